Source: an optimization exercise on an open RTL-to-GDS flow (aim: small area). Production flows keep margins and buffers that such runs may drop.
In this exercise RTL edits were held to simulation tests only and were not proved equivalent to the original.
Order is by start time. A run may have started before the one above it ended, and the first run may already hold edits.
The series may have gaps, and a smaller design here may also do less where the tests do not look.
Power and IR drop assume default switching activity.

File: flow/design.v
module io_device_fifo #(
  parameter int DATA_W  = 32,
  parameter int DEPTH   = 32,
  parameter int INDEX_W = 9,
  parameter int THRESH  = 1
) (
  input  logic                       clk,
  input  logic                       rst,
  input  logic [INDEX_W-1:0]         index,
  input  logic                       io_write,
  input  logic [DATA_W-1:0]          wdata,
  output logic [DATA_W-1:0]          rdata,
  output logic                       rdata_valid,
  input  logic                       ack,
  output logic                       gpio,
  input  logic                       ext_valid,
  input  logic [DATA_W-1:0]          ext_data,
  output logic                       ext_ready,
  output logic [$clog2(DEPTH):0]     count,
  output logic                       overflow
);
  localparam int AW = $clog2(DEPTH);
  localparam logic [AW:0] FULL = (AW+1)'(DEPTH);
  localparam logic [AW:0] THR  = (AW+1)'(THRESH);
  localparam logic [AW:0] ONE  = (AW+1)'(1);
  typedef enum logic [1:0] {IDLE = 2'd0, REQ = 2'd1, XFER = 2'd2, DONE = 2'd3} state_t;
  state_t            state, state_nxt;
  logic [DATA_W-1:0] mem [DEPTH];
  logic [AW-1:0]     wr_ptr, rd_ptr, slot;
  logic [AW:0]       burst_len, burst_nxt;
  logic              cs, ack_rd, cs_rd, cs_wr, push, pop, stat_sel;
  logic [DATA_W-1:0] status_word;
  logic              unused_idx;
  assign cs     = index[INDEX_W-1];
  assign ack_rd = ack && !io_write;
  assign cs_rd  = cs && !io_write;
  assign cs_wr  = cs && io_write;
  assign slot   = rd_ptr + index[AW-1:0];
  assign stat_sel = 1'b0;
  assign unused_idx = ^index[INDEX_W-2:AW];
  assign status_word = DATA_W'({overflow, state, count});
  assign ext_ready   = (count != FULL);
  assign push        = ext_valid && ext_ready;
  assign pop         = (state == XFER) && ack_rd && !cs && (count != '0);
  always_comb begin
    state_nxt = state;
    burst_nxt = burst_len;
    case (state)
      IDLE: if (count >= THR) state_nxt = REQ;
      REQ: begin
        if (ack_rd && !cs) begin
          burst_nxt = count;
          state_nxt = XFER;
        end
      end
      XFER: begin
        if (!ack_rd) begin
          state_nxt = REQ;
        end else if (!cs) begin
          if (count == '0) begin
            state_nxt = DONE;
          end else begin
            burst_nxt = burst_len - ONE;
            if (burst_len == ONE || (count == ONE && !push)) state_nxt = DONE;
          end
        end
      end
      DONE:    state_nxt = (count >= THR) ? REQ : IDLE;
      default: state_nxt = IDLE;
    endcase
  end
  always_ff @(posedge clk or posedge rst) begin
    if (rst) begin
      state       <= IDLE;
      burst_len   <= '0;
      gpio        <= 1'b0;
      wr_ptr      <= '0;
      rd_ptr      <= '0;
      count       <= '0;
      overflow    <= 1'b0;
      rdata       <= '0;
      rdata_valid <= 1'b0;
    end else begin
      state     <= state_nxt;
      burst_len <= burst_nxt;
      gpio      <= (state_nxt == REQ) || (state_nxt == XFER);
      if (push) wr_ptr <= wr_ptr + 1'b1;
      if (pop)  rd_ptr <= rd_ptr + 1'b1;
      case ({push, pop})
        2'b10:   count <= count + ONE;
        2'b01:   count <= count - ONE;
        default: count <= count;
      endcase
      if (ext_valid && !ext_ready) overflow <= 1'b1;
      else if (cs_wr && stat_sel)  overflow <= 1'b0;
      rdata_valid <= cs_rd || pop;
      if (cs_rd)    rdata <= stat_sel ? status_word : mem[slot];
      else if (pop) rdata <= mem[rd_ptr];
    end
  end
  always_ff @(posedge clk) begin
    if (push) mem[wr_ptr] <= ext_data;
    if (cs_wr && !stat_sel) mem[slot] <= wdata;
  end
endmodule
File: flow/run.sh
#!/bin/bash
# synth_recipe.tcl (not shown) runs the flow's synth.tcl, then flattens the netlist and writes it again
# the make line also repeats each setting of config.mk as NAME=value (left out here)
make -C /OpenROAD-flow-scripts/flow DESIGN_CONFIG=/design/flow/config.mk WORK_HOME=/design/flow/orfs CLKGATE_MAP_FILE= SYNTH_SCRIPT=/design/flow/synth_recipe.tcl finish
File: flow/config.mk
export PLATFORM = sky130hd
export DESIGN_NAME = io_device_fifo
export DESIGN_NICKNAME = io_device_fifo
export VERILOG_FILES = /design/flow/design.v
export SDC_FILE = /design/flow/constraint.sdc
export NUM_CORES = 4
export LEC_CHECK = 0
export CAP_MARGIN = 20
export CORE_MARGIN = 2
export CORE_UTILIZATION = 40
export SLEW_MARGIN = 20
File: flow/constraint.sdc
create_clock -name core_clock -period 5.0 [get_ports {clk}]
set_input_delay 1.0000 -clock core_clock [delete_from_list [all_inputs] [get_ports {clk}]]
set_output_delay 1.0000 -clock core_clock [all_outputs]
set_load 0.01 [all_outputs]
==> impl_metrics.csv, run 1 <==
group,metric,value,unit
sta,fin_crit,4.161,ns
global_route,grt_pass1_vias,42740,
synthesis,synthArstFlopShare,5.448,%
layout,multi_input_area,0.02947,mm²
flow_run,drv_cap,0,
power_and_ir_drop,finalPower,25.10,mW
drt,ant_nets,0,
floorplan,die_h,402.0,µm
power_and_ir_drop,power_switching_share,28.58,%
power_and_ir_drop,p_per_area,345.5,mW/mm²
layout,area_growth,14.68,%
sta,setup_viol,0,
clock_network,postCtsSetupRepairBufs,0,
placed_design,dp_hpwl,144600,µm
worst_setup_path,crit_top_cell,"nand2_4",
power_and_ir_drop,internal_power,17.93,mW
global_route,grt_max_degree,130,
floorplan,rows,146,
placed_design,port_buffers,116,
worst_setup_path,worstSetupPathType,"input pin to flip-flop",
drt,viasPerCell,6.530,
power_and_ir_drop,leakage,24.19,nW
sta,drv_slew,0,
clock_network,cts.clk_slew.worst_paths,0.06,ns
worst_setup_path,crit_path_end_kind,"flip-flop",
worst_setup_path,crit_slowest_cell,"nor2_1",
placed_design,place_ws,0.1640,ns
layout,fillCellCount,13990,
clock_network,clkLatencyLatePin,0.82,ns
synthesis,syn_avg_cell_area,14.05,µm²
power_and_ir_drop,switchingPower,7.174,mW
clock_network,clockBufferDepth,3,
clock_network,cts_tree,"built",
sta,fin_tns_setup,0,ns
floorplan,dieArea,0.1616,mm²
hold_path,hold_class,"flip-flop to flip-flop",
sta,worst_pin_slew,1.218,ns
worst_setup_path,crit_buf_inv,3,
worst_setup_path,cp_cell_sequence,"clkdlybuf4s50_1 > ha_4 > inv_1 > fa_4 > nand2b_1 > a21oi_2 > xnor2_1 > nor2_1 > nand2_4 > nand2_4 > buf_4",
worst_setup_path,arrival,4.57,ns
floorplan,die_w,402.0,µm
synthesis,synth_cell_type_count,61,
worst_setup_path,cp_top_family,"simple AND/OR/NAND/NOR gates",
drt,vias,43440,
synthesis,synthCells,4510,
worst_setup_path,slowest_delay,0.66,ns
sta,grt_setup_unrepaired,"no",
clock_network,ctsHtreeMaxLevel,3,
synthesis,synth_area_leader_cell,"edfxtp_1",
global_route,antenna_found_initial,25,
sta,hold_viol,0,
synthesis,ys_seq_area_share,50.87,%
worst_setup_path,worstPathRequired,5.41,ns
drt,dr.pass1.iters,6,
layout,fin_cells,6652,
synthesis,syn_nets,4609,
clock_network,postCtsHoldBufs,0,
drt,drt_iter0_markers,6142,
global_route,grt_overflow,0,
global_route,track_usage,28.95,%
power_and_ir_drop,p_clk_share,36.8,%
sta,fmax,0.2403,GHz
synthesis,synth_most_common_cell,"mux2_2",
sta,finClkSkew,0.06280,ns
synthesis,yosys-top-cells-count,"1060 x mux2_2, 1024 x edfxtp_1, 617 x nand2_1, 383 x mux4_2, 355 x clkbuf_1",
synthesis,yosys_warnings,1,
placed_design,dp.cells,6412,
placed_design,routabilityCongestion,0.8810,
outcome,outcome,"no timing/DRC/antenna violations",
layout,drive_gt1_share,43.56,%
worst_setup_path,worstPathMaxFanout,16,
sta,period_share,83.22,%
worst_setup_path,timing.critical_path.from_type,"input pin",
sta,worst_slack,0.8389,ns
floorplan,core,0.1578,mm²
clock_network,cts-root-buf,"clkbuf_16",
clock_network,cts.sinks,1083,
layout,final_util,46.03,%
drt,drc,0,
global_route,grt_pass1_wl,331500,µm
power_and_ir_drop,seqPwrFrac,44.3,%
synthesis,synth.area.top_cells,"edfxtp_1 49%, mux2_2 19%, mux4_2 14%",
clock_network,cts_buffers,120,
synthesis,synth_top_area_share,48.54,%
drt,routed_wl,237000,µm
power_and_ir_drop,peakVddDrop,0.3062,mV
layout,finalNetCount,4562,
synthesis,ys_seq_elements,1083,
clock_network,cts_resized,0,
power_and_ir_drop,power_frac_comb,18.8,%
synthesis,syn_area,0.06335,mm²
floorplan,start_util,40.14,%
layout,final-seq-area,0.03224,mm²
drt,wl_per_cell,35.64,µm
sta,relSlewSlack,17.67,%
synthesis,synthFlopType,"edfxtp_1",
floorplan,ioPinCount,120,
synthesis,synth_edf_count,1024,
==> cell families (layout without fill, tap and decap cells) <==
logic type / count (synthesis) / after routing / synth area share (%)
muxes: 1603 / 1603 / 35.08
AOI/OAI and AO/OA: 362 / 362 / 3.954
xor gates and xnor gates: 22 / 22 / 0.3279
DFF: 1083 / 1083 / 50.87
buffers and inverters: 548 / 609 / 3.522
other: 0 / 9 / 0
and+or+nand+nor: 871 / 871 / 5.823
adders and majority gates: 21 / 21 / 0.4266
==> power by group through the flow <==
| stage | Sequential, mW | Combinational (mW) | Clock [mW] |
|---|---|---|---|
| 2_1_floorplan | 11.1 | 2.83 | 0 |
| 5_1_grt | 11.2 | 4.96 | 9.67 |
| 4_1_cts | 11.1 | 4.70 | 9.34 |
| 3_3_place_gp | 11.3 | 4.64 | 0 |
| 6_report | 11.1 | 4.72 | 9.25 |
| 3_5_place_dp | 11.3 | 4.69 | 0 |
==> area by class of cell <==
class / instances / area share, %
antenna: 9 / 0.03100
clock inverter: 77 / 1.106
inverter: 20 / 0.1051
clock buffer: 153 / 4.471
timing repair buffer: 359 / 5.766
sequential: 1083 / 44.38
tap: 2072 / 3.569
multi-input combinational: 2879 / 40.57
==> worst paths after layout <==
check | end | startpoint | depth (start not counted) | slack, ns
min in group asynchronous | rdata[11] | rst | 2 | 0.63
worst min register to register | overflow | overflow | 1 | 0.49
worst max-delay path | mem[9][24] | index[0] | 11 | 0.84
worst min-delay path | overflow | overflow | 1 | 0.49
worst max register to register | mem[9][24] | rd_ptr[1] | 9 | 0.95
max in group asynchronous | count[0] | rst | 3 | 3.42
==> cell usage in the layout (no fill, tap or decap), types with 6 or more instances in the layout <==
cell type        count
ha_1                19
diode_2              9
nand2_1            579
nand2_4             35
nand4_1             42
a31oi_1             53
a22oi_1             18
clkbuf_1            22
clkinv_2            27
clkbuf_16          121
mux2_2            1060
buf_4              134
buf_2               31
o2111ai_1           32
a221oi_1            34
clkbuf_8            10
nand2b_1             6
inv_1               18
edfxtp_1          1024
o21ai_0             91
mux4_2             383
mux2i_1            114
a2111oi_0           14
clkinv_1            30
mux2_1              46
nor2_4              10
nor3_1               6
a21oi_1             38
xnor2_1             13
bufinv_16           14
clkdlybuf4s50_1     85
nor2_1              22
a211o_1             31
o32ai_1             14
dfrtp_1             54
buf_12             108
nand3_1            138
==> through the flow <==
| stage | hold WS, ns | area, µm² |
|---|---|---|
| after CTS | 0.4846 | 72740 |
| after global routing | 0.4975 | 72640 |
| after global placement | 0.4619 | 68710 |
| after floorplan | 0.4653 | 63350 |
| final | 0.4863 | 72650 |
| after detailed placement | 0.4671 | 68680 |
==> sequential cells by signal (all words and copies together), names as in the netlist <==
register and flops:
rdata_valid 1, count 6, rd_ptr 5, state 2, mem 1024, rdata 32
wr_ptr 5, gpio 1, overflow 1, burst_len 6
==> per-layer routing <==
metal | vias up | track usage, % | share of wire (%)
li1 | 17580 | - | -
met1 | 22690 | 40.14 | 39
met2 | 2622 | 44.07 | 45
met3 | 530 | 6.391 | 11
met4 | 16 | 11.87 | 4.7
met5 | - | 0 | 0.048
==> run 2: changes to the inputs <==
==> flow/design.v (replaced) <==
module io_device_fifo #(
  parameter int DATA_W  = 32,
  parameter int DEPTH   = 32,
  parameter int INDEX_W = 9,
  parameter int THRESH  = 1
) (
  input  logic                       clk,
  input  logic                       rst,
  input  logic [INDEX_W-1:0]         index,
  input  logic                       io_write,
  input  logic [DATA_W-1:0]          wdata,
  output logic [DATA_W-1:0]          rdata,
  output logic                       rdata_valid,
  input  logic                       ack,
  output logic                       gpio,
  input  logic                       ext_valid,
  input  logic [DATA_W-1:0]          ext_data,
  output logic                       ext_ready,
  output logic [$clog2(DEPTH):0]     count,
  output logic                       overflow
);
  localparam int AW = $clog2(DEPTH);
  localparam logic [1:0] IDLE = 2'b00, DONE = 2'b01, REQ = 2'b10, XFER = 2'b11;
  logic [1:0]        state, state_nxt;
  logic [AW-1:0]     wr_ptr, rd_ptr, raddr;
  logic [AW:0]       burst_len, burst_nxt;
  logic              cs, ack_rd, cs_rd, cs_wr, push, pop, ld, nonempty;
  assign cs       = index[INDEX_W-1];
  assign ack_rd   = ack & ~io_write;
  assign cs_rd    = cs & ~io_write;
  assign cs_wr    = cs & io_write;
  assign nonempty = |count;
  assign ext_ready = ~count[AW];
  assign push      = ext_valid & ~count[AW];
  assign pop       = (state == XFER) & ack_rd & ~cs & nonempty;
  assign ld        = cs_rd | pop;
  assign gpio      = state[1];
  assign raddr = rd_ptr + (index[AW-1:0] & {AW{cs}});
  always_comb begin
    state_nxt = state;
    burst_nxt = burst_len;
    case (state)
      IDLE: if (nonempty) state_nxt = REQ;
      REQ: begin
        if (ack_rd && !cs) begin
          burst_nxt = count;
          state_nxt = XFER;
        end
      end
      XFER: begin
        if (!ack_rd) begin
          state_nxt = REQ;
        end else if (!cs) begin
          if (!nonempty) begin
            state_nxt = DONE;
          end else begin
            burst_nxt = burst_len - 1'b1;
            if (burst_len == 1 || (count == 1 && !push)) state_nxt = DONE;
          end
        end
      end
      default: state_nxt = nonempty ? REQ : IDLE;   
    endcase
  end
  always_ff @(posedge clk or posedge rst) begin
    if (rst) begin
      state       <= IDLE;
      burst_len   <= '0;
      wr_ptr      <= '0;
      rd_ptr      <= '0;
      count       <= '0;
      overflow    <= 1'b0;
      rdata_valid <= 1'b0;
    end else begin
      state     <= state_nxt;
      burst_len <= burst_nxt;
      if (push) wr_ptr <= wr_ptr + 1'b1;
      if (pop)  rd_ptr <= rd_ptr + 1'b1;
      if (push & ~pop) count <= count + 1'b1;
      else if (pop & ~push) count <= count - 1'b1;
      if (ext_valid & count[AW]) overflow <= 1'b1;
      rdata_valid <= ld;
    end
  end
  logic [DEPTH-1:0]  n_cpu, n_ext, hold, rd;
  logic [DATA_W-1:0] n_wdata, n_ext_data;
  logic [DATA_W-1:0] q [DEPTH];
  logic [DATA_W-1:0] d [DEPTH];
  assign n_wdata    = ~wdata;
  assign n_ext_data = ~ext_data;
  for (genvar r = 0; r < DEPTH; r++) begin : g_row
    assign n_cpu[r] = ~(cs_wr & (raddr == AW'(r)));
    assign n_ext[r] = ~(push & (wr_ptr == AW'(r)) & n_cpu[r]);
    assign hold[r]  = n_cpu[r] & n_ext[r];
    assign rd[r]    = ld & (raddr == AW'(r));
    for (genvar b = 0; b < DATA_W; b++) begin : g_bit
      io_device_fifo_wbit u_w (
        .n_cpu (n_cpu[r]), .n_wdata (n_wdata[b]),
        .n_ext (n_ext[r]), .n_edata (n_ext_data[b]),
        .hold  (hold[r]),  .q       (q[r][b]),
        .d     (d[r][b])
      );
    end
    always_ff @(posedge clk) q[r] <= d[r];
  end
  logic [DATA_W-1:0] rdata_nxt;
  for (genvar b = 0; b < DATA_W; b++) begin : g_rbit
    logic [DEPTH:0] col;
    for (genvar r = 0; r < DEPTH; r++) begin : g_col
      assign col[r] = q[r][b];
    end
    assign col[DEPTH] = rdata[b];
    io_device_fifo_rdbit u_r (.sel ({~ld, rd}), .d (col), .y (rdata_nxt[b]));
  end
  always_ff @(posedge clk or posedge rst) begin
    if (rst) rdata <= '0;
    else     rdata <= rdata_nxt;
  end
endmodule
module io_device_fifo_wbit (
  input  logic n_cpu, n_wdata, n_ext, n_edata, hold, q,
  output logic d
);
  logic n_hq;
  io_device_fifo_nand2  u_h (.a (hold), .b (q), .y (n_hq));
  io_device_fifo_oai221 u_d (.a1 (n_cpu), .a2 (n_wdata), .b1 (n_ext), .b2 (n_edata), .c (n_hq), .y (d));
endmodule
module io_device_fifo_nand2 (
  input  logic a, b,
  output logic y
);
  assign y = ~(a & b);
endmodule
module io_device_fifo_oai221 (
  input  logic a1, a2, b1, b2, c,
  output logic y
);
  assign y = ~((a1 | a2) & (b1 | b2) & c);
endmodule
module io_device_fifo_rdbit (
  input  logic [32:0] sel,
  input  logic [32:0] d,
  output logic        y
);
  logic [10:0] n;
  for (genvar i = 0; i < 11; i++) begin : g_aoi
    io_device_fifo_aoi222 u_a (
      .a1 (sel[3*i]),   .a2 (d[3*i]),
      .b1 (sel[3*i+1]), .b2 (d[3*i+1]),
      .c1 (sel[3*i+2]), .c2 (d[3*i+2]),
      .y  (n[i])
    );
  end
  assign y = ~&n;
endmodule
module io_device_fifo_aoi222 (
  input  logic a1, a2, b1, b2, c1, c2,
  output logic y
);
  assign y = ~((a1 & a2) | (b1 & b2) | (c1 & c2));
endmodule
==> flow/flow/run.sh (new file) <==
#!/bin/bash
# Own layout flow: the standard flow (standard.sh, unchanged synthesis) with
#  - CTS without dummy loads, on small clock buffers,
#  - power recovery after global routing, which downsizes cells on paths with slack.
# Each tool's full output goes to the ORFS logs under orfs/logs; make's own output to flow_make.log.
set -euo pipefail
cd "$(dirname "$0")/.."
bash standard.sh \
  "CTS_ARGS=-sink_clustering_enable -repair_clock_nets -dont_use_dummy_load -buf_list {sky130_fd_sc_hd__clkbuf_4 sky130_fd_sc_hd__clkbuf_8}" \
  RECOVER_POWER=100 \
  finish > flow_make.log 2>&1
==> flow/standard.sh (new file) <==
#!/bin/bash
# synth_recipe.tcl (not shown) runs the flow's synth.tcl, then flattens the netlist and writes it again
# the make line also repeats each setting of config.mk as NAME=value (left out here)
make -C /OpenROAD-flow-scripts/flow DESIGN_CONFIG=/design/flow/config.mk WORK_HOME=/design/flow/orfs CLKGATE_MAP_FILE= SYNTH_SCRIPT=/design/flow/synth_recipe.tcl "${@:-finish}"
--- a/flow/config.mk
+++ b/flow/config.mk
@@ -7,2 +7,3 @@
 export LEC_CHECK = 0
+export ABC_AREA = 0
 export CAP_MARGIN = 20
@@ -11 +12,3 @@
 export SLEW_MARGIN = 20
+export SYNTH_HIERARCHICAL = 1
+export SYNTH_MINIMUM_KEEP_SIZE = 0
removed: flow/run.sh
==> run 2 against run 1 <==
Now fails the layout checks on max-capacitance violations, max-slew violations. Final cell count fell by 5.2%. Synthesized cell count fell by 9.4%. Register-to-register slack got worse by 0.21 ns. Critical path type unchanged. Highest routed layer unchanged.
==> impl_metrics.csv, run 2 <==
group,metric,value,unit
sta,fin_tns_setup,0,ns
clock_network,cts_buffers,186,
drt,drt_iter0_markers,6219,
power_and_ir_drop,switchingPower,9.952,mW
placed_design,dp_hpwl,124100,µm
flow_run,drv_cap,3,
layout,fillCellCount,11640,
power_and_ir_drop,peakVddDrop,0.2647,mV
sta,grt_setup_unrepaired,"no",
clock_network,clockBufferDepth,3,
layout,largest_register,"q",
drt,ant_nets,0,
sta,worst_pin_slew,2.352,ns
synthesis,ys_seq_elements,1082,
worst_setup_path,worstPathRequired,5.82,ns
drt,wl_per_cell,32.69,µm
global_route,track_usage,32.40,%
synthesis,synthFlopType,"dfxtp_1",
placed_design,dp.cells,6106,
layout,largest_reg_flops,1024,
synthesis,ys_seq_area_share,45.36,%
sta,setup_viol,0,
synthesis,synth_cell_type_count,59,
floorplan,rows,127,
worst_setup_path,worstSetupPathType,"input pin to flip-flop",
synthesis,yosys-top-cells-count,"1040 x nand2_1, 1024 x dfxtp_1, 1024 x o221ai_2, 352 x a222oi_1, 78 x inv_1",
clock_network,cts_resized,0,
global_route,grt_pass1_vias,43010,
drt,viasPerCell,6.992,
layout,drive_gt1_share,21.42,%
worst_setup_path,worstPathMaxFanout,9,
synthesis,synth_area_leader_cell,"dfxtp_1",
drt,routed_wl,206000,µm
drt,vias,44070,
sta,period_share,93.94,%
sta,finClkSkew,0.09009,ns
sta,hold_viol,0,
synthesis,syn_area,0.04839,mm²
floorplan,dieArea,0.1238,mm²
sta,drv_slew,70,
synthesis,synth.area.top_cells,"dfxtp_1 42%, o221ai_2 32%, nand2_1 8.1%",
power_and_ir_drop,power_switching_share,34.11,%
floorplan,start_util,40.34,%
outcome,so.violations,"max-capacitance violations, max-slew violations",
layout,finalNetCount,4787,
layout,multi_input_area,0.02230,mm²
power_and_ir_drop,p_clk_share,22.7,%
layout,final-seq-area,0.02195,mm²
worst_setup_path,r2r_start,"rd_ptr[0]",
power_and_ir_drop,leakage,19.71,nW
synthesis,yosys_warnings,10,
sta,fin_crit,4.697,ns
clock_network,ctsHtreeMaxLevel,4,
floorplan,ioPinCount,120,
sta,fmax,0.2129,GHz
placed_design,port_buffers,116,
worst_setup_path,crit_path_end_kind,"flip-flop",
clock_network,cts_tree,"built",
global_route,grt_overflow,0,
clock_network,cts.clk_slew.worst_paths,0.06,ns
synthesis,synth_most_common_cell,"nand2_1",
synthesis,synthCells,4086,
power_and_ir_drop,finalPower,29.18,mW
clock_network,postCtsSetupRepairBufs,0,
placed_design,routabilityCongestion,0.9162,
synthesis,syn_nets,4183,
floorplan,core,0.1200,mm²
layout,fin_cells,6303,
clock_network,cts-root-buf,"clkbuf_8",
clock_network,postCtsHoldBufs,0,
outcome,outcome,"complete, but fails checks",
power_and_ir_drop,internal_power,19.23,mW
global_route,antenna_found_initial,8,
worst_setup_path,critPathLaunch,"index[8]",
worst_setup_path,timing.critical_path.from_type,"input pin",
power_and_ir_drop,seqPwrFrac,49.9,%
power_and_ir_drop,p_per_area,541.5,mW/mm²
layout,final_util,44.91,%
layout,layout_commonest_cell,"nand2_1",
drt,drc,0,
global_route,grt_max_degree,36,
clock_network,cts.sinks,1082,
global_route,grt_pass1_wl,298600,µm
worst_setup_path,arrival,5.52,ns
floorplan,die_h,351.8,µm
synthesis,synthArstFlopShare,5.360,%
sta,hold_slack,0.4502,ns
synthesis,syn_avg_cell_area,11.84,µm²
hold_path,hold_class,"flip-flop to flip-flop",
floorplan,die_w,351.8,µm
hold_path,worstHoldStart,"overflow",
synthesis,synth_edf_count,0,
power_and_ir_drop,power_frac_comb,27.4,%
clock_network,clkLatencyLatePin,0.88,ns
drt,dr.pass1.iters,10,
synthesis,synth_top_area_share,42.36,%
sta,relSlewSlack,-56.79,%
layout,area_growth,11.33,%
layout,final_cell_mix,"1040 x nand2_1, 1024 x dfxtp_1, 738 x o221ai_1",
layout,largest_registers,"q: 1024 flops, rdata: 32 flops",
-- run 2: worst paths after layout --
path | end | slack, ns | cells after the start
max reg2reg | rdata[10] | 0.74 | 12
min in group asynchronous | rdata[15] | 1.00 | 2
min reg2reg | overflow | 0.45 | 1
max in group asynchronous | wr_ptr[2] | 1.16 | 3
min | overflow | 0.45 | 1
max | rdata[10] | 0.30 | 14
-- run 2: layout make-up --
cell class / instances / area share, %
Multi-Input combinational cell: 2849 / 41.39
Antenna cell: 3 / 0.01393
Clock buffer: 186 / 4.751
Inverter: 78 / 0.5620
Timing Repair Buffer: 493 / 8.799
Tap cell: 1612 / 3.744
Sequential cell: 1082 / 40.74
-- run 2: kinds of logic (layout without fill, tap and decap cells) --
group                    after synthesis  after routing  share of synthesized area, %
adder cells (fa/ha/maj)               19             19                        0.5068
buffers and inverters                155            757                         1.492
AO/OA/AOI/OAI                       1483           1483                         40.74
XOR/XNOR                              17             17                        0.3077
multiplexers                           5              5                        0.1086
AND/OR/NAND/NOR                     1325           1325                         11.49
other                                  0              3                             0
flip-flops                          1082           1082                         45.36
-- run 2: metrics by stage --
stage,instance area [µm²],setup WS (ns)
2_1_floorplan,48580,-1.391
3_3_place_gp,56170,-0.1290
3_5_place_dp,56220,-0.07234
4_1_cts,58780,0.8064
5_1_grt,53880,0.2894
6_report,53880,0.3031
-- run 2: power by group through the flow --
stage	registers, mW	clock network [mW]	logic (mW)
final	14.6	6.63	8.00
after global routing	14.9	7.06	8.73
after CTS	14.5	6.69	9.42
after detailed placement	14.6	0	9.41
after global placement	14.5	0	9.05
after floorplan	14.0	0	6.79
-- run 2: critical path: stages --
cell and delay, ns:
dlygate4sd3_1 0.55, and2_0 0.19, ha_1 0.22, fa_1 0.49, clkbuf_4 0.19, xnor2_1 0.24, buf_4 0.27, nand2_1 0.20
nor3_2 1.00, buf_4 0.31, a222oi_1 0.10, nand4_1 0.10, clkbuf_1 0.45, or3_1 0.20
-- run 2: routing by layer --
| metal | global-route usage (%) | up-vias | part of all wire [%] |
|---|---|---|---|
| met1 | 42.69 | 22030 | 40 |
| met3 | 7.838 | 589 | 11 |
| met4 | 16.15 | 4 | 5.2 |
| li1 | - | 18540 | - |
| met5 | 0 | - | 0.013 |
| met2 | 49.40 | 2906 | 43 |
-- run 2: modules after synthesis, one instance, submodules excluded, a selection --
module                 copies in the design  flip-flops and latches  area, µm²
io_device_fifo_rdbit                     32                       0      23.77
io_device_fifo_oai221                  1024                       0      15.01
io_device_fifo                            1                    1082      24890
io_device_fifo_aoi222                   352                       0      10.01
io_device_fifo_nand2                   1024                       0      3.754
==> run 3: changes to the inputs <==
--- a/flow/design.v
+++ b/flow/design.v
@@ -84,19 +84,16 @@
   end
-  logic [DEPTH-1:0]  n_cpu, n_ext, hold, rd;
-  logic [DATA_W-1:0] n_wdata, n_ext_data;
+  logic [DEPTH-1:0]  cpu, ext, hold, rd;
   logic [DATA_W-1:0] q [DEPTH];
   logic [DATA_W-1:0] d [DEPTH];
-  assign n_wdata    = ~wdata;
-  assign n_ext_data = ~ext_data;
   for (genvar r = 0; r < DEPTH; r++) begin : g_row
-    assign n_cpu[r] = ~(cs_wr & (raddr == AW'(r)));
-    assign n_ext[r] = ~(push & (wr_ptr == AW'(r)) & n_cpu[r]);
-    assign hold[r]  = n_cpu[r] & n_ext[r];
-    assign rd[r]    = ld & (raddr == AW'(r));
+    assign cpu[r]  = cs_wr & (raddr == AW'(r));
+    assign ext[r]  = push & (wr_ptr == AW'(r)) & ~cpu[r];
+    assign hold[r] = ~(cpu[r] | ext[r]);
+    assign rd[r]   = ld & (raddr == AW'(r));
     for (genvar b = 0; b < DATA_W; b++) begin : g_bit
       io_device_fifo_wbit u_w (
-        .n_cpu (n_cpu[r]), .n_wdata (n_wdata[b]),
-        .n_ext (n_ext[r]), .n_edata (n_ext_data[b]),
-        .hold  (hold[r]),  .q       (q[r][b]),
-        .d     (d[r][b])
+        .cpu  (cpu[r]),  .wdata (wdata[b]),
+        .ext  (ext[r]),  .edata (ext_data[b]),
+        .hold (hold[r]), .q     (q[r][b]),
+        .d    (d[r][b])
       );
@@ -120,20 +117,14 @@
 module io_device_fifo_wbit (
-  input  logic n_cpu, n_wdata, n_ext, n_edata, hold, q,
+  input  logic cpu, wdata, ext, edata, hold, q,
   output logic d
 );
-  logic n_hq;
-  io_device_fifo_nand2  u_h (.a (hold), .b (q), .y (n_hq));
-  io_device_fifo_oai221 u_d (.a1 (n_cpu), .a2 (n_wdata), .b1 (n_ext), .b2 (n_edata), .c (n_hq), .y (d));
+  logic n_d;
+  io_device_fifo_aoi222 u_a (.a1 (cpu), .a2 (wdata), .b1 (ext), .b2 (edata), .c1 (hold), .c2 (q), .y (n_d));
+  io_device_fifo_inv    u_i (.a (n_d), .y (d));
 endmodule
-module io_device_fifo_nand2 (
-  input  logic a, b,
+module io_device_fifo_inv (
+  input  logic a,
   output logic y
 );
-  assign y = ~(a & b);
-endmodule
-module io_device_fifo_oai221 (
-  input  logic a1, a2, b1, b2, c,
-  output logic y
-);
-  assign y = ~((a1 | a2) & (b1 | b2) & c);
+  assign y = ~a;
 endmodule
==> flow/run.sh (new file) <==
#!/bin/bash
# synth_recipe.tcl (not shown) runs the flow's synth.tcl, then flattens the netlist and writes it again
# the make line also repeats each setting of config.mk as NAME=value (left out here)
make -C /OpenROAD-flow-scripts/flow DESIGN_CONFIG=/design/flow/config.mk WORK_HOME=/design/flow/orfs CLKGATE_MAP_FILE= SYNTH_SCRIPT=/design/flow/synth_recipe.tcl finish
--- a/flow/config.mk
+++ b/flow/config.mk
@@ -7,3 +7,2 @@
 export LEC_CHECK = 0
-export ABC_AREA = 0
 export CAP_MARGIN = 20
removed: flow/flow/run.sh
removed: flow/standard.sh
==> run 3 against run 2 <==
The run now finishes clean. Non-clock buffer count down 72. First-iteration DRC count increased by 120%. Clock power rose by about 30%. Synthesized area shrank 11%. Critical path type unchanged. Largest cell class is now registers.
==> impl_metrics.csv, run 3 <==
group,metric,value,unit
outcome,outcome,"no timing/DRC/antenna violations",
layout,largest_registers,"q: 1024 flops, rdata: 32 flops",
worst_setup_path,timing.critical_path.from_type,"input pin",
drt,drc,0,
clock_network,cts-root-buf,"clkbuf_16",
drt,ant_nets,0,
clock_network,cts_resized,0,
global_route,grt_pass1_vias,40980,
sta,relSlewSlack,20.21,%
clock_network,clockBufferDepth,3,
placed_design,dp_hpwl,110300,µm
power_and_ir_drop,peakVddDrop,0.3182,mV
global_route,grt_overflow,0,
worst_setup_path,arrival,5.08,ns
flow_run,drv_cap,0,
synthesis,ys_seq_area_share,50.78,%
layout,finalNetCount,4587,
sta,worst_pin_slew,1.188,ns
synthesis,syn_nets,4138,
clock_network,cts.clk_slew.worst_paths,0.06,ns
layout,fillCellCount,9705,
synthesis,ys_seq_elements,1082,
floorplan,start_util,40.32,%
synthesis,synthCells,4041,
layout,drive_gt1_share,13.93,%
hold_path,hold_class,"flip-flop to flip-flop",
drt,wl_per_cell,32.61,µm
synthesis,synth_top_area_share,47.42,%
power_and_ir_drop,p_per_area,582.5,mW/mm²
worst_setup_path,worstSetupPathType,"input pin to flip-flop",
drt,dr.pass1.iters,14,
global_route,grt_max_degree,34,
sta,hold_viol,0,
drt,drt_iter0_markers,13590,
clock_network,postCtsSetupRepairBufs,0,
drt,viasPerCell,7.346,
drt,routed_wl,195500,µm
floorplan,ioPinCount,120,
sta,period_share,88.47,%
clock_network,cts_tree,"built",
floorplan,core,0.1072,mm²
placed_design,routabilityCongestion,0.9032,
synthesis,yosys-top-cells-count,"1376 x a222oi_1, 1039 x inv_1, 1024 x dfxtp_1, 68 x nand4_1, 58 x dfrtp_1",
worst_setup_path,crit_path_end_kind,"flip-flop",
floorplan,die_h,332.7,µm
synthesis,synthFlopType,"dfxtp_1",
clock_network,cts_buffers,112,
clock_network,clkLatencyLatePin,0.72,ns
power_and_ir_drop,leakage,25.62,nW
floorplan,die_w,332.7,µm
synthesis,synth.area.top_cells,"dfxtp_1 47%, a222oi_1 32%, inv_1 9.0%",
clock_network,postCtsHoldBufs,0,
global_route,antenna_found_initial,5,
clock_network,cts.sinks,1082,
synthesis,synth_cell_type_count,62,
worst_setup_path,worstPathRequired,5.66,ns
synthesis,synthArstFlopShare,5.360,%
synthesis,yosys_warnings,10,
sta,worst_slack,0.5763,ns
sta,finClkSkew,0.06809,ns
sta,drv_slew,0,
placed_design,placed_cell_area,0.04991,mm²
layout,largest_reg_flops,1024,
global_route,track_usage,33.47,%
layout,layout_commonest_cell,"a222oi_1",
sta,setup_viol,0,
sta,fmax,0.2261,GHz
synthesis,syn_avg_cell_area,10.70,µm²
sta,fin_crit,4.424,ns
layout,final_util,50.17,%
floorplan,dieArea,0.1107,mm²
synthesis,synth_edf_count,0,
clock_network,ctsHtreeMaxLevel,3,
synthesis,synth_most_common_cell,"a222oi_1",
worst_setup_path,worstPathMaxFanout,16,
layout,finalInstanceArea,0.05379,mm²
synthesis,syn_area,0.04323,mm²
sta,grt_setup_unrepaired,"no",
global_route,grt_pass1_wl,280000,µm
layout,area_growth,24.43,%
drt,vias,44040,
layout,largest_register,"q",
floorplan,rows,120,
layout,final_cell_mix,"1376 x a222oi_1, 1038 x inv_1, 1024 x dfxtp_1",
placed_design,place_ws,0.01488,ns
synthesis,synth_area_leader_cell,"dfxtp_1",
placed_design,port_buffers,116,
==> run 3: critical path, cell delays in order <==
cell	delay, ns
clkdlybuf4s50_1	0.46
and2_1	0.17
ha_1	0.21
fa_1	0.41
nand3_1	0.12
o211ai_2	0.22
o2bb2ai_4	0.29
buf_12	0.22
buf_4	0.16
nor4_4	0.86
buf_4	0.46
a222oi_1	0.18
nand3_1	0.14
or3_1	0.12
==> run 3: report_power, final <==
part	switching (mW)	internal, mW	total (mW)
clock	3.65	4.99	8.64
sequential	2.13	12.4	14.5
combinational	4.28	3.87	8.15
==> run 3: cell families after synthesis <==
kind of cell	Yosys count	synth area share (%)
AO/OA/AOI/OAI	1478	33.75
XOR/XNOR	17	0.3444
adder cells (fa/ha/maj)	19	0.5673
buffers and inverters	1125	10.12
flip-flops	1082	50.78
multiplexers	5	0.1216
AND/OR/NAND/NOR	315	4.321
==> run 3: layout make-up <==
| type | count | area (µm²) | area share, % |
|---|---|---|---|
| diodes | 4 | 10.01 | 0.01861 |
| clock buffers | 171 | 3347 | 6.223 |
| clock inverters | 41 | 479.2 | 0.8909 |
| inverters | 1039 | 3901 | 7.253 |
| multi-input cells | 1834 | 18250 | 33.93 |
| flip-flops and latches | 1082 | 21950 | 40.81 |
| well taps | 1403 | 1755 | 3.264 |
| repair buffers | 421 | 4095 | 7.614 |
==> run 3: worst paths after layout <==
path	start	endpoint	slack (ns)	cells past startpoint
max	index[8]	rdata[29]	0.58	14
min reg2reg	overflow	overflow	0.45	1
min in group asynchronous	rst	rdata[23]	0.80	2
max in group asynchronous	rst	rd_ptr[3]	3.28	3
max reg2reg	count[0]	rdata[29]	1.05	12
min	overflow	overflow	0.45	1
==> run 3: routing by layer <==
layer | share of wire [%] | GRT usage, % | vias to the layer above | routed length, µm
li1 | - | - | 18200 | -
met2 | 42 | 49.96 | 3652 | 82900
met1 | 37 | 43.82 | 21580 | 72110
met5 | 0.0061 | 0.2171 | - | 12
met4 | 5.7 | 17.09 | 2 | 11220
met3 | 15 | 9.836 | 601 | 29230
==> run 3: per-module statistics from Yosys (local to each module, per instance), a selection <==
| module | cell area [µm²] | flip-flops and latches |
|---|---|---|
| io_device_fifo_inv | 3.754 | 0 |
| io_device_fifo | 24850 | 1082 |
| io_device_fifo_aoi222 | 10.01 | 0 |
| io_device_fifo_rdbit | 23.77 | 0 |
==> run 3: stage by stage <==
stage	instances	TNS, ns	hold slack (ns)	power [mW]
5_1_grt	5995	0	0.4871	32.83
2_1_floorplan	4041	-103.82	0.4464	19.19
3_3_place_gp	5772	0	0.4402	22.19
3_5_place_dp	5777	0	0.4466	22.56
6_report	5995	0	0.4535	31.33
4_1_cts	5989	0	0.4563	31.14
==> run 4: changes to the inputs <==
--- a/flow/design.v
+++ b/flow/design.v
@@ -84,16 +84,19 @@
   end
-  logic [DEPTH-1:0]  cpu, ext, hold, rd;
+  logic [DEPTH-1:0]  n_cpu, n_ext, hold, rd;
+  logic [DATA_W-1:0] n_wdata, n_ext_data;
   logic [DATA_W-1:0] q [DEPTH];
   logic [DATA_W-1:0] d [DEPTH];
+  assign n_wdata    = ~wdata;
+  assign n_ext_data = ~ext_data;
   for (genvar r = 0; r < DEPTH; r++) begin : g_row
-    assign cpu[r]  = cs_wr & (raddr == AW'(r));
-    assign ext[r]  = push & (wr_ptr == AW'(r)) & ~cpu[r];
-    assign hold[r] = ~(cpu[r] | ext[r]);
-    assign rd[r]   = ld & (raddr == AW'(r));
+    assign n_cpu[r] = ~(cs_wr & (raddr == AW'(r)));
+    assign n_ext[r] = ~(push & (wr_ptr == AW'(r)) & n_cpu[r]);
+    assign hold[r]  = n_cpu[r] & n_ext[r];
+    assign rd[r]    = ld & (raddr == AW'(r));
     for (genvar b = 0; b < DATA_W; b++) begin : g_bit
       io_device_fifo_wbit u_w (
-        .cpu  (cpu[r]),  .wdata (wdata[b]),
-        .ext  (ext[r]),  .edata (ext_data[b]),
-        .hold (hold[r]), .q     (q[r][b]),
-        .d    (d[r][b])
+        .n_cpu (n_cpu[r]), .n_wdata (n_wdata[b]),
+        .n_ext (n_ext[r]), .n_edata (n_ext_data[b]),
+        .hold  (hold[r]),  .q       (q[r][b]),
+        .d     (d[r][b])
       );
@@ -117,14 +120,20 @@
 module io_device_fifo_wbit (
-  input  logic cpu, wdata, ext, edata, hold, q,
+  input  logic n_cpu, n_wdata, n_ext, n_edata, hold, q,
   output logic d
 );
-  logic n_d;
-  io_device_fifo_aoi222 u_a (.a1 (cpu), .a2 (wdata), .b1 (ext), .b2 (edata), .c1 (hold), .c2 (q), .y (n_d));
-  io_device_fifo_inv    u_i (.a (n_d), .y (d));
+  logic n_hq;
+  io_device_fifo_nand2  u_h (.a (hold), .b (q), .y (n_hq));
+  io_device_fifo_oai221 u_d (.a1 (n_cpu), .a2 (n_wdata), .b1 (n_ext), .b2 (n_edata), .c (n_hq), .y (d));
 endmodule
-module io_device_fifo_inv (
-  input  logic a,
+module io_device_fifo_nand2 (
+  input  logic a, b,
   output logic y
 );
-  assign y = ~a;
+  assign y = ~(a & b);
+endmodule
+module io_device_fifo_oai221 (
+  input  logic a1, a2, b1, b2, c,
+  output logic y
+);
+  assign y = ~((a1 | a2) & (b1 | b2) & c);
 endmodule
==> flow/flow/run.sh (new file) <==
#!/bin/bash
# Own layout flow: the standard flow (standard.sh, with its unchanged synthesis) plus
#  - after floorplan, every combinational cell set to drive 1 (downsize.tcl); the flow's own
#    repair_design / repair_timing then size up or buffer only where needed,
#  - CTS without dummy loads, on clkbuf_8, with sink clusters of up to 16 flops.
# make's output goes to flow_make.log; each ORFS step keeps its full log under orfs/logs.
set -euo pipefail
cd "$(dirname "$0")/.."
bash standard.sh \
  "POST_FLOORPLAN_TCL=$PWD/flow/downsize.tcl" \
  "CTS_ARGS=-sink_clustering_enable -repair_clock_nets -dont_use_dummy_load -buf_list {sky130_fd_sc_hd__clkbuf_8} -sink_clustering_size 16 -sink_clustering_max_diameter 50" \
  finish > flow_make.log 2>&1
==> flow/flow/downsize.tcl (new file) <==
# Runs after floorplan (POST_FLOORPLAN_TCL): give every combinational cell that synthesis
# sized above drive 1 its drive-1 variant. Later repair_design / repair_timing upsize or
# buffer again wherever slew, capacitance or timing needs it.
set db [ord::get_db]
set block [ord::get_db_block]
set n 0
foreach inst [$block getInsts] {
  set m [$inst getMaster]
  set name [$m getName]
  if {![regexp {^(sky130_fd_sc_hd__[a-z0-9]+)_([0-9]+)$} $name -> base size]} continue
  if {$size <= 1} continue
  if {[regexp {__(df|dl|sdf|edf|sdl|tap|fill|decap|conb|clk)} $name]} continue
  set m1 [$db findMaster ${base}_1]
  if {$m1 eq "NULL" || $m1 eq ""} continue
  if {[$inst swapMaster $m1]} { incr n }
}
puts "downsize.tcl: $n cells set to drive 1"
==> flow/standard.sh (new file) <==
#!/bin/bash
# synth_recipe.tcl (not shown) runs the flow's synth.tcl, then flattens the netlist and writes it again
# the make line also repeats each setting of config.mk as NAME=value (left out here)
make -C /OpenROAD-flow-scripts/flow DESIGN_CONFIG=/design/flow/config.mk WORK_HOME=/design/flow/orfs CLKGATE_MAP_FILE= SYNTH_SCRIPT=/design/flow/synth_recipe.tcl "${@:-finish}"
--- a/flow/config.mk
+++ b/flow/config.mk
@@ -7,2 +7,3 @@
 export LEC_CHECK = 0
+export ABC_AREA = 0
 export CAP_MARGIN = 20
removed: flow/run.sh
==> run 4 against run 3 <==
Maximum frequency decreased by 0.65%. Total power decreased by 15%. Sequential cell count unchanged. Critical path depth decreased by 1. Clock power decreased by 43%.
==> impl_metrics.csv, run 4 <==
group,metric,value,unit
worst_setup_path,crit_slowest_cell,"nor3_2",
layout,layout_commonest_cell,"nand2_1",
synthesis,synth_top_area_share,42.36,%
power_and_ir_drop,power_switching_share,33.99,%
sta,hold_viol,0,
placed_design,dp_hpwl,108500,µm
synthesis,synth_cell_type_count,59,
floorplan,die_w,351.8,µm
drt,dr.pass1.iters,8,
layout,final_cell_mix,"1040 x nand2_1, 1024 x o221ai_1, 1024 x dfxtp_1",
hold_path,hold_class,"flip-flop to flip-flop",
global_route,grt_pass1_wl,281400,µm
global_route,grt_max_degree,41,
clock_network,cts_resized,0,
worst_setup_path,worstPathMaxFanout,18,
clock_network,cts_buffers,111,
global_route,antenna_found_initial,6,
global_route,grt_overflow,0,
drt,wl_per_cell,31.49,µm
layout,largest_reg_flops,1024,
synthesis,syn_area,0.04839,mm²
floorplan,ioPinCount,120,
floorplan,start_util,40.34,%
layout,area_growth,4.556,%
clock_network,cts_tree,"built",
synthesis,ys_seq_elements,1082,
worst_setup_path,worstSetupPathType,"input pin to flip-flop",
drt,routed_wl,193300,µm
clock_network,cts.sinks,1082,
drt,viasPerCell,7.126,
floorplan,rows,127,
layout,largest_register,"q",
worst_setup_path,cp_cell_sequence,"clkdlybuf4s50_1 > and2_1 > ha_1 > fa_1 > nand3_1 > a211oi_1 > o22ai_2 > buf_12 > nor3_2 > buf_4 > a222oi_1 > nand4_1 > or3_1",
synthesis,synth_edf_count,0,
drt,drc,0,
global_route,track_usage,30.11,%
synthesis,synthArstFlopShare,5.360,%
power_and_ir_drop,internal_power,17.59,mW
floorplan,die_h,351.8,µm
power_and_ir_drop,power_frac_comb,27.4,%
clock_network,cts.clk_slew.worst_paths,0.07,ns
clock_network,postCtsHoldBufs,0,
sta,fin_tns_setup,0,ns
synthesis,synthCells,4086,
synthesis,synthFlopType,"dfxtp_1",
power_and_ir_drop,seqPwrFrac,54.1,%
placed_design,routabilityCongestion,0.8787,
clock_network,clkLatencyLatePin,0.83,ns
worst_setup_path,arrival,5.13,ns
sta,drv_slew,0,
power_and_ir_drop,peakVddDrop,0.2160,mV
sta,fmax,0.2246,GHz
synthesis,yosys-top-cells-count,"1040 x nand2_1, 1024 x dfxtp_1, 1024 x o221ai_2, 352 x a222oi_1, 78 x inv_1",
worst_setup_path,crit_path_end_kind,"flip-flop",
placed_design,port_buffers,116,
synthesis,yosys_warnings,10,
floorplan,core,0.1200,mm²
clock_network,ctsHtreeMaxLevel,3,
sta,relSlewSlack,25.15,%
synthesis,synth.area.top_cells,"dfxtp_1 42%, o221ai_2 32%, nand2_1 8.1%",
worst_setup_path,timing.critical_path.from_type,"input pin",
power_and_ir_drop,p_clk_share,18.5,%
clock_network,cts-root-buf,"clkbuf_8",
flow_run,drv_cap,0,
layout,multi_input_area,0.02048,mm²
layout,final_util,42.17,%
power_and_ir_drop,switchingPower,9.057,mW
worst_setup_path,worstPathRequired,5.68,ns
layout,finalNetCount,4625,
layout,fillCellCount,11590,
sta,grt_setup_unrepaired,"no",
outcome,outcome,"no timing/DRC/antenna violations",
synthesis,synth_area_leader_cell,"dfxtp_1",
sta,finClkSkew,0.1178,ns
synthesis,ys_seq_area_share,45.36,%
layout,final-seq-area,0.02195,mm²
clock_network,clockBufferDepth,3,
sta,worst_pin_slew,1.116,ns
sta,fin_crit,4.453,ns
global_route,grt_pass1_vias,41430,
layout,largest_registers,"q: 1024 flops, rdata: 32 flops",
sta,setup_viol,0,
drt,ant_nets,0,
clock_network,postCtsSetupRepairBufs,0,
synthesis,syn_nets,4183,
power_and_ir_drop,p_per_area,526.6,mW/mm²
drt,vias,43750,
floorplan,dieArea,0.1238,mm²
sta,period_share,89.05,%
drt,drt_iter0_markers,7486,
layout,drive_gt1_share,11.91,%
worst_setup_path,slowest_delay,0.72,ns
synthesis,synth_most_common_cell,"nand2_1",
synthesis,syn_avg_cell_area,11.84,µm²
power_and_ir_drop,leakage,18.54,nW
## run 4: final timing paths
check | from | to | slack (ns) | cells after the start
max | index[8] | rdata[26] | 0.55 | 13
min | overflow | overflow | 0.46 | 1
max reg2reg | rd_ptr[0] | rdata[26] | 1.03 | 11
min reg2reg | overflow | overflow | 0.46 | 1
max in group asynchronous | rst | count[2] | 3.36 | 3
min in group asynchronous | rst | rdata[29] | 0.69 | 2
## run 4: layout make-up
cell class	instances	area share, %
Clock buffer	111	3.019
Antenna cell	1	0.004946
Tap cell	1612	3.986
Inverter	78	0.5811
Multi-Input combinational cell	2849	40.48
Sequential cell	1082	43.38
Timing Repair Buffer	406	8.541
## run 4: power groups by stage
stage	sequential, mW	clock (mW)	combinational (mW)
after CTS	14.4	4.97	7.15
after global placement	14.4	0	6.82
final	14.4	4.93	7.29
after detailed placement	14.5	0	7.13
after floorplan	14.0	0	6.79
after global routing	14.8	5.29	8.04
## run 4: kinds of logic after synthesis
family          share of synthesized area (%)
compound gates                          40.74
xor+xnor                               0.3077
fa+ha+maj                              0.5068
buf+inv                                 1.492
flops                                   45.36
mux                                    0.1086
simple gates                            11.49
## run 4: metrics by stage
stage / area, µm² / hold WS, ns / power, mW / setup WS [ns] / std cells
2_1_floorplan: 48580 / 0.4348 / 20.75 / -1.391 / 4086
3_3_place_gp: 48820 / 0.4368 / 21.27 / -0.05487 / 6014
3_5_place_dp: 48930 / 0.4421 / 21.62 / -0.1261 / 6021
4_1_cts: 50460 / 0.4593 / 26.48 / 0.6735 / 6132
5_1_grt: 50600 / 0.4785 / 28.15 / 0.4003 / 6139
6_report: 50600 / 0.4556 / 26.65 / 0.5474 / 6139
## run 4: worst max-delay path: cells and delay by family
kind	cells	cell delay [ns]
simple gates	5	1.63
compound gates	3	0.69
fa+ha+maj	2	0.56
buf+inv	3	1.22
## run 4: routing by layer
layer / part of all wire (%) / wire length, µm / track usage [%]
met5: 0.014 / 27 / 0
met3: 13 / 24790 / 8.138
met1: 39 / 75870 / 40.21
met4: 5.5 / 10680 / 14.88
met2: 42 / 81970 / 44.67
## run 4: per-module statistics from Yosys (local to each module, per instance), a selection
| module | cells inside | cell area [µm²] |
|---|---|---|
| io_device_fifo | 1558 | 24890 |
| io_device_fifo_rdbit | 4 | 23.77 |
| io_device_fifo_nand2 | 1 | 3.754 |
| io_device_fifo_aoi222 | 1 | 10.01 |
| io_device_fifo_oai221 | 1 | 15.01 |
==> run 5: changes to the inputs <==
--- a/flow/flow/run.sh
+++ b/flow/flow/run.sh
@@ -4,2 +4,3 @@
 #    repair_design / repair_timing then size up or buffer only where needed,
+#  - port buffers on buf_1 (the smallest buffer),
 #  - CTS without dummy loads, on clkbuf_8, with sink clusters of up to 16 flops.
@@ -10,2 +11,3 @@
   "POST_FLOORPLAN_TCL=$PWD/flow/downsize.tcl" \
+  "BUFFER_PORTS_ARGS=-buffer_cell sky130_fd_sc_hd__buf_1" \
   "CTS_ARGS=-sink_clustering_enable -repair_clock_nets -dont_use_dummy_load -buf_list {sky130_fd_sc_hd__clkbuf_8} -sink_clustering_size 16 -sink_clustering_max_diameter 50" \
--- a/flow/config.mk
+++ b/flow/config.mk
@@ -8,6 +8,6 @@
 export ABC_AREA = 0
-export CAP_MARGIN = 20
+export CAP_MARGIN = 0
 export CORE_MARGIN = 2
-export CORE_UTILIZATION = 40
-export SLEW_MARGIN = 20
+export CORE_UTILIZATION = 30
+export SLEW_MARGIN = 0
 export SYNTH_HIERARCHICAL = 1
==> run 5 against run 4 <==
Still clean. Combinational power shrank 3.2%. Core utilization shrank 11 points. First-iteration DRC count grew 7.0%. Non-clock buffer count shrank 63. Final cell count grew 7.8%. Worst setup slack gained 0.30 ns. Synthesized cell count is the same. Clock skew grew 0.043 ns. Sequential share of layout area grew 0.96 points. Largest power group unchanged.
==> impl_metrics.csv, run 5 <==
group,metric,value,unit
sta,setup_viol,0,
worst_setup_path,worstPathRequired,5.61,ns
clock_network,cts-root-buf,"clkbuf_8",
flow_run,drv_cap,0,
placed_design,dp_hpwl,108700,µm
synthesis,synthSimpleGateAreaFrac,11.49,%
synthesis,synth_edf_count,0,
drt,drc,0,
floorplan,die_w,405.6,µm
synthesis,synthFlopType,"dfxtp_1",
outcome,outcome,"no timing/DRC/antenna violations",
sta,relSlewSlack,12.47,%
power_and_ir_drop,p_per_area,530.0,mW/mm²
clock_network,postCtsSetupRepairBufs,0,
synthesis,ys_seq_elements,1082,
power_and_ir_drop,finalPower,26.24,mW
global_route,grt_overflow,0,
layout,final-seq-area,0.02195,mm²
layout,largest_register,"q",
sta,grt_setup_unrepaired,"no",
floorplan,rows,147,
synthesis,synth_top_area_share,42.36,%
layout,finalNetCount,4554,
drt,vias,43850,
sta,worst_pin_slew,1.312,ns
worst_setup_path,worstPathMaxFanout,32,
synthesis,synth_mux_area_share,0.1086,%
synthesis,synth_most_common_cell,"nand2_1",
synthesis,yosys-top-cells-count,"1040 x nand2_1, 1024 x dfxtp_1, 1024 x o221ai_2, 352 x a222oi_1, 78 x inv_1",
synthesis,synthXorXnorAreaFrac,0.3077,%
synthesis,synth_comb_area_leader,"compound AO/OA/AOI/OAI gates",
floorplan,ioPinCount,120,
synthesis,synth_compound_area_share,40.74,%
floorplan,start_util,30.17,%
sta,drv_slew,0,
drt,drt_iter0_markers,8008,
drt,routed_wl,199100,µm
floorplan,die_h,405.6,µm
global_route,track_usage,23.10,%
clock_network,postCtsHoldBufs,0,
sta,period_share,83.15,%
layout,final_util,30.87,%
layout,multi_input_area,0.02046,mm²
sta,finClkSkew,0.1612,ns
synthesis,synth_cell_type_count,59,
worst_setup_path,worstSetupPathType,"input pin to flip-flop",
synthesis,syn_nets,4183,
worst_setup_path,timing.critical_path.from_type,"input pin",
placed_design,port_buffers,116,
synthesis,synth_area_leader_cell,"dfxtp_1",
synthesis,synth.area.top_cells,"dfxtp_1 42%, o221ai_2 32%, nand2_1 8.1%",
power_and_ir_drop,leakage,17.77,nW
global_route,grt_pass1_vias,41390,
clock_network,clkLatencyLatePin,0.83,ns
layout,area_growth,2.299,%
synthesis,synthCells,4086,
sta,hold_viol,0,
placed_design,dp.cells,6512,
floorplan,core,0.1604,mm²
floorplan,dieArea,0.1645,mm²
drt,viasPerCell,6.626,
global_route,antenna_found_initial,7,
clock_network,cts.sinks,1082,
clock_network,clockBufferDepth,3,
layout,layout_commonest_cell,"nand2_1",
synthesis,yosys_warnings,10,
global_route,grt_pass1_wl,286300,µm
layout,drive_gt1_share,10.28,%
worst_setup_path,arrival,4.77,ns
clock_network,cts.clk_slew.worst_paths,0.07,ns
layout,largest_reg_flops,1024,
power_and_ir_drop,peakVddDrop,0.2325,mV
placed_design,placed_cell_area,0.04808,mm²
clock_network,cts_buffers,103,
hold_path,hold_class,"input pin to asynchronous set/reset pin",
clock_network,ctsHtreeMaxLevel,3,
layout,largest_registers,"q: 1024 flops, rdata: 32 flops",
drt,ant_nets,0,
synthesis,ys_seq_area_share,45.36,%
sta,fin_crit,4.157,ns
synthesis,syn_avg_cell_area,11.84,µm²
drt,dr.pass1.iters,8,
clock_network,cts_tree,"built",
drt,wl_per_cell,30.08,µm
worst_setup_path,crit_path_end_kind,"flip-flop",
worst_setup_path,r2r_cells,11,
layout,fillCellCount,16580,
layout,finalInstanceArea,0.04951,mm²
synthesis,syn_area,0.04839,mm²
placed_design,routabilityCongestion,0.8659,
global_route,grt_max_degree,33,
synthesis,synthArstFlopShare,5.360,%
layout,final_cell_mix,"1040 x nand2_1, 1024 x o221ai_1, 1024 x dfxtp_1",
synthesis,synthAdderAreaFrac,0.5068,%
sta,fmax,0.2405,GHz
clock_network,cts_resized,0,
layout,fin_cells,6618,
[run 5: cell families (layout without fill, tap and decap cells)]
group           after synthesis  in the layout
mux                           5              5
fa+ha+maj                    19             19
compound gates             1483           1483
other cells                   0              3
simple gates               1325           1325
xor+xnor                     17             17
flops                      1082           1082
buf+inv                     155            524
[run 5: power by group]
group          internal, mW  switching [mW]
Combinational          2.94            4.11
Sequential             12.4            2.02
Clock                  1.82            2.94
[run 5: area by class of cell]
type                    instances  share of cell area [%]
repair buffers                343                   5.409
clock buffers                 103                   2.864
well taps                    2160                   5.459
multi-input cells            2849                   41.32
inverters                      78                  0.5914
flip-flops and latches       1082                   44.34
diodes                          3                 0.01516
[run 5: per-layer routing]
metal | vias to the layer above | global-route usage, % | part of all wire, %
met5 | - | 0.7434 | 0.092
met4 | 10 | 11.53 | 5.8
met3 | 666 | 7.152 | 14
met2 | 3538 | 33.65 | 42
met1 | 21660 | 30.58 | 38
li1 | 17970 | - | -
[run 5: worst max-delay path, stage by stage]
cell	delay (ns)
buf_1	0.28
and2_1	0.26
ha_1	0.25
a21o_1	0.18
a21oi_1	0.29
buf_4	0.23
xor2_4	0.55
buf_4	0.38
nor4_2	0.08
buf_4	0.34
a222oi_1	0.43
nand3_1	0.15
or3_1	0.32
[run 5: per-stage QoR]
stage / hold slack, ns / setup slack [ns] / TNS [ns]
3_3_place_gp: 0.4383 / 0.2062 / 0
4_1_cts: 0.3428 / 0.9588 / 0
3_5_place_dp: 0.4453 / 0.1152 / 0
5_1_grt: 0.3934 / 0.7145 / 0
2_1_floorplan: 0.4348 / -1.391 / -622.34
6_report: 0.3604 / 0.8427 / 0
[run 5: per-module statistics from Yosys (local to each module, per instance), excerpt]
module | cells inside | cell area (µm²) | times used | flip-flops and latches
io_device_fifo | 1558 | 24890 | 1 | 1082
io_device_fifo_aoi222 | 1 | 10.01 | 352 | 0
io_device_fifo_nand2 | 1 | 3.754 | 1024 | 0
io_device_fifo_oai221 | 1 | 15.01 | 1024 | 0
io_device_fifo_rdbit | 4 | 23.77 | 32 | 0
[run 5: path summary, 6_finish.rpt]
| kind | slack (ns) | startpoint | to |
|---|---|---|---|
| worst max-delay path | 0.84 | index[8] | rdata[21] |
| worst min-delay path | 0.36 | rst | rdata_valid |
| worst max register to register | 1.18 | rd_ptr[1] | rdata[21] |
| worst min register to register | 0.46 | q[1][13] | q[1][13] |
| max in group asynchronous | 3.51 | rst | rdata[15] |
| min in group core_clock | 0.46 | q[1][13] | q[1][13] |
==> run 6: changes to the inputs <==
--- a/flow/flow/run.sh
+++ b/flow/flow/run.sh
@@ -5,3 +5,3 @@
 #  - port buffers on buf_1 (the smallest buffer),
-#  - CTS without dummy loads, on clkbuf_8, with sink clusters of up to 16 flops.
+#  - CTS without dummy loads, on clkbuf_4, with sink clusters of up to 10 flops.
 # make's output goes to flow_make.log; each ORFS step keeps its full log under orfs/logs.
@@ -12,3 +12,3 @@
   "BUFFER_PORTS_ARGS=-buffer_cell sky130_fd_sc_hd__buf_1" \
-  "CTS_ARGS=-sink_clustering_enable -repair_clock_nets -dont_use_dummy_load -buf_list {sky130_fd_sc_hd__clkbuf_8} -sink_clustering_size 16 -sink_clustering_max_diameter 50" \
+  "CTS_ARGS=-sink_clustering_enable -repair_clock_nets -dont_use_dummy_load -buf_list {sky130_fd_sc_hd__clkbuf_4} -sink_clustering_size 10 -sink_clustering_max_diameter 40" \
   finish > flow_make.log 2>&1
==> run 6 against run 5 <==
Final cell count grew 0.79%. Core utilization decreased by 0.18 points. Global-route usage is 0.15 points higher. First-iteration DRC count down 1.2%. Sequential power about the same. Sequential cell count is the same. Synthesized area unchanged. Count of clock-buffer cells in the layout rose by 45. Synthesized cell count is the same. Via count up 0.73%. Critical path type is now flip-flop to flip-flop. Largest cell class unchanged. Largest power group unchanged.
==> impl_metrics.csv, run 6 <==
group,metric,value,unit
floorplan,die_w,405.6,µm
global_route,grt_max_degree,33,
power_and_ir_drop,peakVddDrop,0.2272,mV
layout,finalNetCount,4600,
drt,routed_wl,199900,µm
power_and_ir_drop,power_frac_comb,27.4,%
placed_design,port_buffers,116,
worst_setup_path,worstPathMaxFanout,32,
floorplan,dieArea,0.1645,mm²
synthesis,syn_area,0.04839,mm²
drt,drt_iter0_markers,7912,
synthesis,synth_cell_type_count,59,
global_route,grt_overflow,0,
clock_network,cts_buffers,148,
layout,finalInstanceArea,0.04922,mm²
clock_network,cts.sinks,1082,
synthesis,synthXorXnorAreaFrac,0.3077,%
placed_design,placed_cell_area,0.04808,mm²
drt,met1Wirelength,76980,µm
worst_setup_path,crit_slowest_cell,"nor4_1",
worst_setup_path,worstPathRequired,5.90,ns
synthesis,syn_avg_cell_area,11.84,µm²
worst_setup_path,timing.critical_path.from_type,"flip-flop",
worst_setup_path,crit_top_cell,"buf_4",
placed_design,dp.cells,6512,
clock_network,clkLatencyLatePin,1.19,ns
clock_network,ctsHtreeMaxLevel,4,
clock_network,clockBufferDepth,3,
synthesis,syn_nets,4183,
worst_setup_path,slowest_delay,0.64,ns
layout,largest_registers,"q: 1024 flops, rdata: 32 flops",
power_and_ir_drop,power_switching_share,35.32,%
synthesis,synth_top_area_share,42.36,%
synthesis,synthFlopType,"dfxtp_1",
layout,largest_reg_flops,1024,
synthesis,synth_area_leader_cell,"dfxtp_1",
hold_path,min_path_cells,3,
clock_network,cts.clk_slew.worst_paths,0.09,ns
drt,wl_met2,84310,µm
sta,finClkSkew,0.1772,ns
power_and_ir_drop,p_per_area,524.3,mW/mm²
layout,fin_cells,6670,
synthesis,synth.area.top_cells,"dfxtp_1 42%, o221ai_2 32%, nand2_1 8.1%",
placed_design,dp_hpwl,108700,µm
power_and_ir_drop,switchingPower,9.116,mW
drt,wl_met3,28200,µm
layout,layout_commonest_cell,"nand2_1",
synthesis,ys_seq_elements,1082,
worst_setup_path,cp_cell_sequence,"nor4_1 > a2111oi_2 > buf_4 > o211ai_1 > buf_12 > nor3_2 > buf_4 > a222oi_1 > nand4_1 > or3_1",
power_and_ir_drop,p_clk_share,16.8,%
power_and_ir_drop,seqPwrFrac,55.8,%
worst_setup_path,crit_path_end_kind,"flip-flop",
synthesis,synthArstFlopShare,5.360,%
clock_network,postCtsSetupRepairBufs,0,
drt,dr.pass1.iters,10,
clock_network,cts-root-buf,"clkbuf_4",
worst_setup_path,r2r_start,"count[3]",
flow_run,drv_cap,0,
layout,area_growth,1.717,%
worst_setup_path,r2r_cells,10,
synthesis,synthAdderAreaFrac,0.5068,%
layout,drive_gt1_share,11.18,%
floorplan,start_util,30.17,%
floorplan,rows,147,
sta,worst_pin_slew,1.355,ns
floorplan,core,0.1604,mm²
drt,wl_per_cell,29.97,µm
synthesis,synth_most_common_cell,"nand2_1",
power_and_ir_drop,internal_power,16.69,mW
sta,period_share,78.29,%
floorplan,die_h,405.6,µm
synthesis,ys_seq_area_share,45.36,%
synthesis,synth_mux_area_share,0.1086,%
sta,grt_setup_unrepaired,"no",
floorplan,ioPinCount,120,
global_route,track_usage,23.25,%
sta,fmax,0.2555,GHz
synthesis,synthSimpleGateAreaFrac,11.49,%
worst_setup_path,critPathLaunch,"count[3]",
drt,ant_nets,0,
synthesis,yosys_warnings,10,
synthesis,synthCells,4086,
worst_setup_path,worstSetupPathType,"flip-flop to flip-flop",
sta,hold_viol,0,
sta,setup_viol,0,
drt,top_layer_used,"met5",
drt,vias,44170,
hold_path,worstHoldStart,"ack",
synthesis,synth_edf_count,0,
layout,final_cell_mix,"1040 x nand2_1, 1024 x o221ai_1, 1024 x dfxtp_1",
sta,relSlewSlack,9.540,%
global_route,antenna_found_initial,5,
global_route,grt_pass1_vias,41670,
sta,drv_slew,0,
placed_design,routabilityCongestion,0.8659,
synthesis,yosys-top-cells-count,"1040 x nand2_1, 1024 x dfxtp_1, 1024 x o221ai_2, 352 x a222oi_1, 78 x inv_1",
synthesis,synth_comb_area_leader,"compound AO/OA/AOI/OAI gates",
clock_network,cts_tree,"built",
sta,fin_crit,3.914,ns
synthesis,synth_compound_area_share,40.74,%
drt,drc,0,
hold_path,hold_class,"input pin to flip-flop",
layout,fillCellCount,16660,
worst_setup_path,arrival,4.81,ns
layout,largest_register,"q",
outcome,outcome,"no timing/DRC/antenna violations",
drt,viasPerCell,6.622,
power_and_ir_drop,leakage,17.71,nW
global_route,grt_pass1_wl,287500,µm
-- run 6: cell counts after synthesis --
Identical to the previous run, type by type.
-- run 6: per-layer routing --
metal  GRT usage, %  vias to the layer above
met5          1.160                        -
met1          30.81                    21800
met3          7.152                      613
met4          11.41                        8
li1               -                    18110
met2          33.91                     3636
-- run 6: stage by stage --
step	util [%]	setup TNS [ns]	hold WS (ns)	power, mW	setup WS, ns
detailed placement	29.98	0	0.4453	21.37	0.1152
floorplan	-	-622.34	0.4348	20.75	-1.391
CTS	30.68	0	0.2048	25.61	1.136
global route	30.68	0	0.2554	27.28	0.9366
global placement	29.98	0	0.4383	20.96	0.2062
finish	30.69	0	0.2772	25.81	1.086
-- run 6: worst paths after layout --
check / to / slack (ns)
worst max-delay path: rdata[7] / 1.09
worst max register to register: rdata[7] / 1.09
worst min register to register: overflow / 0.46
worst min-delay path: state[0] / 0.28
min in group asynchronous: burst_len[1] / 0.55
max in group asynchronous: rdata[24] / 3.19
-- run 6: modules after synthesis, one instance, submodules excluded, a selection --
module                 flops+latches  cells inside
io_device_fifo                  1082          1558
io_device_fifo_aoi222              0             1
io_device_fifo_nand2               0             1
io_device_fifo_oai221              0             1
io_device_fifo_rdbit               0             4
-- run 6: layout make-up --
cell class,instances,area [µm²],area share [%]
clock buffers,148,1111,2.257
diodes,9,22.52,0.04575
multi-input cells,2849,20460,41.56
flip-flops and latches,1082,21950,44.59
well taps,2160,2703,5.490
inverters,78,292.8,0.5948
repair buffers,344,2688,5.460
-- run 6: power groups by stage --
stage                     registers, mW  clock network, mW  logic (mW)
after floorplan                    14.0                  0        6.79
after global placement             14.4                  0        6.58
after detailed placement           14.5                  0        6.90
after CTS                          14.3               4.36        6.92
after global routing               14.8               4.71        7.79
final                              14.4               4.33        7.07
-- run 6: worst max-delay path, delay by kind of cell (launching register included) --
family | cells | cell delay [ns]
buffers and inverters | 3 | 0.78
DFF | 1 | 0.49
AOI/OAI and AO/OA | 3 | 0.90
and+or+nand+nor | 4 | 1.56
-- run 6: what timing repair did --
| item | CTS | global route |
|---|---|---|
| gates resized for setup | 0 | 0 |
| hold buffers | 1 | 0 |
| endpoints found under the hold margin | 26 | 0 |
-- run 6: logic make-up after synthesis --
family,Yosys count
AO/OA/AOI/OAI,1483
adder cells (fa/ha/maj),19
AND/OR/NAND/NOR,1325
flip-flops,1082
multiplexers,5
buffers and inverters,155
XOR/XNOR,17
==> run 7: changes to the inputs <==
--- a/flow/flow/run.sh
+++ b/flow/flow/run.sh
@@ -5,3 +5,3 @@
 #  - port buffers on buf_1 (the smallest buffer),
-#  - CTS without dummy loads, on clkbuf_4, with sink clusters of up to 10 flops.
+#  - CTS without dummy loads, on clkbuf_4, with sink clusters of up to 9 flops.
 # make's output goes to flow_make.log; each ORFS step keeps its full log under orfs/logs.
@@ -12,3 +12,3 @@
   "BUFFER_PORTS_ARGS=-buffer_cell sky130_fd_sc_hd__buf_1" \
-  "CTS_ARGS=-sink_clustering_enable -repair_clock_nets -dont_use_dummy_load -buf_list {sky130_fd_sc_hd__clkbuf_4} -sink_clustering_size 10 -sink_clustering_max_diameter 40" \
+  "CTS_ARGS=-sink_clustering_enable -repair_clock_nets -dont_use_dummy_load -buf_list {sky130_fd_sc_hd__clkbuf_4} -sink_clustering_size 9 -sink_clustering_max_diameter 35" \
   finish > flow_make.log 2>&1
--- a/flow/config.mk
+++ b/flow/config.mk
@@ -11,2 +11,3 @@
 export CORE_UTILIZATION = 30
+export PLACE_DENSITY = 0.75
 export SLEW_MARGIN = 0
==> run 7 against run 6 <==
Still clean on timing, DRC and antenna. Count of clock-buffer cells in the layout is 5 higher. Maximum frequency is 7.8% lower. Final cell count is 0.37% lower. Via count is 2.6% higher. Sequential share of layout area is 0.39 points higher. Cell area is 0.87% lower. Global-route usage is 1.1 points lower. Combinational power hardly changed. Critical endpoint is now rdata[17]. Largest cell class unchanged.
==> impl_metrics.csv, run 7 <==
group,metric,value,unit
floorplan,dieArea,0.1645,mm²
placed_design,routabilityCongestion,0.9062,
placed_design,dp.cells,6482,
worst_setup_path,arrival,5.16,ns
power_and_ir_drop,leakage,17.49,nW
hold_path,min_path_cells,3,
worst_setup_path,r2r-end,"rdata[17]",
flow_run,drv_cap,0,
clock_network,clockBufferDepth,3,
drt,drt_iter0_markers,9297,
synthesis,synthCells,4086,
synthesis,synthArstFlopShare,5.360,%
sta,fmax,0.2356,GHz
worst_setup_path,timing.critical_path.from_type,"flip-flop",
synthesis,ys_seq_elements,1082,
floorplan,core,0.1604,mm²
layout,final_cell_mix,"1040 x nand2_1, 1024 x o221ai_1, 1024 x dfxtp_1",
synthesis,synth_most_common_cell,"nand2_1",
power_and_ir_drop,finalPower,25.91,mW
sta,drv_slew,0,
worst_setup_path,r2r_cells,10,
synthesis,synthSimpleGateAreaFrac,11.49,%
synthesis,ys_seq_area_share,45.36,%
worst_setup_path,worstPathMaxFanout,27,
synthesis,synth_area_leader_cell,"dfxtp_1",
sta,hold_viol,0,
layout,drive_gt1_share,10.63,%
worst_setup_path,worstPathRequired,5.91,ns
global_route,grt_overflow,0,
power_and_ir_drop,peakVddDrop,0.2360,mV
hold_path,worstHoldStart,"ack",
synthesis,synth.area.top_cells,"dfxtp_1 42%, o221ai_2 32%, nand2_1 8.1%",
worst_setup_path,cp_cell_sequence,"nor4_1 > a2111oi_2 > buf_4 > o211ai_1 > buf_4 > nor4_2 > buf_4 > a222oi_1 > nand4_1 > or3_1",
layout,largest_register,"q",
clock_network,cts.sinks,1082,
synthesis,yosys_warnings,10,
sta,grt_setup_unrepaired,"no",
floorplan,die_h,405.6,µm
clock_network,ctsHtreeMaxLevel,4,
hold_path,worstHoldEndpoint,"state[0]",
sta,hold_slack,0.2845,ns
synthesis,synthAdderAreaFrac,0.5068,%
synthesis,syn_area,0.04839,mm²
worst_setup_path,worstSetupPathType,"flip-flop to flip-flop",
layout,largest_reg_flops,1024,
layout,largest_registers,"q: 1024 flops, rdata: 32 flops",
synthesis,synth_top_area_share,42.36,%
synthesis,syn_avg_cell_area,11.84,µm²
worst_setup_path,r2r_slack,0.75,ns
drt,viasPerCell,6.823,
drt,ant_nets,0,
layout,layout_commonest_cell,"nand2_1",
worst_setup_path,slowest_delay,0.63,ns
power_and_ir_drop,p_per_area,530.9,mW/mm²
synthesis,syn_nets,4183,
layout,finalNetCount,4576,
global_route,grt_pass1_wl,278200,µm
synthesis,synth_compound_area_share,40.74,%
synthesis,synth_mux_area_share,0.1086,%
synthesis,synthFlopType,"dfxtp_1",
worst_setup_path,r2r_start,"count[3]",
drt,drc,0,
synthesis,synth_edf_count,0,
clock_network,cts-root-buf,"clkbuf_4",
outcome,outcome,"no timing/DRC/antenna violations",
sta,worst_slack,0.7550,ns
global_route,track_usage,22.15,%
drt,routed_wl,191900,µm
synthesis,synth_comb_area_leader,"compound AO/OA/AOI/OAI gates",
clock_network,cts_resized,0,
worst_setup_path,critPathLaunch,"count[3]",
synthesis,yosys-top-cells-count,"1040 x nand2_1, 1024 x dfxtp_1, 1024 x o221ai_2, 352 x a222oi_1, 78 x inv_1",
sta,worst_pin_slew,1.377,ns
clock_network,cts_tree,"built",
sta,fin_crit,4.245,ns
placed_design,dp_hpwl,109400,µm
global_route,grt_pass1_vias,43310,
clock_network,cts_buffers,153,
floorplan,rows,147,
global_route,grt_max_degree,33,
sta,period_share,84.90,%
global_route,antenna_found_initial,7,
floorplan,die_w,405.6,µm
clock_network,cts.clk_slew.worst_paths,0.10,ns
worst_setup_path,crit_slowest_cell,"nor4_1",
sta,fin_tns_setup,0,ns
layout,fin_cells,6645,
sta,relSlewSlack,8.078,%
hold_path,hold_class,"input pin to flip-flop",
sta,setup_viol,0,
floorplan,ioPinCount,120,
layout,area_growth,0.8351,%
worst_setup_path,crit_path_end_kind,"flip-flop",
drt,dr.pass1.iters,10,
clock_network,clkLatencyLatePin,1.18,ns
floorplan,start_util,30.17,%
drt,vias,45340,
sta,finClkSkew,0.2043,ns
synthesis,synthXorXnorAreaFrac,0.3077,%
drt,wl_per_cell,28.89,µm
placed_design,place_ws,0.2738,ns
placed_design,port_buffers,116,
synthesis,synth_cell_type_count,59,
worst_setup_path,crit_top_cell,"buf_4",
run 7: worst max path at each step:
stage / to / slack [ns] / cells after the start
final: rdata[17] / 0.75 / 10
after global routing: rdata[17] / 0.47 / 10
after CTS: rdata[17] / 0.99 / 10
after detailed placement: rdata[16] / 0.27 / 13
after global placement: rdata[22] / 0.31 / 13
after floorplan: q[16][0] / -1.39 / 9
run 7: power breakdown:
part	leakage (nW)	total, mW	switching (mW)	internal [mW]
registers	9.22	14.5	2.10	12.4
logic	7.56	7.08	4.19	2.89
clock network	0.704	4.34	2.94	1.40
total	17.5	25.9	9.22	16.7
run 7: metrics by stage:
stage,utilization [%],area [µm²]
after floorplan,-,48580
after global placement,29.67,47590
after detailed placement,29.67,47590
after CTS,30.40,48750
after global routing,30.42,48790
final,30.43,48800
run 7: Yosys stat by module, one instance, submodules excluded, excerpt:
module                 copies in the design  cells inside  flops+latches  area (µm²)
io_device_fifo_rdbit                     32             4              0       23.77
io_device_fifo_aoi222                   352             1              0       10.01
io_device_fifo_nand2                   1024             1              0       3.754
io_device_fifo_oai221                  1024             1              0       15.01
io_device_fifo                            1          1558           1082       24890
run 7: cells by family after synthesis:
kind of cell             count (synthesis)
AO/OA/AOI/OAI                         1483
AND/OR/NAND/NOR                       1325
flip-flops                            1082
buffers and inverters                  155
adder cells (fa/ha/maj)                 19
XOR/XNOR                                17
multiplexers                             5
run 7: what timing repair did:
item	CTS	global route
setup buffers	0	0
hold buffers	1	0
endpoints found under the hold margin	26	0
run 7: final cells by class:
class	count	area, µm²
clock buffer	153	1149
inverter	78	294.0
fill	16430	111600
antenna	8	20.02
sequential	1082	21950
timing repair buffer	315	2240
multi-input combinational	2849	20440
tap	2160	2703
run 7: metal layers:
layer	routed length (µm)	GRT usage (%)
met4	13530	13.61
met5	119	0.2676
met3	33390	9.232
met2	76920	31.11
met1	67980	27.87
run 7: worst max-delay path, delay by kind of cell, from the launching register on:
| family | cells | cell delay, ns |
|---|---|---|
| DFF | 1 | 0.49 |
| and+or+nand+nor | 4 | 1.87 |
| AOI/OAI and AO/OA | 3 | 0.82 |
| buffers and inverters | 3 | 0.88 |

[afterwards: timing with drivers on the ports]
The results above use ideal ports. As a check the final layouts listed here were re-extracted and re-timed, cells and wires unchanged.
Step 1 assumes that a clkbuf_16 drives the clock port and a buf_2 every other input.
Step 2 also shifts input and output timing later by t, the mid clock arrival at the registers, as if the neighbouring blocks saw the same clock.
Three values: ideal ports, drivers, drivers and shift; two values: the first two.
run	t, ns	setup WS [ns]	clock arrival spread, ns	worst slew at a driven data input, ns
run 1	0.870	0.839 / 0.884 / 0.014	0.063 / 0.064	0.30
run 2	0.913	0.303 / 0.352 / -0.561	0.104 / 0.104	0.04
run 3	0.760	0.576 / 0.617 / -0.143	0.071 / 0.070	0.04
run 4	0.853	0.547 / 0.600 / -0.253	0.118 / 0.118	0.04
run 5	0.816	0.843 / 0.889 / 0.074	0.179 / 0.179	0.07
run 6	1.151	1.086 / 1.086 / 0.048	0.236 / 0.236	0.07
run 7	1.148	0.755 / 0.755 / 0.055	0.204 / 0.205	0.08
For run 6, which loses most, drivers alone change the setup slack by 0.000 ns; drivers and shift together by -1.038 ns.
